This design comes from an exercise in tuning for small area and a short achievable clock period on the open sky130 flow, not from production work.
At most, simulation tests tie the RTL to the original design; equivalence was not proved.
The runs stand in the order in which they began. Some may have run side by side, so a run need not build on the results above it, and the first need not be the original design.
Some runs may be left out. An edit can pass the tests and still lose a function that they never use.
No functional check of the RTL was part of run 2.
Power figures rest on the tool's default switching activity, not on a simulated workload.

<file path="config.mk">
export PLATFORM = sky130hd
export DESIGN_NAME = cam_masked_mc
export DESIGN_NICKNAME = cam_masked_mc
export VERILOG_FILES = /design/flow/design.v
export SDC_FILE = /design/flow/constraint.sdc
export NUM_CORES = 4
export LEC_CHECK = 0
export CAP_MARGIN = 20
export CORE_MARGIN = 2
export CORE_UTILIZATION = 40
export SLEW_MARGIN = 20
</file>
<file path="constraint.sdc">
create_clock -name core_clock -period 7.5 [get_ports {clk}]
set_input_delay 1.5000 -clock core_clock [delete_from_list [all_inputs] [get_ports {clk}]]
set_output_delay 1.5000 -clock core_clock [all_outputs]
set_load 0.01 [all_outputs]
</file>
<file path="design.v">
package cam_pkg;
  localparam int unsigned CAM_DATA_WIDTH = 32;
  localparam int unsigned CAM_DEPTH_LOG2 = 5;
  localparam int unsigned DEPTH          = 2 ** CAM_DEPTH_LOG2;
  typedef logic [CAM_DEPTH_LOG2-1:0] cam_idx_t;
  typedef logic [CAM_DATA_WIDTH-1:0] cam_data_t;
  typedef logic [DEPTH-1:0]          cam_vec_t;
  typedef logic [CAM_DEPTH_LOG2:0]   cam_cnt_t;
  function automatic int unsigned cam_depth(input int unsigned depth_log2);
    cam_depth = 32'd1 << depth_log2;
  endfunction
endpackage
module cam_prio_enc #(
  parameter int unsigned DEPTH_LOG2 = 5
) (
  input  logic [(2**DEPTH_LOG2)-1:0] match,
  output logic                       hit,
  output logic [DEPTH_LOG2-1:0]      index,
  output logic                       multi
);
  localparam int unsigned ENTRIES = 2 ** DEPTH_LOG2;
  always_comb begin
    hit   = 1'b0;
    index = '0;
    multi = 1'b0;
    for (int unsigned i = 0; i < ENTRIES; i++) begin
      if (match[i]) begin
        if (hit) begin
          multi = 1'b1;
        end else begin
          hit   = 1'b1;
          index = DEPTH_LOG2'(i);
        end
      end
    end
  end
endmodule
module cam_masked_mc
#(
  parameter int unsigned DATA_WIDTH = 32,
  parameter int unsigned DEPTH_LOG2 = 5
) (
  input  logic                  clk,
  input  logic                  reset_n,
  input  logic                  read_i,
  input  logic [DEPTH_LOG2-1:0] read_index_i,
  input  logic                  write_i,
  input  logic [DEPTH_LOG2-1:0] write_index_i,
  input  logic [DATA_WIDTH-1:0] write_data_i,
  input  logic                  invalidate_i,
  input  logic [DEPTH_LOG2-1:0] invalidate_index_i,
  input  logic                  flush_i,
  input  logic                  search_i,
  input  logic [DATA_WIDTH-1:0] search_data_i,
  input  logic [DATA_WIDTH-1:0] search_mask_i,
  output logic                  read_valid_o,
  output logic [DATA_WIDTH-1:0] read_value_o,
  output logic                  read_hit_o,
  output logic                  search_valid_o,
  output logic                  search_hit_o,
  output logic [DEPTH_LOG2-1:0] search_index_o,
  output logic                  search_multi_o,
  output logic [DEPTH_LOG2:0]   occupancy_o
);
  localparam int unsigned ENTRIES = cam_pkg::cam_depth(DEPTH_LOG2);
  logic [DATA_WIDTH-1:0] mem [ENTRIES];
  logic [ENTRIES-1:0]    valid;
  logic [ENTRIES-1:0]    match_c;
  logic [ENTRIES-1:0]    s1_match;
  logic                  s1_valid;
  logic                  enc_hit;
  logic [DEPTH_LOG2-1:0] enc_index;
  logic                  enc_multi;
  always_ff @(posedge clk) begin
    if (write_i) mem[write_index_i] <= write_data_i;
  end
  always_ff @(posedge clk or negedge reset_n) begin
    if (!reset_n) begin
      valid <= '0;
    end else if (flush_i) begin
      valid <= '0;
    end else begin
      if (write_i)      valid[write_index_i]      <= 1'b1;
      if (invalidate_i) valid[invalidate_index_i] <= 1'b0;
    end
  end
  always_ff @(posedge clk or negedge reset_n) begin
    if (!reset_n) begin
      read_valid_o <= 1'b0;
      read_value_o <= '0;
      read_hit_o   <= 1'b0;
    end else begin
      read_valid_o <= read_i;
      if (read_i) begin
        read_value_o <= mem[read_index_i];
        read_hit_o   <= valid[read_index_i];
      end
    end
  end
  always_comb begin
    match_c = '0;
    for (int unsigned i = 0; i < ENTRIES; i++) begin
      match_c[i] = valid[i] & (((mem[i] ^ search_data_i) & search_mask_i) == '0);
    end
  end
  always_ff @(posedge clk or negedge reset_n) begin
    if (!reset_n) begin
      s1_valid <= 1'b0;
      s1_match <= '0;
    end else begin
      s1_valid <= search_i;
      if (search_i) s1_match <= match_c;
    end
  end
  cam_prio_enc #(
    .DEPTH_LOG2(DEPTH_LOG2)
  ) u_prio_enc (
    .match(s1_match),
    .hit  (enc_hit),
    .index(enc_index),
    .multi(enc_multi)
  );
  always_ff @(posedge clk or negedge reset_n) begin
    if (!reset_n) begin
      search_valid_o <= 1'b0;
      search_hit_o   <= 1'b0;
      search_index_o <= '0;
      search_multi_o <= 1'b0;
    end else begin
      search_valid_o <= s1_valid;
      if (s1_valid) begin
        search_hit_o   <= enc_hit;
        search_index_o <= enc_index;
        search_multi_o <= enc_multi;
      end
    end
  end
  always_comb begin
    occupancy_o = '0;
    for (int unsigned i = 0; i < ENTRIES; i++) begin
      occupancy_o = occupancy_o + {{DEPTH_LOG2{1'b0}}, valid[i]};
    end
  end
endmodule
</file>
<file path="run.sh">
#!/bin/bash
# synth_recipe.tcl (not shown) runs the flow's synth.tcl, then flattens the netlist and writes it again
# the make line also repeats each setting of config.mk as NAME=value (left out here)
make -C /OpenROAD-flow-scripts/flow DESIGN_CONFIG=/design/flow/config.mk WORK_HOME=/design/flow/orfs CLKGATE_MAP_FILE= SYNTH_SCRIPT=/design/flow/synth_recipe.tcl finish
</file>
==> flow_metrics.py, run 1 <==
metrics = {
    "sta": {
        "hold_ws_ns": 0.5245,
        "setup_viol": 0,
        "fin_ws_ns": 0.2699,
        "fin_crit_ns": 7.230,
        "setup_tns_ns": 0,
        "relSlewSlack": 0.1501,
        "slew_violations": 0,
        "worst_pin_slew_ns": 1.275,
        "rsz0062_at_grt": "false",
        "post-route-period-util": 0.9640,
        "fmax_ghz": 0.1383,
        "fin_skew_ns": 0.03210,
        "finalHoldViolations": 0,
    },
    "clock_network": {
        "postCtsResizedCells": 1,
        "clk_pin_slew_ns": 0.06,
        "cts_sinks": 1131,
        "numCtsBuffers": 131,
        "clock_path_buffers": 3,
        "cts_setup_buffers": 0,
        "cts_tree": "done",
        "cts-root-buf": "clkbuf_16",
        "ctsHoldBuffers": 0,
        "cts_max_level": 4,
        "clk_latency_ns": 0.80,
    },
    "finish": {
        "final_nets": 4210,
        "nFillCells": 12960,
        "drive_gt1_frac": 0.1725,
        "multi_input_area_um2": 24860,
        "regArea_um2": 33430,
        "area_delta_synth_final_pct": 13.20,
        "layout_commonest_cell": "xor2_1",
        "final_cell_mix": "xor2_1 (1029), edfxtp_1 (1024), mux4_2 (330)",
        "fin_cells": 6092,
    },
    "placement": {
        "dp.cells": 5850,
        "gp_congestion": 0.9366,
        "dp_hpwl_um": 144600,
        "port_buffers": 165,
        "pre_cts_ws_ns": 0.8231,
    },
    "critical_path": {
        "cp_common_cell": "fa_1",
        "crit_arrival_ns": 5.73,
        "path_buf_inv": 6,
        "max_stage_delay_ns": 0.55,
        "cp_max_fo": 4,
        "path_class": "reg2out",
        "cp_data_required_time_ns": 6.00,
        "crit_path_cell_trace": "inv_1, fa_1, fa_1, inv_1, fa_1, inv_1, fa_1, fa_1, fa_1, inv_1, ha_1, inv_1, fa_1, xnor2_1, clkdlybuf4s50_1",
        "crit_path_end_kind": "output pin",
        "critical_path.top_delay_family": "adder cells",
        "critical_path.slowest_cell": "clkdlybuf4s50_1",
        "r2r_setup_slack_ns": 4.44,
        "crit_path_start_kind": "flop",
    },
    "synthesis": {
        "ys_types": 62,
        "seq_area_frac_synth": 0.5603,
        "synthAdderAreaFrac": 0.01154,
        "synth_compound_gate_area_share": 0.09155,
        "async_reset_ff_frac": 0.09461,
        "synth_edf_count": 1024,
        "synth_seq_cells": 1131,
        "synth-simple-area-share": 0.02729,
        "syn-instance-count": 3973,
        "ys.flop_type": "edfxtp_1",
        "syn_nets": 4130,
        "ys_warn_count": 2,
        "syn_area_um2": 59660,
        "synth_comb_area_leader": "XOR/XNOR gates",
        "syn_avg_cell_area_um2": 15.02,
        "synthMuxAreaShare": 0.1303,
        "synth-xor-area-share": 0.1521,
    },
    "detailed_routing": {
        "via_count": 38240,
        "viasPerCell": 6.276,
        "drt_iter0_drc": 4970,
        "dr.pass1.iters": 9,
        "wl_per_cell_um": 34.53,
        "routed_wl_um": 210400,
        "postRouteAntennaNets": 0,
        "drc_errors": 0,
    },
    "die": {
        "io_pins": 166,
        "rows": 141,
        "initial_core_util": 0.4035,
        "core_um2": 147800,
        "die_x_um": 390.2,
        "fp.dieH_um": 390.2,
        "die-area_um2": 152200,
    },
    "global_route": {
        "grt_max_degree": 85,
        "antenna_found_initial": 10,
        "grt_pass1_wl_um": 296400,
        "first_global_vias": 38020,
        "grt_util_all_layers": 0.2753,
        "gr-total-overflow": 0,
    },
    "job": {
        "maxCapViolations": 0,
    },
    "power_and_ir_drop": {
        "powerDensity_nw_per_um2": 224.2,
        "vdd_drop_max_mv": 0.1658,
        "leakage_uw": 0.02313,
        "power.total_uw": 15140,
    },
    "status": {
        "outcome": "no timing/DRC/antenna violations",
    },
    "hold_path": {
        "worstHoldPathType": "reg2reg",
    },
}
==> synthesized netlist by cell type (all sizes together) (3+ instances only) <==
cell type,instances,area (um^2)
a222oi,32,320.3
nor2,111,416.7
dfrtp,107,2678
a41oi,4,35.03
nand3,12,60.06
nand2,49,183.9
nor2b,6,37.54
nor3,16,80.08
a2111oi,3,26.28
a211oi,32,240.2
edfxtp,1024,30750
nand4,102,638.1
clkbuf,213,799.5
o211ai,6,45.04
a21oi,69,345.3
nor4,12,93.84
buf,114,514.2
fa,24,480.5
nand3b,4,30.03
o21ai,13,65.06
a221oi,195,1708
mux4,330,7432
xor2,1029,9012
inv,78,292.8
a31oi,6,37.54
xnor2,7,61.31
mux2i,34,340.3
ha,15,187.7
a22oi,66,495.5
a22o,192,1682
o32ai,34,297.8
==> state kept, by name (all words and copies together) (netlist names), 5 cells and up <==
register	count
valid	32
s1_match	32
mem	1024
read_value_o	32
search_index_o	5
==> metrics by stage <==
step / util / instance area [um^2]
floorplan: - / 59660
global placement: 0.4284 / 63340
detailed placement: 0.4287 / 63370
CTS: 0.4570 / 67560
global route: 0.4568 / 67530
finish: 0.4568 / 67530
==> worst reg2reg max path, delay by kind of cell (launching register included) <==
kind | cells | cell delay (ns)
compound gates | 3 | 1.61
xor+xnor | 1 | 0.18
flops | 1 | 0.41
simple gates | 1 | 0.76
==> power by group <==
group / leakage [uW] / internal [uW] / switching, uW / total [uW]
registers: 0.0106 / 6980 / 71.8 / 7050
logic: 0.0105 / 641 / 1100 / 1740
clock network: 0.00205 / 3670 / 2680 / 6350
total: 0.0231 / 11300 / 3850 / 15100
==> worst paths after layout <==
check | from | cells after the start | endpoint
max | valid[23] | 15 | occupancy_o[2]
min | read_value_o[21] | 2 | read_value_o[21]
max reg2reg | mem[4][1] | 5 | s1_match[4]
min reg2reg | read_value_o[21] | 2 | read_value_o[21]
max in group asynchronous | reset_n | 2 | read_value_o[9]
min in group asynchronous | reset_n | 1 | valid[4]
==> logic make-up (layout without fill, tap and decap cells) <==
kind of cell,count (synthesis),in the layout
DFF,1131,1131
xor gates and xnor gates,1036,1036
AOI/OAI and AO/OA,672,672
buffers and inverters,405,589
muxes,364,364
and+or+nand+nor,324,324
adders and majority gates,41,41
other,0,5
==> area by class of cell <==
cell class	instances	share of cell area
diodes	5	0.0001853
repair buffers	274	0.03450
flip-flops and latches	1131	0.4950
well taps	1930	0.03576
clock buffers	186	0.05514
clock inverters	51	0.006911
inverters	78	0.004336
multi-input cells	2437	0.3682
==> per-layer routing <==
metal	vias to the layer above	global-route usage	wire length, um
li1	15800	-	-
met1	20140	0.3762	85130
met2	1978	0.4240	96840
met3	321	0.06507	19660
met4	6	0.1108	8690
met5	-	0	38
==> run 2: changes to the inputs <==
--- a/design.v
+++ b/design.v
@@ -71,8 +71,19 @@
   logic                  enc_hit;
   logic [DEPTH_LOG2-1:0] enc_index;
   logic                  enc_multi;
+  logic [ENTRIES-1:0]    wr_sel;
+  logic [ENTRIES-1:0]    inv_sel;
+  logic [ENTRIES-1:0]    rd_sel;
+  always_comb begin
+    for (int unsigned i = 0; i < ENTRIES; i++) begin
+      wr_sel[i]  = write_i      & (write_index_i      == DEPTH_LOG2'(i));
+      inv_sel[i] = invalidate_i & (invalidate_index_i == DEPTH_LOG2'(i));
+      rd_sel[i]  = (read_index_i == DEPTH_LOG2'(i));
+    end
+  end
   always_ff @(posedge clk) begin
-    if (write_i) mem[write_index_i] <= write_data_i;
+    for (int unsigned i = 0; i < ENTRIES; i++)
+      if (wr_sel[i]) mem[i] <= write_data_i;
   end
   always_ff @(posedge clk or negedge reset_n) begin
     if (!reset_n) begin
@@ -80,9 +91,30 @@
     end else if (flush_i) begin
       valid <= '0;
     end else begin
-      if (write_i)      valid[write_index_i]      <= 1'b1;
-      if (invalidate_i) valid[invalidate_index_i] <= 1'b0;
+      valid <= (valid | wr_sel) & ~inv_sel;
     end
+  end
+  logic wr_adds, inv_removes;
+  logic [DEPTH_LOG2:0] occ_inc, occ_dec;
+  assign wr_adds     = write_i & ~valid[write_index_i] &
+                       ~(invalidate_i & (invalidate_index_i == write_index_i));
+  assign inv_removes = invalidate_i & valid[invalidate_index_i];
+  assign occ_inc     = occupancy_o + 1'b1;
+  assign occ_dec     = occupancy_o - 1'b1;
+  always_ff @(posedge clk or negedge reset_n) begin
+    if (!reset_n) begin
+      occupancy_o <= '0;
+    end else if (flush_i) begin
+      occupancy_o <= '0;
+    end else if (wr_adds != inv_removes) begin
+      occupancy_o <= wr_adds ? occ_inc : occ_dec;
+    end
+  end
+  logic [DATA_WIDTH-1:0] rd_data;
+  always_comb begin
+    rd_data = '0;
+    for (int unsigned i = 0; i < ENTRIES; i++)
+      rd_data = rd_data | (mem[i] & {DATA_WIDTH{rd_sel[i]}});
   end
   always_ff @(posedge clk or negedge reset_n) begin
     if (!reset_n) begin
@@ -92,25 +124,28 @@
     end else begin
       read_valid_o <= read_i;
       if (read_i) begin
-        read_value_o <= mem[read_index_i];
-        read_hit_o   <= valid[read_index_i];
+        read_value_o <= rd_data;
+        read_hit_o   <= |(valid & rd_sel);
       end
     end
   end
+  logic [DATA_WIDTH-1:0] miss_if1, miss_if0;
+  assign miss_if1 = search_mask_i & ~search_data_i;
+  assign miss_if0 = search_mask_i &  search_data_i;
   always_comb begin
-    match_c = '0;
     for (int unsigned i = 0; i < ENTRIES; i++) begin
-      match_c[i] = valid[i] & (((mem[i] ^ search_data_i) & search_mask_i) == '0);
+      logic [DATA_WIDTH-1:0] miss;
+      for (int unsigned j = 0; j < DATA_WIDTH; j++)
+        miss[j] = mem[i][j] ? miss_if1[j] : miss_if0[j];
+      match_c[i] = valid[i] & ~|miss;
     end
   end
   always_ff @(posedge clk or negedge reset_n) begin
-    if (!reset_n) begin
-      s1_valid <= 1'b0;
-      s1_match <= '0;
-    end else begin
-      s1_valid <= search_i;
-      if (search_i) s1_match <= match_c;
-    end
+    if (!reset_n) s1_valid <= 1'b0;
+    else          s1_valid <= search_i;
+  end
+  always_ff @(posedge clk) begin
+    s1_match <= match_c;
   end
   cam_prio_enc #(
     .DEPTH_LOG2(DEPTH_LOG2)
@@ -135,10 +170,4 @@
       end
     end
   end
-  always_comb begin
-    occupancy_o = '0;
-    for (int unsigned i = 0; i < ENTRIES; i++) begin
-      occupancy_o = occupancy_o + {{DEPTH_LOG2{1'b0}}, valid[i]};
-    end
-  end
 endmodule
--- a/config.mk
+++ b/config.mk
@@ -7,5 +7,6 @@
 export LEC_CHECK = 0
 export CAP_MARGIN = 20
 export CORE_MARGIN = 2
-export CORE_UTILIZATION = 40
+export CORE_UTILIZATION = 30
+export SETUP_SLACK_MARGIN = 4.5
 export SLEW_MARGIN = 20
==> flow_metrics.py, run 2 <==
metrics = {
    "status": {
        "outcome": "finished with violations",
        "so.violations": "capacitance limit, slew limit",
    },
    "global_route": {
        "antenna_found_initial": 124,
        "grt_max_degree": 51,
        "first_global_vias": 53940,
        "gr-total-overflow": 0,
        "grt_pass1_wl_um": 722000,
        "grt_util_all_layers": 0.6274,
    },
    "die": {
        "die-area_um2": 187700,
        "initial_core_util": 0.3019,
        "rows": 157,
        "core_um2": 183100,
        "io_pins": 166,
        "die_x_um": 433.2,
        "fp.dieH_um": 433.2,
    },
    "clock_network": {
        "clk_latency_ns": 0.88,
        "clk_pin_slew_ns": 0.06,
        "cts_sinks": 1137,
        "cts_tree": "done",
        "cts_max_level": 4,
        "ctsHoldBuffers": 0,
        "numCtsBuffers": 140,
        "cts-root-buf": "clkbuf_16",
        "clock_path_buffers": 3,
    },
    "critical_path": {
        "endpoint": "s1_match[6]",
        "crit_path_start_kind": "flop",
        "path_class": "reg2reg",
        "cp_max_fo": 3,
        "rr_startpoint": "mem[6][10]",
        "crit_path_end_kind": "flop",
        "crit_path_start": "mem[6][10]",
        "cp_data_required_time_ns": 8.31,
        "crit_arrival_ns": 4.91,
        "r2r_cells": 7,
        "r2r_setup_slack_ns": 3.40,
        "timing.rr.end": "s1_match[6]",
    },
    "job": {
        "maxCapViolations": 1,
    },
    "detailed_routing": {
        "via_count": 65140,
        "routed_wl_um": 607900,
        "postRouteAntennaNets": 0,
        "wl_per_cell_um": 77.56,
        "viasPerCell": 8.312,
        "drt_iter0_drc": 16850,
        "dr.pass1.iters": 14,
        "drc_errors": 0,
    },
    "sta": {
        "setup_viol": 0,
        "post-route-period-util": 0.5468,
        "rsz0062_at_grt": "true",
        "slew_violations": 6,
        "worst_pin_slew_ns": 1.508,
        "relSlewSlack": -0.005594,
        "fin_crit_ns": 4.101,
        "fin_skew_ns": 0.04787,
        "fmax_ghz": 0.2438,
        "finalHoldViolations": 0,
        "setup_tns_ns": 0,
    },
    "synthesis": {
        "synth_seq_cells": 1137,
        "synth_area_leader_cell": "edfxtp_1",
        "synth_edf_count": 1024,
        "ys_top_cells_by_count": "edfxtp_1 (1024), xor2_1 (611), a221oi_1 (318), nor2_1 (295), clkbuf_1 (279)",
        "async_reset_ff_frac": 0.07124,
        "synth_top_cell_area_share": 0.5564,
        "syn-instance-count": 4331,
        "syn_area_um2": 55270,
        "ys_types": 70,
        "seq_area_frac_synth": 0.6047,
        "yosys-top-cells-area": "edfxtp_1 (56%), xor2_1 (9.7%), a221oi_1 (5.0%)",
        "yosysMostFrequentCell": "edfxtp_1",
        "ys.flop_type": "edfxtp_1",
        "syn_avg_cell_area_um2": 12.76,
        "ys_warn_count": 3,
        "syn_nets": 4454,
    },
    "placement": {
        "place_area_um2": 62710,
        "dp_hpwl_um": 423000,
        "gp_congestion": 1.221,
        "port_buffers": 165,
    },
    "finish": {
        "final_cell_mix": "edfxtp_1 (1024), xor2_1 (572), buf_4 (516)",
        "multi_input_area_um2": 24380,
        "area_delta_synth_final_pct": 39.07,
        "drive_gt1_frac": 0.3183,
        "final_nets": 5251,
        "layout_commonest_cell": "edfxtp_1",
        "regArea_um2": 33430,
        "final_area_um2": 76860,
        "largest_reg_flops": 1024,
        "largest-register": "mem",
        "nFillCells": 17020,
    },
    "power_and_ir_drop": {
        "powerDensity_nw_per_um2": 231.6,
        "vdd_drop_max_mv": 0.1642,
        "leakage_uw": 0.02661,
    },
    "hold_path": {
        "worstHoldPathType": "reg2reg",
    },
}
## run 2: changes by cell type in the layout (fill, tap and decap cells not counted), moves of 88 or more
cell and change:
mux4_2 -317, buf_12 +150, buf_4 +414, clkdlybuf4s50_1 -88, a22oi_1 +162, xor2_1 -457, buf_6 +100, diode_2 +128
nor2_1 +149
## run 2: cell families after synthesis
family / share of synthesized area
AO/OA/AOI/OAI: 0.1884
adder cells (fa/ha/maj): 0.002173
AND/OR/NAND/NOR: 0.07503
flip-flops: 0.6046
multiplexers: 0.007154
XOR/XNOR: 0.09855
buffers and inverters: 0.02400
## run 2: worst min path at each step
stage | from | cells past startpoint | end | slack, ns
finish | search_index_o[3] | 1 | search_index_o[3] | 0.51
global route | search_index_o[3] | 1 | search_index_o[3] | 0.52
CTS | search_index_o[3] | 1 | search_index_o[3] | 0.51
detailed placement | search_index_o[4] | 2 | search_index_o[4] | 0.49
global placement | search_index_o[3] | 1 | search_index_o[3] | 0.49
floorplan | s1_valid | 0 | search_valid_o | 0.41
## run 2: timing repair
action | in CTS | in global routing
gates cloned | 14 | 4
setup buffers | 300 | 101
setup endpoints to repair | 1171 | 412
pin swaps | 161 | 113
resized for setup | 1195 | 286
## run 2: final cells by class
type | count | share of cell area
diodes | 133 | 0.004330
well taps | 2464 | 0.04011
flip-flops and latches | 1137 | 0.4350
clock buffers | 190 | 0.05105
inverters | 18 | 0.0008790
multi-input cells | 2844 | 0.3172
clock inverters | 64 | 0.009653
repair buffers | 987 | 0.1418
## run 2: per-stage QoR
step	hold slack, ns	utilization	power (uW)	instances	worst slack (ns)
2_1_floorplan	0.4052	-	7965	4331	3.571
3_3_place_gp	0.4895	0.3408	9667	7005	0.3139
3_5_place_dp	0.4948	0.3425	9641	7022	1.666
4_1_cts	0.5088	0.4053	17100	7590	4.217
5_1_grt	0.5221	0.4186	17610	7751	3.745
6_report	0.5057	0.4198	17800	7837	3.399
## run 2: worst max-delay path, stage by stage, from the launching register on
cell	delay [ns]
edfxtp_1	1.24
o21ai_0	0.68
nor4_2	0.33
buf_4	0.20
nand4_1	0.82
buf_4	0.46
nor4_4	0.14
buf_4	0.16
## run 2: where the power goes
part	internal, uW	total [uW]	switching [uW]
clock	4110	7340	3240
sequential	7020	7210	186
combinational	897	3250	2350
## run 2: per-layer routing
| layer | GRT usage | wire length, um |
|---|---|---|
| met2 | 0.7707 | 215600 |
| met5 | 0.1996 | 5800 |
| met3 | 0.4798 | 112600 |
| met4 | 0.6261 | 81780 |
| met1 | 0.6380 | 192100 |
==> run 3: changes to the inputs <==
--- a/design.v
+++ b/design.v
@@ -71,19 +71,8 @@
   logic                  enc_hit;
   logic [DEPTH_LOG2-1:0] enc_index;
   logic                  enc_multi;
-  logic [ENTRIES-1:0]    wr_sel;
-  logic [ENTRIES-1:0]    inv_sel;
-  logic [ENTRIES-1:0]    rd_sel;
-  always_comb begin
-    for (int unsigned i = 0; i < ENTRIES; i++) begin
-      wr_sel[i]  = write_i      & (write_index_i      == DEPTH_LOG2'(i));
-      inv_sel[i] = invalidate_i & (invalidate_index_i == DEPTH_LOG2'(i));
-      rd_sel[i]  = (read_index_i == DEPTH_LOG2'(i));
-    end
-  end
   always_ff @(posedge clk) begin
-    for (int unsigned i = 0; i < ENTRIES; i++)
-      if (wr_sel[i]) mem[i] <= write_data_i;
+    if (write_i) mem[write_index_i] <= write_data_i;
   end
   always_ff @(posedge clk or negedge reset_n) begin
     if (!reset_n) begin
@@ -91,30 +80,9 @@
     end else if (flush_i) begin
       valid <= '0;
     end else begin
-      valid <= (valid | wr_sel) & ~inv_sel;
+      if (write_i)      valid[write_index_i]      <= 1'b1;
+      if (invalidate_i) valid[invalidate_index_i] <= 1'b0;
     end
-  end
-  logic wr_adds, inv_removes;
-  logic [DEPTH_LOG2:0] occ_inc, occ_dec;
-  assign wr_adds     = write_i & ~valid[write_index_i] &
-                       ~(invalidate_i & (invalidate_index_i == write_index_i));
-  assign inv_removes = invalidate_i & valid[invalidate_index_i];
-  assign occ_inc     = occupancy_o + 1'b1;
-  assign occ_dec     = occupancy_o - 1'b1;
-  always_ff @(posedge clk or negedge reset_n) begin
-    if (!reset_n) begin
-      occupancy_o <= '0;
-    end else if (flush_i) begin
-      occupancy_o <= '0;
-    end else if (wr_adds != inv_removes) begin
-      occupancy_o <= wr_adds ? occ_inc : occ_dec;
-    end
-  end
-  logic [DATA_WIDTH-1:0] rd_data;
-  always_comb begin
-    rd_data = '0;
-    for (int unsigned i = 0; i < ENTRIES; i++)
-      rd_data = rd_data | (mem[i] & {DATA_WIDTH{rd_sel[i]}});
   end
   always_ff @(posedge clk or negedge reset_n) begin
     if (!reset_n) begin
@@ -124,28 +92,25 @@
     end else begin
       read_valid_o <= read_i;
       if (read_i) begin
-        read_value_o <= rd_data;
-        read_hit_o   <= |(valid & rd_sel);
+        read_value_o <= mem[read_index_i];
+        read_hit_o   <= valid[read_index_i];
       end
     end
   end
-  logic [DATA_WIDTH-1:0] miss_if1, miss_if0;
-  assign miss_if1 = search_mask_i & ~search_data_i;
-  assign miss_if0 = search_mask_i &  search_data_i;
   always_comb begin
+    match_c = '0;
     for (int unsigned i = 0; i < ENTRIES; i++) begin
-      logic [DATA_WIDTH-1:0] miss;
-      for (int unsigned j = 0; j < DATA_WIDTH; j++)
-        miss[j] = mem[i][j] ? miss_if1[j] : miss_if0[j];
-      match_c[i] = valid[i] & ~|miss;
+      match_c[i] = valid[i] & (((mem[i] ^ search_data_i) & search_mask_i) == '0);
     end
   end
   always_ff @(posedge clk or negedge reset_n) begin
-    if (!reset_n) s1_valid <= 1'b0;
-    else          s1_valid <= search_i;
-  end
-  always_ff @(posedge clk) begin
-    s1_match <= match_c;
+    if (!reset_n) begin
+      s1_valid <= 1'b0;
+      s1_match <= '0;
+    end else begin
+      s1_valid <= search_i;
+      if (search_i) s1_match <= match_c;
+    end
   end
   cam_prio_enc #(
     .DEPTH_LOG2(DEPTH_LOG2)
@@ -170,4 +135,20 @@
       end
     end
   end
+  logic wr_adds, inv_removes;
+  logic [DEPTH_LOG2:0] occ_inc, occ_dec;
+  assign wr_adds     = write_i & ~valid[write_index_i] &
+                       ~(invalidate_i & (invalidate_index_i == write_index_i));
+  assign inv_removes = invalidate_i & valid[invalidate_index_i];
+  assign occ_inc     = occupancy_o + 1'b1;
+  assign occ_dec     = occupancy_o - 1'b1;
+  always_ff @(posedge clk or negedge reset_n) begin
+    if (!reset_n) begin
+      occupancy_o <= '0;
+    end else if (flush_i) begin
+      occupancy_o <= '0;
+    end else if (wr_adds != inv_removes) begin
+      occupancy_o <= wr_adds ? occ_inc : occ_dec;
+    end
+  end
 endmodule
--- a/config.mk
+++ b/config.mk
@@ -5,8 +5,9 @@
 export SDC_FILE = /design/flow/constraint.sdc
 export NUM_CORES = 4
 export LEC_CHECK = 0
-export CAP_MARGIN = 20
+export CAP_MARGIN = 30
 export CORE_MARGIN = 2
-export CORE_UTILIZATION = 30
+export CORE_UTILIZATION = 35
 export SETUP_SLACK_MARGIN = 4.5
-export SLEW_MARGIN = 20
+export SLEW_MARGIN = 30
+export TNS_END_PERCENT = 5
==> flow_metrics.py, run 3 <==
metrics = {
    "synthesis": {
        "synth_edf_count": 1024,
        "synthAdderAreaFrac": 0.003004,
        "ys_types": 74,
        "synthMuxAreaShare": 0.1369,
        "synth-simple-area-share": 0.02872,
        "syn_nets": 4132,
        "syn_avg_cell_area_um2": 14.99,
        "seq_area_frac_synth": 0.5598,
        "synth-xor-area-share": 0.1521,
        "ys_warn_count": 2,
        "synth_top_cell_area_share": 0.5126,
        "syn-instance-count": 4001,
        "ys.flop_type": "edfxtp_1",
        "synth_comb_area_leader": "XOR/XNOR gates",
        "syn_area_um2": 59980,
        "synth_compound_gate_area_share": 0.09426,
        "yosysMostFrequentCell": "xor2_1",
        "synth_seq_cells": 1137,
        "yosys-top-cells-area": "edfxtp_1 (51%), xor2_1 (15%), mux4_2 (13%)",
        "synth_area_leader_cell": "edfxtp_1",
        "async_reset_ff_frac": 0.09938,
        "ys_top_cells_by_count": "xor2_1 (1028), edfxtp_1 (1024), mux4_2 (337), clkbuf_1 (222)",
    },
    "critical_path": {
        "r2r_cells": 13,
        "timing.rr.end": "occupancy_o[5]",
        "rr_startpoint": "valid[7]",
        "cp_max_fo": 32,
        "cp_data_required_time_ns": 8.18,
        "r2r_setup_slack_ns": 4.31,
        "path_class": "in2reg",
        "crit_path_end_kind": "flop",
        "crit_path_start_kind": "input pin",
        "crit_arrival_ns": 4.18,
    },
    "sta": {
        "slew_violations": 0,
        "relSlewSlack": 0.2519,
        "rsz0062_at_grt": "true",
        "setup_viol": 0,
        "finalHoldViolations": 0,
        "setup_tns_ns": 0,
        "fin_crit_ns": 3.507,
        "worst_pin_slew_ns": 1.122,
        "fin_skew_ns": 0.04883,
        "fmax_ghz": 0.2851,
        "post-route-period-util": 0.4676,
    },
    "power_and_ir_drop": {
        "powerDensity_nw_per_um2": 219.9,
        "pwr-share-clk": 0.411,
        "power_switching_uw": 4013,
        "leakage_uw": 0.02402,
        "pwr-share-seq": 0.462,
        "vdd_drop_max_mv": 0.2299,
        "swShare": 0.2606,
        "p_int_uw": 11380,
        "pwr-share-comb": 0.127,
    },
    "die": {
        "io_pins": 166,
        "initial_core_util": 0.3532,
        "core_um2": 169800,
        "fp.dieH_um": 418.0,
        "rows": 151,
        "die-area_um2": 174700,
        "die_x_um": 418.0,
    },
    "clock_network": {
        "cts_sinks": 1137,
        "clk_latency_ns": 0.79,
        "cts_tree": "done",
        "clock_path_buffers": 3,
        "cts_max_level": 4,
        "numCtsBuffers": 130,
        "clk_pin_slew_ns": 0.06,
        "cts-root-buf": "clkbuf_16",
    },
    "global_route": {
        "grt_max_degree": 66,
        "grt_util_all_layers": 0.2517,
        "gr-total-overflow": 0,
        "grt_pass1_wl_um": 309800,
        "first_global_vias": 38420,
        "antenna_found_initial": 11,
    },
    "detailed_routing": {
        "wl_per_cell_um": 34.88,
        "drc_errors": 0,
        "highest_layer": "met5",
        "dr.pass1.iters": 8,
        "route.met3.wl_um": 22020,
        "routed-wl-met2_um": 101200,
        "via_count": 39980,
        "wl_met1_um": 89760,
        "drt_iter0_drc": 5946,
        "routed_wl_um": 226100,
        "viasPerCell": 6.168,
        "postRouteAntennaNets": 0,
    },
    "finish": {
        "largest_reg_flops": 1024,
        "final_cell_mix": "xor2_1 (1028), edfxtp_1 (1024), mux4_2 (340)",
        "layout_commonest_cell": "xor2_1",
        "finish.utilization": 0.4122,
        "largest-register": "mem",
        "fin_cells": 6482,
        "nFillCells": 15230,
        "multi_input_area_um2": 25640,
        "drive_gt1_frac": 0.2133,
        "regArea_um2": 33590,
        "final_nets": 4283,
        "area_delta_synth_final_pct": 16.73,
    },
    "hold_path": {
        "min_to": "search_valid_o",
        "worstHoldPathCells": 0,
        "min_from": "s1_valid",
        "worstHoldPathType": "reg2reg",
    },
    "placement": {
        "port_buffers": 165,
        "dp_hpwl_um": 149800,
        "gp_congestion": 1.007,
        "dp.cells": 6163,
    },
    "status": {
        "outcome": "no timing/DRC/antenna violations",
    },
    "job": {
        "maxCapViolations": 0,
    },
}
run 3: changes by cell type after synthesis, sizes merged, moves of 122 or more:
cell and change:
nor2 -194, mux4 +330, a22oi -195, nand2 -122, xor2 +416, a221oi -126
run 3: what timing repair did:
action	CTS	global route
setup buffers	50	10
gates cloned	4	6
resized for setup	91	77
setup endpoints to repair	1173	606
pin swaps	27	15
hold buffers	0	0
run 3: worst max-delay path, stage by stage:
cell	delay, ns
clkdlybuf4s50_1	0.40
buf_4	0.26
a22o_1	0.30
a221oi_1	0.85
nand4_1	0.46
o32ai_1	0.37
run 3: power by group through the flow:
stage / sequential [uW] / clock, uW / combinational, uW
floorplan: 7220 / 0 / 1030
global placement: 7240 / 0 / 1820
detailed placement: 7240 / 0 / 1820
CTS: 7110 / 6410 / 1870
global route: 7110 / 6630 / 2040
finish: 7110 / 6330 / 1960
run 3: worst max-delay path by stage:
stage,from,end,slack [ns],cells after the start
floorplan,write_index_i[0],occupancy_o[5],3.26,14
global placement,write_index_i[0],occupancy_o[5],1.93,14
detailed placement,write_index_i[0],occupancy_o[5],1.94,14
CTS,write_index_i[0],occupancy_o[5],4.14,14
global route,write_index_i[0],occupancy_o[5],4.02,14
finish,search_mask_i[24],s1_match[31],3.99,6
run 3: cell families after synthesis:
logic type               Yosys count
XOR/XNOR                        1041
adder cells (fa/ha/maj)           14
buffers and inverters            386
flip-flops                      1137
AO/OA/AOI/OAI                    700
multiplexers                     388
AND/OR/NAND/NOR                  335
run 3: metal layers:
| layer | up-vias | global-route usage |
|---|---|---|
| li1 | 16120 | - |
| met1 | 20850 | 0.3449 |
| met2 | 2529 | 0.3811 |
| met3 | 474 | 0.05148 |
| met4 | 6 | 0.1224 |
| met5 | - | 0 |
run 3: area by class of cell:
type / instances / area share
multi-input combinational: 2478 / 0.3662
inverter: 43 / 0.002377
clock buffer: 170 / 0.05052
timing repair buffer: 362 / 0.05259
sequential: 1137 / 0.4797
antenna: 7 / 0.0002502
tap: 2218 / 0.03963
clock inverter: 67 / 0.008756
run 3: through the flow:
| stage | total power, uW | hold WS (ns) | setup WS, ns | area, um^2 |
|---|---|---|---|---|
| after floorplan | 8244 | 0.4382 | 3.257 | 60110 |
| after global placement | 9056 | 0.4577 | 1.932 | 64030 |
| after detailed placement | 9063 | 0.4728 | 1.942 | 64310 |
| after CTS | 15390 | 0.4857 | 4.135 | 69250 |
| after global routing | 15790 | 0.5117 | 4.016 | 70010 |
| final | 15400 | 0.4774 | 3.993 | 70020 |
==> run 4: changes to the inputs <==
--- a/config.mk
+++ b/config.mk
@@ -8,6 +8,6 @@
 export CAP_MARGIN = 30
 export CORE_MARGIN = 2
 export CORE_UTILIZATION = 35
-export SETUP_SLACK_MARGIN = 4.5
+export SETUP_SLACK_MARGIN = 4.7
 export SLEW_MARGIN = 30
-export TNS_END_PERCENT = 5
+export TNS_END_PERCENT = 30
==> flow_metrics.py, run 4 <==
metrics = {
    "die": {
        "fp.dieH_um": 418.0,
        "initial_core_util": 0.3532,
        "rows": 151,
        "die_x_um": 418.0,
        "io_pins": 166,
        "die-area_um2": 174700,
        "core_um2": 169800,
    },
    "finish": {
        "layout_commonest_cell": "xor2_1",
        "nFillCells": 15100,
        "largest_reg_flops": 1024,
        "largest-register": "mem",
        "final_cell_mix": "xor2_1 (1025), edfxtp_1 (1024), mux4_2 (340)",
        "final_area_um2": 72690,
        "final_nets": 4381,
        "area_delta_synth_final_pct": 21.18,
        "drive_gt1_frac": 0.2647,
        "regArea_um2": 33590,
        "multi_input_area_um2": 26510,
    },
    "sta": {
        "fin_crit_ns": 3.340,
        "finalHoldViolations": 0,
        "fmax_ghz": 0.2994,
        "worst_pin_slew_ns": 1.354,
        "fin_skew_ns": 0.03761,
        "setup_viol": 0,
        "post-route-period-util": 0.4453,
        "hold_ws_ns": 0.5260,
        "rsz0062_at_grt": "true",
        "slew_violations": 0,
        "fin_ws_ns": 4.160,
        "relSlewSlack": 0.09765,
        "setup_tns_ns": 0,
    },
    "hold_path": {
        "worstHoldPathType": "reg2reg",
    },
    "placement": {
        "place_area_um2": 64140,
        "gp_congestion": 0.9470,
        "dp_hpwl_um": 145800,
        "pre_cts_ws_ns": 1.973,
        "port_buffers": 165,
    },
    "power_and_ir_drop": {
        "pwr-share-clk": 0.419,
        "vdd_drop_max_mv": 0.1830,
        "power.total_uw": 15920,
        "powerDensity_nw_per_um2": 219.0,
        "pwr-share-seq": 0.446,
        "leakage_uw": 0.02529,
        "swShare": 0.2613,
        "pwr-share-comb": 0.135,
        "p_int_uw": 11760,
        "power_switching_uw": 4161,
    },
    "synthesis": {
        "ys.flop_type": "edfxtp_1",
        "ys_top_cells_by_count": "xor2_1 (1028), edfxtp_1 (1024), mux4_2 (337), clkbuf_1 (222)",
        "syn_avg_cell_area_um2": 14.99,
        "syn-instance-count": 4001,
        "synth_top_cell_area_share": 0.5126,
        "synth_area_leader_cell": "edfxtp_1",
        "synth_seq_cells": 1137,
        "yosys-top-cells-area": "edfxtp_1 (51%), xor2_1 (15%), mux4_2 (13%)",
        "seq_area_frac_synth": 0.5598,
        "ys_warn_count": 2,
        "syn_nets": 4132,
        "yosysMostFrequentCell": "xor2_1",
        "ys_types": 74,
        "synth_edf_count": 1024,
        "syn_area_um2": 59980,
        "async_reset_ff_frac": 0.09938,
    },
    "critical_path": {
        "crit_path_end_kind": "flop",
        "path_buf_inv": 2,
        "cp_data_required_time_ns": 8.17,
        "cp_common_cell": "a21oi_2",
        "cp_max_fo": 8,
        "crit_path_cell_trace": "buf_16, mux4_2, nand2b_1, nand4_2, nor4b_4, inv_2, ha_1, a21oi_2, o21bai_1, a21oi_2, nor3b_2, a21oi_2, mux2_4",
        "critical_path.slowest_cell": "mux4_2",
        "crit_path_start_kind": "input pin",
        "crit_arrival_ns": 4.01,
        "critical_path.top_delay_family": "multiplexers",
        "max_stage_delay_ns": 0.49,
        "path_class": "in2reg",
    },
    "clock_network": {
        "clock_path_buffers": 3,
        "numCtsBuffers": 134,
        "clk_latency_ns": 0.81,
        "cts_max_level": 4,
        "clk_pin_slew_ns": 0.06,
        "cts_sinks": 1137,
        "cts_tree": "done",
        "cts-root-buf": "clkbuf_16",
    },
    "global_route": {
        "use_met1": 0.3305,
        "grt_pass1_wl_um": 303900,
        "first_global_vias": 38270,
        "grtUsageMet3": 0.05056,
        "gr-total-overflow": 0,
        "grt_max_degree": 83,
        "busiest_layer": "met2",
        "antenna_found_initial": 6,
        "use_met2": 0.3802,
        "grt_util_all_layers": 0.2454,
    },
    "detailed_routing": {
        "viasPerCell": 6.137,
        "postRouteAntennaNets": 0,
        "via_count": 40390,
        "drt_iter0_drc": 6063,
        "dr.pass1.iters": 6,
        "drc_errors": 0,
        "wl_per_cell_um": 35.15,
        "routed_wl_um": 231400,
    },
    "job": {
        "maxCapViolations": 0,
    },
    "status": {
        "outcome": "no timing/DRC/antenna violations",
    },
}
==> run 4: layer usage <==
layer	vias up	share of wire	wire [um]
li1	16380	-	-
met1	21180	0.39	89510
met2	2395	0.46	106500
met3	434	0.097	22400
met4	0	0.056	12990
met5	-	0	0
==> run 4: kinds of logic after synthesis <==
kind of cell,share of synthesized area
xor+xnor,0.1521
flops,0.5598
compound gates,0.09426
fa+ha+maj,0.003004
simple gates,0.02872
buf+inv,0.02526
mux,0.1369
==> run 4: through the flow <==
stage | instances | util
after floorplan | 4001 | -
after global placement | 6150 | 0.3771
after detailed placement | 6156 | 0.3776
after CTS | 6448 | 0.4074
after global routing | 6579 | 0.4279
final | 6582 | 0.4280
==> run 4: path summary, 6_finish.rpt <==
path,startpoint,end,slack [ns],depth (start not counted)
worst max-delay path,write_index_i[0],occupancy_o[5],4.16,13
max in group asynchronous,reset_n,read_value_o[12],5.40,2
worst max register to register,valid[7],occupancy_o[5],4.31,12
min in group asynchronous,reset_n,occupancy_o[2],0.77,1
worst min-delay path,read_value_o[11],read_value_o[11],0.53,2
worst min register to register,read_value_o[11],read_value_o[11],0.53,2
==> run 4: power groups by stage <==
| stage | sequential (uW) | clock (uW) | combinational [uW] |
|---|---|---|---|
| after CTS | 7100 | 6730 | 1840 |
| final | 7100 | 6670 | 2150 |
| after detailed placement | 7230 | 0 | 1800 |
| after floorplan | 7220 | 0 | 1030 |
| after global placement | 7230 | 0 | 1790 |
| after global routing | 7110 | 6980 | 2230 |
==> run 4: what timing repair did <==
item | CTS | global route
cloned | 2 | 40
hold buffers | 0 | 0
setup endpoints to repair | 1176 | 944
setup buffers | 45 | 87
gates resized for setup | 97 | 555
pin swaps | 32 | 70
==> run 4: cell type report <==
class / count / area share
Antenna cell: 5 / 0.0001721
Clock buffer: 182 / 0.05100
Clock inverter: 63 / 0.01005
Inverter: 43 / 0.002289
Multi-Input combinational cell: 2478 / 0.3647
Sequential cell: 1137 / 0.4621
Tap cell: 2218 / 0.03818
Timing Repair Buffer: 456 / 0.07150
==> run 4: tightest hold or removal path: stages (launching register included) <==
cell	delay [ns]
dfrtp_1	0.34
nor2_1	0.05
a21oi_2	0.10
==> run 5: changes to the inputs <==
--- a/config.mk
+++ b/config.mk
@@ -8,6 +8,7 @@
 export CAP_MARGIN = 30
 export CORE_MARGIN = 2
 export CORE_UTILIZATION = 35
-export SETUP_SLACK_MARGIN = 4.7
+export CTS_BUF_LIST = sky130_fd_sc_hd__clkbuf_8
+export SETUP_SLACK_MARGIN = 4.5
 export SLEW_MARGIN = 30
-export TNS_END_PERCENT = 30
+export TNS_END_PERCENT = 5
==> flow_metrics.py, run 5 <==
metrics = {
    "status": {
        "outcome": "no timing/DRC/antenna violations",
    },
    "global_route": {
        "grt_util_all_layers": 0.2493,
        "grt_pass1_wl_um": 307500,
        "antenna_found_initial": 14,
        "grt_max_degree": 66,
        "gr-total-overflow": 0,
        "first_global_vias": 38770,
    },
    "die": {
        "initial_core_util": 0.3532,
        "core_um2": 169800,
        "fp.dieH_um": 418.0,
        "io_pins": 166,
        "die-area_um2": 174700,
        "rows": 151,
        "die_x_um": 418.0,
    },
    "synthesis": {
        "synth_top_cell_area_share": 0.5126,
        "synth_area_leader_cell": "edfxtp_1",
        "synth_seq_cells": 1137,
        "syn_nets": 4132,
        "yosys-top-cells-area": "edfxtp_1 (51%), xor2_1 (15%), mux4_2 (13%)",
        "ys_types": 74,
        "syn_avg_cell_area_um2": 14.99,
        "ys.flop_type": "edfxtp_1",
        "syn-instance-count": 4001,
        "ys_warn_count": 2,
        "async_reset_ff_frac": 0.09938,
        "yosysMostFrequentCell": "xor2_1",
        "seq_area_frac_synth": 0.5598,
        "synth_edf_count": 1024,
        "ys_top_cells_by_count": "xor2_1 (1028), edfxtp_1 (1024), mux4_2 (337), clkbuf_1 (222)",
        "syn_area_um2": 59980,
    },
    "placement": {
        "dp_hpwl_um": 149800,
        "gp_congestion": 1.007,
        "pre_cts_ws_ns": 1.942,
        "dp.cells": 6163,
        "port_buffers": 165,
    },
    "clock_network": {
        "clk_pin_slew_ns": 0.06,
        "cts_tree": "done",
        "cts-root-buf": "clkbuf_8",
        "clk_latency_ns": 0.97,
        "clock_path_buffers": 3,
        "cts_max_level": 4,
        "cts_sinks": 1137,
        "numCtsBuffers": 196,
    },
    "critical_path": {
        "crit_path_start_kind": "input pin",
        "cp_max_fo": 32,
        "cp_data_required_time_ns": 8.35,
        "path_class": "in2reg",
        "critical_path.slowest_cell": "a221oi_1",
        "crit_path_end_kind": "flop",
        "crit_path_cell_trace": "clkdlybuf4s50_1, buf_4, a22o_1, a221oi_1, nand4_1, o32ai_1",
        "max_stage_delay_ns": 0.76,
        "crit_arrival_ns": 4.29,
    },
    "sta": {
        "relSlewSlack": 0.2677,
        "slew_violations": 0,
        "fin_ws_ns": 4.066,
        "setup_viol": 0,
        "post-route-period-util": 0.4579,
        "fin_skew_ns": 0.06721,
        "setup_tns_ns": 0,
        "worst_pin_slew_ns": 1.098,
        "fin_crit_ns": 3.434,
        "rsz0062_at_grt": "true",
        "finalHoldViolations": 0,
        "fmax_ghz": 0.2912,
    },
    "finish": {
        "nFillCells": 15420,
        "fin_cells": 6598,
        "finish.utilization": 0.4058,
        "final_nets": 4333,
        "layout_commonest_cell": "xor2_1",
        "largest_reg_flops": 1024,
        "area_delta_synth_final_pct": 14.92,
        "largest-register": "mem",
        "drive_gt1_frac": 0.2127,
        "regArea_um2": 33590,
        "multi_input_area_um2": 25270,
        "final_cell_mix": "xor2_1 (1028), edfxtp_1 (1024), mux4_2 (340)",
    },
    "power_and_ir_drop": {
        "powerDensity_nw_per_um2": 209.1,
        "vdd_drop_max_mv": 0.1864,
        "power.total_uw": 14410,
        "leakage_uw": 0.02433,
    },
    "detailed_routing": {
        "postRouteAntennaNets": 0,
        "via_count": 39850,
        "drt_iter0_drc": 5983,
        "dr.pass1.iters": 8,
        "routed_wl_um": 221900,
        "drc_errors": 0,
        "viasPerCell": 6.039,
        "wl_per_cell_um": 33.63,
    },
    "job": {
        "maxCapViolations": 0,
    },
    "hold_path": {
        "worstHoldPathType": "reg2reg",
    },
}
## run 5: path summary, 6_finish.rpt
path	startpoint	end	slack (ns)	cells past startpoint
setup reg to reg	valid[7]	occupancy_o[5]	4.30	13
min in group asynchronous	reset_n	read_value_o[16]	0.58	1
hold / removal	s1_valid	search_valid_o	0.48	0
max in group asynchronous	reset_n	search_index_o[2]	5.10	3
setup / recovery	search_mask_i[3]	s1_match[16]	4.07	6
hold reg to reg	s1_valid	search_valid_o	0.48	0
## run 5: final cells by class
cell class                 count  share of cell area
sequential                  1137              0.4873
multi-input combinational   2478              0.3666
timing repair buffer         346             0.04943
clock buffer                 211             0.04213
tap                         2218             0.04026
clock inverter               153             0.01140
inverter                      43            0.002414
antenna                       12           0.0004356
## run 5: power breakdown
group,leakage (uW),internal [uW],switching (uW)
Combinational,0.0115,697,1170
Sequential,0.0107,7020,87.1
Clock,0.00215,2710,2730
Total,0.0243,10400,3990
## run 5: layer usage
layer | global-route usage | vias to the layer above | routed length [um] | part of all wire
met4 | 0.1285 | 6 | 12470 | 0.056
met1 | 0.3362 | 20620 | 87420 | 0.39
met5 | 0 | - | 40 | 0.00018
met3 | 0.05562 | 438 | 22340 | 0.10
li1 | - | 16260 | - | -
met2 | 0.3769 | 2521 | 99640 | 0.45
## run 5: logic make-up after synthesis
| logic type | Yosys count | share of synthesized area |
|---|---|---|
| muxes | 388 | 0.1369 |
| adders and majority gates | 14 | 0.003004 |
| buffers and inverters | 386 | 0.02526 |
| AOI/OAI and AO/OA | 700 | 0.09426 |
| xor gates and xnor gates | 1041 | 0.1521 |
| DFF | 1137 | 0.5598 |
| and+or+nand+nor | 335 | 0.02872 |
## run 5: metrics by stage
stage / area (um^2) / hold slack (ns)
global placement: 64030 / 0.4577
floorplan: 60110 / 0.4382
detailed placement: 64310 / 0.4728
global route: 68920 / 0.5124
finish: 68930 / 0.4786
CTS: 68240 / 0.4857
## run 5: repair_timing
action,in CTS,in global routing
pin swaps,7,16
cloned,0,2
setup endpoints to repair,1155,952
resized for setup,21,111
setup buffers,20,33
hold buffers,0,0
## run 5: worst max-delay path: cells and delay by family
| kind | cells | cell delay (ns) |
|---|---|---|
| buffers and inverters | 2 | 0.72 |
| AND/OR/NAND/NOR | 1 | 0.60 |
| AO/OA/AOI/OAI | 3 | 1.45 |
==> run 6: changes to the inputs <==
--- a/design.v
+++ b/design.v
@@ -65,7 +65,6 @@
   localparam int unsigned ENTRIES = cam_pkg::cam_depth(DEPTH_LOG2);
   logic [DATA_WIDTH-1:0] mem [ENTRIES];
   logic [ENTRIES-1:0]    valid;
-  logic [ENTRIES-1:0]    match_c;
   logic [ENTRIES-1:0]    s1_match;
   logic                  s1_valid;
   logic                  enc_hit;
@@ -97,21 +96,26 @@
       end
     end
   end
+  localparam int unsigned HALF = DATA_WIDTH / 2;
+  logic [ENTRIES-1:0] match_lo_c, match_hi_c;
+  logic [ENTRIES-1:0] s1_lo, s1_hi;
   always_comb begin
-    match_c = '0;
     for (int unsigned i = 0; i < ENTRIES; i++) begin
-      match_c[i] = valid[i] & (((mem[i] ^ search_data_i) & search_mask_i) == '0);
+      match_lo_c[i] = valid[i] & (((mem[i][HALF-1:0] ^ search_data_i[HALF-1:0]) &
+                        search_mask_i[HALF-1:0]) == '0);
+      match_hi_c[i] = (((mem[i][DATA_WIDTH-1:HALF] ^ search_data_i[DATA_WIDTH-1:HALF]) &
+                        search_mask_i[DATA_WIDTH-1:HALF]) == '0);
     end
   end
   always_ff @(posedge clk or negedge reset_n) begin
-    if (!reset_n) begin
-      s1_valid <= 1'b0;
-      s1_match <= '0;
-    end else begin
-      s1_valid <= search_i;
-      if (search_i) s1_match <= match_c;
-    end
+    if (!reset_n) s1_valid <= 1'b0;
+    else          s1_valid <= search_i;
   end
+  always_ff @(posedge clk) begin
+    s1_lo  <= match_lo_c;
+    s1_hi  <= match_hi_c;
+  end
+  assign s1_match = s1_lo & s1_hi;
   cam_prio_enc #(
     .DEPTH_LOG2(DEPTH_LOG2)
   ) u_prio_enc (
@@ -140,15 +144,23 @@
   assign wr_adds     = write_i & ~valid[write_index_i] &
                        ~(invalidate_i & (invalidate_index_i == write_index_i));
   assign inv_removes = invalidate_i & valid[invalidate_index_i];
-  assign occ_inc     = occupancy_o + 1'b1;
-  assign occ_dec     = occupancy_o - 1'b1;
   always_ff @(posedge clk or negedge reset_n) begin
     if (!reset_n) begin
       occupancy_o <= '0;
+      occ_inc     <= (DEPTH_LOG2+1)'(1);
+      occ_dec     <= '1;
     end else if (flush_i) begin
       occupancy_o <= '0;
-    end else if (wr_adds != inv_removes) begin
-      occupancy_o <= wr_adds ? occ_inc : occ_dec;
+      occ_inc     <= (DEPTH_LOG2+1)'(1);
+      occ_dec     <= '1;
+    end else if (wr_adds & ~inv_removes) begin
+      occupancy_o <= occ_inc;
+      occ_inc     <= occ_inc + 1'b1;
+      occ_dec     <= occupancy_o;
+    end else if (inv_removes & ~wr_adds) begin
+      occupancy_o <= occ_dec;
+      occ_inc     <= occupancy_o;
+      occ_dec     <= occ_dec - 1'b1;
     end
   end
 endmodule
--- a/config.mk
+++ b/config.mk
@@ -8,7 +8,6 @@
 export CAP_MARGIN = 30
 export CORE_MARGIN = 2
 export CORE_UTILIZATION = 35
-export CTS_BUF_LIST = sky130_fd_sc_hd__clkbuf_8
-export SETUP_SLACK_MARGIN = 4.5
+export SETUP_SLACK_MARGIN = 4.7
 export SLEW_MARGIN = 30
 export TNS_END_PERCENT = 5
==> flow_metrics.py, run 6 <==
metrics = {
    "finish": {
        "layout_commonest_cell": "xor2_1",
        "largest_reg_flops": 1024,
        "final_nets": 4468,
        "largest-register": "mem",
        "drive_gt1_frac": 0.2122,
        "final_cell_mix": "xor2_1 (1030), edfxtp_1 (1024), a22oi_1 (367)",
        "area_delta_synth_final_pct": 16.83,
    },
    "critical_path": {
        "rr_startpoint": "s1_lo[8]",
        "crit_path_start_kind": "input pin",
        "max_stage_delay_ns": 0.53,
        "cp_data_required_time_ns": 8.19,
        "crit_path_end_kind": "flop",
        "timing.rr.end": "search_index_o[1]",
        "r2r_setup_slack_ns": 4.71,
        "critical_path.top_delay_family": "buffers and inverters",
        "path_buf_inv": 2,
        "critical_path.slowest_cell": "buf_2",
        "path_class": "in2reg",
        "r2r_cells": 7,
        "cp_max_fo": 20,
        "crit_arrival_ns": 3.75,
        "crit_path_cell_trace": "buf_2, buf_4, xor2_1, a22oi_2, nand4_1, nor2_1",
    },
    "synthesis": {
        "syn-instance-count": 4184,
        "synth_edf_count": 1024,
        "syn_avg_cell_area_um2": 14.60,
        "yosys-top-cells-area": "edfxtp_1 (50%), xor2_1 (15%), mux4_2 (12%)",
        "synth_area_leader_cell": "edfxtp_1",
        "ys_warn_count": 2,
        "async_reset_ff_frac": 0.07875,
        "synth_top_cell_area_share": 0.5033,
        "syn_nets": 4312,
        "synth_seq_cells": 1181,
        "ys_top_cells_by_count": "xor2_1 (1030), edfxtp_1 (1024), a22oi_1 (369), mux4_2 (337), clkbuf_1 (215)",
        "syn_area_um2": 61100,
        "seq_area_frac_synth": 0.5625,
        "ys.flop_type": "edfxtp_1",
        "yosysMostFrequentCell": "xor2_1",
        "ys_types": 72,
    },
    "global_route": {
        "grt_pass1_wl_um": 304300,
        "grt_util_all_layers": 0.2398,
        "antenna_found_initial": 14,
        "grt_max_degree": 62,
        "first_global_vias": 39460,
        "gr-total-overflow": 0,
    },
    "sta": {
        "slew_violations": 0,
        "relSlewSlack": 0.2610,
        "setup_viol": 0,
        "worst_pin_slew_ns": 1.109,
        "post-route-period-util": 0.4075,
        "rsz0062_at_grt": "true",
        "fin_skew_ns": 0.02482,
        "fin_crit_ns": 3.056,
        "setup_tns_ns": 0,
        "finalHoldViolations": 0,
        "fmax_ghz": 0.3272,
    },
    "clock_network": {
        "ctsHoldBuffers": 0,
        "cts_sinks": 1181,
        "clk_latency_ns": 0.80,
        "clk_pin_slew_ns": 0.06,
        "clock_path_buffers": 3,
        "cts_tree": "done",
        "cts-root-buf": "clkbuf_16",
        "cts_max_level": 4,
        "numCtsBuffers": 131,
    },
    "die": {
        "fp.dieH_um": 421.8,
        "die_x_um": 421.8,
        "io_pins": 166,
        "initial_core_util": 0.3519,
        "rows": 153,
        "core_um2": 173600,
        "die-area_um2": 177900,
    },
    "detailed_routing": {
        "drt_iter0_drc": 5905,
        "dr.pass1.iters": 7,
        "viasPerCell": 6.042,
        "via_count": 40970,
        "wl_per_cell_um": 33.00,
        "drc_errors": 0,
        "postRouteAntennaNets": 0,
        "routed_wl_um": 223700,
    },
    "status": {
        "outcome": "no timing/DRC/antenna violations",
    },
    "power_and_ir_drop": {
        "vdd_drop_max_mv": 0.2167,
        "leakage_uw": 0.02462,
        "power.total_uw": 15860,
        "powerDensity_nw_per_um2": 222.2,
    },
    "placement": {
        "port_buffers": 165,
        "dp_hpwl_um": 142700,
        "gp_congestion": 0.9656,
    },
    "hold_path": {
        "min_from": "read_value_o[25]",
        "worstHoldPathType": "reg2reg",
        "worstHoldPathCells": 2,
        "min_to": "read_value_o[25]",
    },
    "job": {
        "maxCapViolations": 0,
    },
}
run 6: cell types whose count changed after synthesis, moves of 31 or more:
cell | previous run | this run
a221oi_1 | 193 | 46
a22o_1 | 193 | 49
a22oi_1 | 68 | 369
dfxtp_1 | 0 | 64
nand2_1 | 59 | 107
nor2_1 | 101 | 165
o32ai_1 | 33 | 2
run 6: layout make-up:
cell class,instances,area (um^2)
diodes,6,15.01
clock buffers,173,3591
clock inverters,69,755.7
fillers,15890,102300
inverters,18,76.32
multi-input cells,2646,25870
flip-flops and latches,1181,34380
well taps,2325,2909
repair buffers,362,3779
run 6: through the flow:
stage / instances / hold slack, ns / area, um^2 / util / worst slack, ns
6_report: 6780 / 0.5215 / 71380 / 0.4111 / 4.444
5_1_grt: 6776 / 0.5618 / 71370 / 0.4110 / 4.533
4_1_cts: 6725 / 0.5230 / 70290 / 0.4048 / 4.400
3_5_place_dp: 6450 / 0.5145 / 65320 / 0.3762 / 2.129
3_3_place_gp: 6444 / 0.5060 / 65200 / 0.3755 / 2.215
2_1_floorplan: 4184 / 0.4106 / 61450 / - / 4.011
run 6: report_power, final:
group	switching, uW	internal (uW)	total, uW
sequential	97.4	7260	7360
combinational	1170	706	1880
clock	2790	3840	6630
total	4060	11800	15900
run 6: cells by family (layout without fill, tap and decap cells):
logic type,after synthesis,after routing,synth area share
xor+xnor,1044,1044,0.1498
simple gates,498,499,0.04090
fa+ha+maj,14,14,0.002703
compound gates,683,683,0.08384
buf+inv,358,622,0.02421
flops,1181,1181,0.5625
mux,406,406,0.1361
other cells,0,6,0
run 6: timing repair:
action / in CTS / in global routing
setup buffers: 26 / 30
gates cloned: 7 / 17
pin swaps: 16 / 17
resized for setup: 168 / 173
endpoints found under the setup margin: 1169 / 333
run 6: per-layer routing:
metal / share of wire / GRT usage
met5: 0.00035 / 0
met1: 0.40 / 0.3335
met3: 0.10 / 0.05524
met4: 0.047 / 0.1007
met2: 0.45 / 0.3599
run 6: how the worst max path moves through the flow:
stage | from | end | slack (ns) | depth (start not counted)
3_3_place_gp | write_index_i[0] | mem[27][30] | 2.22 | 5
2_1_floorplan | write_index_i[0] | occ_inc[1] | 4.01 | 10
5_1_grt | write_index_i[3] | mem[17][24] | 4.53 | 5
6_report | search_data_i[24] | s1_hi[7] | 4.44 | 6
4_1_cts | read_index_i[0] | read_value_o[3] | 4.40 | 6
3_5_place_dp | write_index_i[0] | mem[27][21] | 2.13 | 5
run 6: worst reg2reg max path, cell delays in order (launching register included):
cell      delay (ns)
dfxtp_1         0.33
a222oi_1        0.70
nand4_1         0.37
or2_2           0.44
nor2_1          0.21
o21ai_0         0.15
a31oi_1         0.31
a31oi_1         0.14
==> run 7: changes to the inputs <==
--- a/config.mk
+++ b/config.mk
@@ -8,6 +8,7 @@
 export CAP_MARGIN = 30
 export CORE_MARGIN = 2
 export CORE_UTILIZATION = 35
+export CTS_BUF_LIST = sky130_fd_sc_hd__clkbuf_8
 export SETUP_SLACK_MARGIN = 4.7
 export SLEW_MARGIN = 30
 export TNS_END_PERCENT = 5
==> flow_metrics.py, run 7 <==
metrics = {
    "synthesis": {
        "yosys-top-cells-area": "edfxtp_1 (50%), xor2_1 (15%), mux4_2 (12%)",
        "syn-instance-count": 4184,
        "yosysMostFrequentCell": "xor2_1",
        "ys_warn_count": 2,
        "async_reset_ff_frac": 0.07875,
        "ys_top_cells_by_count": "xor2_1 (1030), edfxtp_1 (1024), a22oi_1 (369), mux4_2 (337), clkbuf_1 (215)",
        "syn_avg_cell_area_um2": 14.60,
        "ys_types": 72,
        "synth_seq_cells": 1181,
        "seq_area_frac_synth": 0.5625,
        "syn_area_um2": 61100,
        "ys.flop_type": "edfxtp_1",
        "synth_area_leader_cell": "edfxtp_1",
        "syn_nets": 4312,
        "synth_top_cell_area_share": 0.5033,
        "synth_edf_count": 1024,
    },
    "critical_path": {
        "crit_arrival_ns": 3.96,
        "max_stage_delay_ns": 0.71,
        "rr_startpoint": "s1_hi[0]",
        "r2r_setup_slack_ns": 4.72,
        "crit_path_cell_trace": "buf_2, buf_4, xor2_1, a222oi_1, nand4_1, nor2_1",
        "cp_data_required_time_ns": 8.29,
        "crit_path_end_kind": "flop",
        "path_class": "in2reg",
        "critical_path.slowest_cell": "a222oi_1",
        "cp_max_fo": 32,
        "crit_path_start_kind": "input pin",
        "timing.rr.end": "search_multi_o",
        "path_buf_inv": 2,
        "r2r_cells": 7,
        "critical_path.top_delay_family": "simple AND/OR/NAND/NOR gates",
    },
    "die": {
        "fp.dieH_um": 421.8,
        "rows": 153,
        "core_um2": 173600,
        "die-area_um2": 177900,
        "io_pins": 166,
        "initial_core_util": 0.3519,
        "die_x_um": 421.8,
    },
    "placement": {
        "port_buffers": 165,
        "gp_congestion": 0.9656,
        "dp_hpwl_um": 142700,
    },
    "clock_network": {
        "cts_tree": "done",
        "numCtsBuffers": 195,
        "clk_pin_slew_ns": 0.06,
        "clk_latency_ns": 0.96,
        "cts_max_level": 4,
        "clock_path_buffers": 3,
        "cts-root-buf": "clkbuf_8",
        "cts_sinks": 1181,
    },
    "detailed_routing": {
        "drc_errors": 0,
        "viasPerCell": 5.944,
        "wl_per_cell_um": 32.13,
        "via_count": 40830,
        "dr.pass1.iters": 8,
        "postRouteAntennaNets": 0,
        "drt_iter0_drc": 5956,
        "routed_wl_um": 220700,
    },
    "power_and_ir_drop": {
        "p_int_uw": 11000,
        "pwr-share-clk": 0.390,
        "powerDensity_nw_per_um2": 214.3,
        "power_switching_uw": 3998,
        "leakage_uw": 0.02442,
        "vdd_drop_max_mv": 0.1461,
        "pwr-share-seq": 0.490,
        "swShare": 0.2665,
        "pwr-share-comb": 0.120,
    },
    "finish": {
        "final_nets": 4496,
        "finish.utilization": 0.4031,
        "final_cell_mix": "xor2_1 (1030), edfxtp_1 (1024), a22oi_1 (369)",
        "layout_commonest_cell": "xor2_1",
        "area_delta_synth_final_pct": 14.56,
        "largest_reg_flops": 1024,
        "drive_gt1_frac": 0.2134,
        "largest-register": "mem",
    },
    "sta": {
        "setup_tns_ns": 0,
        "rsz0062_at_grt": "true",
        "slew_violations": 0,
        "setup_viol": 0,
        "fin_skew_ns": 0.03668,
        "relSlewSlack": 0.3006,
        "post-route-period-util": 0.4230,
        "fin_crit_ns": 3.173,
        "worst_pin_slew_ns": 1.049,
        "hold_ws_ns": 0.5144,
        "finalHoldViolations": 0,
        "fmax_ghz": 0.3152,
    },
    "global_route": {
        "grt_util_all_layers": 0.2371,
        "grt_pass1_wl_um": 302300,
        "gr-total-overflow": 0,
        "grt_max_degree": 94,
        "first_global_vias": 39910,
        "antenna_found_initial": 18,
    },
    "hold_path": {
        "worstHoldPathType": "in2async",
    },
    "job": {
        "maxCapViolations": 0,
    },
    "status": {
        "outcome": "no timing/DRC/antenna violations",
    },
}
==> run 7: cell types whose count changed in the layout (fill, tap and decap cells not counted), moves of 9 or more <==
cell,before,now
clkinv_2,13,27
clkbuf_8,7,240
buf_2,51,67
buf_12,22,6
inv_1,14,78
nor2_1,126,136
clkbuf_16,150,10
mux2i_1,57,66
clkbuf_2,24,13
clkbuf_1,31,0
==> run 7: stage by stage <==
step	cells	power (uW)	instance area, um^2	setup WS (ns)
after global routing	6864	15450	69980	4.349
after global placement	6444	9192	65200	2.215
final	6869	15000	69990	4.327
after detailed placement	6450	9212	65320	2.129
after floorplan	4184	8476	61450	4.011
after CTS	6841	15020	69610	4.306
==> run 7: layout make-up <==
class                      instances  area, um^2
sequential                      1181       34380
tap                             2325        2909
antenna                            8       20.02
multi-input combinational       2646       25630
clock buffer                     239        3289
timing repair buffer             326        2972
inverter                          18       72.57
clock inverter                   126       715.7
fill                           16080      103600
==> run 7: how the worst max path moves through the flow <==
stage                            startpoint           endpoint  cells after the start
after floorplan            write_index_i[0]         occ_inc[1]                     10
after global placement     write_index_i[0]        mem[27][30]                      5
after detailed placement   write_index_i[0]        mem[27][21]                      5
after CTS                  read_value_o[31]   read_value_o[31]                      1
after global routing      search_index_o[2]  search_index_o[2]                      1
final                     search_data_i[15]           s1_lo[6]                      6
==> run 7: power by group through the flow <==
stage,sequential (uW),clock [uW],combinational (uW)
2_1_floorplan,7470,0,1010
3_3_place_gp,7490,0,1710
3_5_place_dp,7490,0,1720
4_1_cts,7350,5940,1730
5_1_grt,7360,6210,1880
6_report,7350,5850,1800
==> run 7: kinds of logic (layout without fill, tap and decap cells) <==
group	count (synthesis)	after routing	synth area share
DFF	1181	1181	0.5625
xor gates and xnor gates	1044	1044	0.1498
AOI/OAI and AO/OA	683	683	0.08384
and+or+nand+nor	498	499	0.04090
muxes	406	406	0.1361
buffers and inverters	358	709	0.02421
adders and majority gates	14	14	0.002703
other	0	8	0
==> run 7: metal layers <==
| layer | vias to the layer above | track usage | share of wire |
|---|---|---|---|
| met5 | - | 0 | 0.00039 |
| met4 | 16 | 0.09438 | 0.043 |
| met3 | 374 | 0.06151 | 0.11 |
| met2 | 2540 | 0.3535 | 0.45 |
| met1 | 21180 | 0.3292 | 0.40 |
| li1 | 16720 | - | - |
==> run 7: what timing repair did <==
item                        CTS  global route
gates cloned                  2            12
setup buffers                24             5
resized for setup           189            61
pin swaps                    11             0
hold buffers                  0             0
setup endpoints to repair  1158           443
==> run 8: changes to the inputs <==
==> flow/run.sh (new file) <==
#!/bin/bash
# The standard layout, with clock tree synthesis told not to add dummy load
# cells for balancing (the other CTS arguments are the standard ones).
set -euo pipefail
bash standard.sh finish \
  "CTS_ARGS=-sink_clustering_enable -repair_clock_nets -dont_use_dummy_load -buf_list sky130_fd_sc_hd__clkbuf_8" \
  > log_standard_finish.txt 2>&1
==> standard.sh (new file) <==
#!/bin/bash
# synth_recipe.tcl (not shown) runs the flow's synth.tcl, then flattens the netlist and writes it again
# the make line also repeats each setting of config.mk as NAME=value (left out here)
make -C /OpenROAD-flow-scripts/flow DESIGN_CONFIG=/design/flow/config.mk WORK_HOME=/design/flow/orfs CLKGATE_MAP_FILE= SYNTH_SCRIPT=/design/flow/synth_recipe.tcl "${@:-finish}"
removed: run.sh
==> flow_metrics.py, run 8 <==
metrics = {
    "detailed_routing": {
        "dr.pass1.iters": 8,
        "routed_wl_um": 220500,
        "drc_errors": 0,
        "viasPerCell": 6.062,
        "via_count": 40570,
        "wl_per_cell_um": 32.95,
        "postRouteAntennaNets": 0,
        "drt_iter0_drc": 5852,
    },
    "critical_path": {
        "crit_path_end_kind": "flop",
        "crit_path_start": "search_mask_i[26]",
        "cp_data_required_time_ns": 8.32,
        "r2r_cells": 7,
        "crit_path_start_kind": "input pin",
        "timing.rr.end": "search_multi_o",
        "cp_max_fo": 32,
        "endpoint": "s1_hi[7]",
        "rr_startpoint": "s1_hi[0]",
        "crit_arrival_ns": 4.06,
        "path_class": "in2reg",
        "r2r_setup_slack_ns": 4.72,
    },
    "global_route": {
        "grt_pass1_wl_um": 301200,
        "grt_max_degree": 94,
        "first_global_vias": 39510,
        "antenna_found_initial": 13,
        "grt_util_all_layers": 0.2365,
        "gr-total-overflow": 0,
    },
    "synthesis": {
        "syn_avg_cell_area_um2": 14.60,
        "ys_types": 72,
        "synth_area_leader_cell": "edfxtp_1",
        "async_reset_ff_frac": 0.07875,
        "ys_warn_count": 2,
        "syn_nets": 4312,
        "yosysMostFrequentCell": "xor2_1",
        "ys_top_cells_by_count": "xor2_1 (1030), edfxtp_1 (1024), a22oi_1 (369), mux4_2 (337), clkbuf_1 (215)",
        "synth_edf_count": 1024,
        "ys.flop_type": "edfxtp_1",
        "seq_area_frac_synth": 0.5625,
        "syn-instance-count": 4184,
        "synth_seq_cells": 1181,
        "yosys-top-cells-area": "edfxtp_1 (50%), xor2_1 (15%), mux4_2 (12%)",
        "synth_top_cell_area_share": 0.5033,
        "syn_area_um2": 61100,
    },
    "sta": {
        "fmax_ghz": 0.3089,
        "relSlewSlack": 0.2809,
        "setup_tns_ns": 0,
        "fin_crit_ns": 3.237,
        "hold_ws_ns": 0.5215,
        "finalHoldViolations": 0,
        "worst_pin_slew_ns": 1.079,
        "setup_viol": 0,
        "fin_skew_ns": 0.04594,
        "slew_violations": 0,
        "post-route-period-util": 0.4316,
        "rsz0062_at_grt": "true",
    },
    "power_and_ir_drop": {
        "p_int_uw": 10190,
        "pwr-share-seq": 0.531,
        "powerDensity_nw_per_um2": 201.8,
        "pwr-share-clk": 0.339,
        "power_switching_uw": 3661,
        "vdd_drop_max_mv": 0.1597,
        "swShare": 0.2643,
        "pwr-share-comb": 0.130,
        "leakage_uw": 0.02355,
    },
    "die": {
        "core_um2": 173600,
        "fp.dieH_um": 421.8,
        "die-area_um2": 177900,
        "io_pins": 166,
        "initial_core_util": 0.3519,
        "rows": 153,
        "die_x_um": 421.8,
    },
    "finish": {
        "layout_commonest_cell": "xor2_1",
        "final_cell_mix": "xor2_1 (1030), edfxtp_1 (1024), a22oi_1 (368)",
        "area_delta_synth_final_pct": 12.36,
        "drive_gt1_frac": 0.2024,
        "largest_reg_flops": 1024,
        "largest-register": "mem",
        "nFillCells": 16170,
        "final_nets": 4493,
    },
    "hold_path": {
        "worstHoldPathType": "reg2reg",
    },
    "job": {
        "maxCapViolations": 0,
    },
    "clock_network": {
        "clock_path_buffers": 3,
        "ctsHoldBuffers": 0,
        "clk_pin_slew_ns": 0.06,
        "cts_max_level": 4,
        "cts_sinks": 1181,
        "clk_latency_ns": 0.95,
        "numCtsBuffers": 195,
        "cts_tree": "done",
        "cts-root-buf": "clkbuf_8",
    },
    "placement": {
        "gp_congestion": 0.9656,
        "port_buffers": 165,
        "dp_hpwl_um": 142700,
    },
    "status": {
        "outcome": "no timing/DRC/antenna violations",
    },
}
-- run 8: cell counts after synthesis --
Identical to the previous run, type by type.
-- run 8: worst min path at each step --
stage          depth (start not counted)               end              from  slack [ns]
5_1_grt                                1          s1_valid           reset_n        0.54
3_3_place_gp                           2  read_value_o[25]  read_value_o[25]        0.51
4_1_cts                                1  read_value_o[25]           reset_n        0.51
6_report                               2  read_value_o[25]  read_value_o[25]        0.52
3_5_place_dp                           2  read_value_o[25]  read_value_o[25]        0.51
2_1_floorplan                          0    search_valid_o          s1_valid        0.41
-- run 8: metal layers --
metal	GRT usage	vias up	part of all wire
met5	0	-	0.00036
met4	0.09528	14	0.046
met3	0.05748	413	0.11
met2	0.3534	2527	0.44
met1	0.3298	21080	0.40
li1	-	16540	-
-- run 8: worst max-delay path: stages --
cell,delay [ns]
clkdlybuf4s50_1,0.41
buf_4,0.27
a22oi_1,0.89
nand4_1,0.60
nor2_1,0.33
-- run 8: cell families (layout without fill, tap and decap cells) --
logic type,count (synthesis),count (layout),synth area share
adders and majority gates,14,14,0.002703
AOI/OAI and AO/OA,683,683,0.08384
xor gates and xnor gates,1044,1044,0.1498
and+or+nand+nor,498,499,0.04090
buffers and inverters,358,536,0.02421
other,0,5,0
DFF,1181,1181,0.5625
muxes,406,406,0.1361
-- run 8: repair_timing --
item                       in CTS  in global routing
setup buffers                  21                  6
resized for setup              90                136
setup endpoints to repair    1162                424
pin swaps                      11                  0
cloned                          2                 13
-- run 8: power groups by stage --
stage / clock [uW] / sequential (uW) / combinational, uW
after floorplan: 0 / 7470 / 1010
after global placement: 0 / 7490 / 1710
after detailed placement: 0 / 7490 / 1720
after CTS: 4770 / 7360 / 1730
after global routing: 5020 / 7370 / 1880
final: 4700 / 7360 / 1800
-- run 8: layout make-up --
cell class | count | area [um^2] | share of cell area
diodes | 5 | 12.51 | 0.0001823
well taps | 2325 | 2909 | 0.04238
flip-flops and latches | 1181 | 34380 | 0.5008
inverters | 18 | 72.57 | 0.001057
repair buffers | 323 | 2948 | 0.04294
clock buffers | 195 | 2684 | 0.03910
multi-input cells | 2646 | 25640 | 0.3735
-- run 8: through the flow --
step,power (uW),setup WS (ns),util,cell area [um^2],instances
CTS,13860,4.083,0.3931,68260,6668
global placement,9192,2.215,0.3755,65200,6444
finish,13860,4.263,0.3954,68650,6693
global route,14270,4.383,0.3953,68640,6689
detailed placement,9212,2.129,0.3762,65320,6450
floorplan,8476,4.011,-,61450,4184
==> run 9: changes to the inputs <==
==> run.sh (new file) <==
#!/bin/bash
# synth_recipe.tcl (not shown) runs the flow's synth.tcl, then flattens the netlist and writes it again
# the make line also repeats each setting of config.mk as NAME=value (left out here)
make -C /OpenROAD-flow-scripts/flow DESIGN_CONFIG=/design/flow/config.mk WORK_HOME=/design/flow/orfs CLKGATE_MAP_FILE= SYNTH_SCRIPT=/design/flow/synth_recipe.tcl finish
--- a/config.mk
+++ b/config.mk
@@ -9,6 +9,6 @@
 export CORE_MARGIN = 2
 export CORE_UTILIZATION = 35
 export CTS_BUF_LIST = sky130_fd_sc_hd__clkbuf_8
-export SETUP_SLACK_MARGIN = 4.7
+export SETUP_SLACK_MARGIN = 4.9
 export SLEW_MARGIN = 30
-export TNS_END_PERCENT = 5
+export TNS_END_PERCENT = 10
removed: flow/run.sh
removed: standard.sh
==> flow_metrics.py, run 9 <==
metrics = {
    "synthesis": {
        "ys_top_cells_by_count": "xor2_1 (1030), edfxtp_1 (1024), a22oi_1 (369), mux4_2 (337), clkbuf_1 (215)",
        "syn_avg_cell_area_um2": 14.60,
        "synth_top_cell_area_share": 0.5033,
        "yosysMostFrequentCell": "xor2_1",
        "synth_area_leader_cell": "edfxtp_1",
        "yosys-top-cells-area": "edfxtp_1 (50%), xor2_1 (15%), mux4_2 (12%)",
        "synthAdderAreaFrac": 0.002703,
        "synth_comb_area_leader": "XOR/XNOR gates",
        "syn_area_um2": 61100,
        "synthMuxAreaShare": 0.1361,
        "synth-xor-area-share": 0.1498,
        "ys_warn_count": 2,
        "async_reset_ff_frac": 0.07875,
        "synth_compound_gate_area_share": 0.08384,
        "synth_edf_count": 1024,
        "syn-instance-count": 4184,
        "synth_seq_cells": 1181,
        "ys.flop_type": "edfxtp_1",
        "seq_area_frac_synth": 0.5625,
        "synth-simple-area-share": 0.04090,
        "ys_types": 72,
        "syn_nets": 4312,
    },
    "clock_network": {
        "cts_max_level": 4,
        "cts_sinks": 1181,
        "numCtsBuffers": 197,
        "clk_pin_slew_ns": 0.07,
        "cts-root-buf": "clkbuf_8",
        "clk_latency_ns": 0.94,
        "cts_tree": "done",
        "clock_path_buffers": 3,
    },
    "power_and_ir_drop": {
        "p_int_uw": 11080,
        "swShare": 0.2677,
        "vdd_drop_max_mv": 0.1897,
        "pwr-share-clk": 0.391,
        "powerDensity_nw_per_um2": 214.3,
        "power_switching_uw": 4049,
        "pwr-share-comb": 0.122,
        "pwr-share-seq": 0.487,
        "leakage_uw": 0.02463,
    },
    "critical_path": {
        "crit_path_cell_trace": "buf_6",
        "cp.depth": 1,
        "path_class": "reg2out",
        "r2r_setup_slack_ns": 4.60,
        "cp_max_fo": 2,
        "critical_path.top_delay_family": "flip-flops",
        "timing.rr.end": "search_multi_o",
        "critical_path.slowest_cell": "dfrtp_2",
        "crit_path_start": "read_value_o[31]",
        "crit_path_start_kind": "flop",
        "endpoint": "read_value_o[31]",
        "crit_path_end_kind": "output pin",
        "path_buf_inv": 1,
        "max_stage_delay_ns": 0.50,
        "r2r_cells": 7,
        "crit_arrival_ns": 1.61,
        "rr_startpoint": "s1_lo[8]",
        "cp_data_required_time_ns": 6.00,
    },
    "status": {
        "outcome": "no timing/DRC/antenna violations",
    },
    "detailed_routing": {
        "routed-wl-met2_um": 99580,
        "routed_wl_um": 224700,
        "wl_per_cell_um": 32.62,
        "highest_layer": "met5",
        "drc_errors": 0,
        "route.met3.wl_um": 24340,
        "viasPerCell": 5.987,
        "drt_iter0_drc": 6290,
        "dr.pass1.iters": 11,
        "wl_met1_um": 90040,
        "via_count": 41240,
        "postRouteAntennaNets": 0,
    },
    "global_route": {
        "grt_util_all_layers": 0.2417,
        "gr-total-overflow": 0,
        "first_global_vias": 39950,
        "antenna_found_initial": 14,
        "grt_pass1_wl_um": 307900,
        "grt_max_degree": 80,
    },
    "sta": {
        "post-route-period-util": 0.4152,
        "worst_pin_slew_ns": 1.127,
        "setup_tns_ns": 0,
        "fin_crit_ns": 3.114,
        "hold_ws_ns": 0.5221,
        "fin_skew_ns": 0.03788,
        "fmax_ghz": 0.3211,
        "slew_violations": 0,
        "rsz0062_at_grt": "true",
        "setup_viol": 0,
        "relSlewSlack": 0.2486,
        "finalHoldViolations": 0,
    },
    "die": {
        "rows": 153,
        "core_um2": 173600,
        "die_x_um": 421.8,
        "fp.dieH_um": 421.8,
        "initial_core_util": 0.3519,
        "die-area_um2": 177900,
        "io_pins": 166,
    },
    "finish": {
        "area_delta_synth_final_pct": 15.49,
        "final_cell_mix": "xor2_1 (1030), edfxtp_1 (1024), a22oi_1 (368)",
        "layout_commonest_cell": "xor2_1",
        "drive_gt1_frac": 0.2189,
        "largest-register": "mem",
        "fin_cells": 6888,
        "final_nets": 4518,
        "largest_reg_flops": 1024,
    },
    "hold_path": {
        "worstHoldPathType": "reg2reg",
    },
    "placement": {
        "port_buffers": 165,
        "dp.cells": 6449,
        "dp_hpwl_um": 141800,
        "gp_congestion": 0.9364,
    },
    "job": {
        "maxCapViolations": 0,
    },
}
## run 9: changes by cell type in the layout (fill, tap and decap cells not counted), sizes merged, moves of 3 or more
cell and change:
buf +30, bufbuf +3, bufinv +10, clkbuf +16, clkdlybuf4s15 +14, clkdlybuf4s50 +3
clkinv +50, clkinvlp +12, dlymetal6s2s -6, inv +68
## run 9: per-layer routing
layer | GRT usage | vias up
met5 | 0 | -
met4 | 0.1064 | 12
met3 | 0.05726 | 410
met2 | 0.3572 | 2721
met1 | 0.3379 | 21320
li1 | - | 16780
## run 9: cells by family after synthesis
kind of cell / Yosys count
flops: 1181
xor+xnor: 1044
compound gates: 683
simple gates: 498
mux: 406
buf+inv: 358
fa+ha+maj: 14
## run 9: stage by stage
stage | power (uW) | setup WS [ns] | util | instance area (um^2)
final | 15120 | 4.386 | 0.4064 | 70560
after global routing | 15560 | 4.344 | 0.4064 | 70560
after CTS | 15110 | 4.300 | 0.4033 | 70020
after detailed placement | 9217 | 2.415 | 0.3761 | 65290
after global placement | 9207 | 2.501 | 0.3759 | 65260
after floorplan | 8477 | 4.011 | - | 61460
## run 9: timing repair
action | in CTS | in global routing
pin swaps | 21 | 0
setup endpoints to repair | 1171 | 184
gates resized for setup | 240 | 70
setup buffers | 37 | 5
hold buffers | 0 | 0
cloned | 8 | 16
## run 9: cell type report
cell class	instances	area, um^2
sequential	1181	34380
fill	16020	103100
inverter	18	72.57
multi-input combinational	2646	25730
timing repair buffer	346	3425
antenna	3	7.507
clock buffer	229	3152
tap	2325	2909
clock inverter	140	883.3
## run 9: worst min path at each step
stage	from	slack, ns	cells past startpoint	to
floorplan	s1_valid	0.41	0	search_valid_o
CTS	reset_n	0.47	1	read_value_o[23]
finish	read_value_o[1]	0.52	2	read_value_o[1]
global placement	read_value_o[16]	0.51	2	read_value_o[16]
global route	reset_n	0.52	1	read_value_o[23]
detailed placement	read_value_o[12]	0.51	2	read_value_o[12]
## run 9: worst reg2reg max path, stage by stage (launching register included)
cell,delay (ns)
dfxtp_1,0.34
a222oi_1,0.68
nand4_1,0.39
nor2_1,0.41
o2111ai_1,0.20
nor4b_2,0.47
o211a_1,0.24
a31oi_1,0.07
## run 9: power by group through the flow
stage          Combinational (uW)  Clock, uW  Sequential [uW]
6_report                     1840       5920             7360
5_1_grt                      1920       6280             7370
4_1_cts                      1760       5990             7360
3_5_place_dp                 1720          0             7490
3_3_place_gp                 1710          0             7490
2_1_floorplan                1010          0             7470
==> run 10: changes to the inputs <==
--- a/design.v
+++ b/design.v
@@ -96,15 +96,16 @@
       end
     end
   end
-  localparam int unsigned HALF = DATA_WIDTH / 2;
-  logic [ENTRIES-1:0] match_lo_c, match_hi_c;
-  logic [ENTRIES-1:0] s1_lo, s1_hi;
+  localparam int unsigned GROUPS = 4;
+  localparam int unsigned GW     = DATA_WIDTH / GROUPS;
+  logic [GROUPS-1:0] grp_c [ENTRIES];
+  logic [GROUPS-1:0] s1_grp [ENTRIES];
   always_comb begin
     for (int unsigned i = 0; i < ENTRIES; i++) begin
-      match_lo_c[i] = valid[i] & (((mem[i][HALF-1:0] ^ search_data_i[HALF-1:0]) &
-                        search_mask_i[HALF-1:0]) == '0);
-      match_hi_c[i] = (((mem[i][DATA_WIDTH-1:HALF] ^ search_data_i[DATA_WIDTH-1:HALF]) &
-                        search_mask_i[DATA_WIDTH-1:HALF]) == '0);
+      for (int unsigned g = 0; g < GROUPS; g++)
+        grp_c[i][g] = (((mem[i][g*GW +: GW] ^ search_data_i[g*GW +: GW]) &
+                        search_mask_i[g*GW +: GW]) == '0);
+      grp_c[i][0] = grp_c[i][0] & valid[i];
     end
   end
   always_ff @(posedge clk or negedge reset_n) begin
@@ -112,10 +113,13 @@
     else          s1_valid <= search_i;
   end
   always_ff @(posedge clk) begin
-    s1_lo  <= match_lo_c;
-    s1_hi  <= match_hi_c;
+    for (int unsigned i = 0; i < ENTRIES; i++)
+      s1_grp[i] <= grp_c[i];
   end
-  assign s1_match = s1_lo & s1_hi;
+  always_comb begin
+    for (int unsigned i = 0; i < ENTRIES; i++)
+      s1_match[i] = &s1_grp[i];
+  end
   cam_prio_enc #(
     .DEPTH_LOG2(DEPTH_LOG2)
   ) u_prio_enc (
--- a/config.mk
+++ b/config.mk
@@ -8,7 +8,6 @@
 export CAP_MARGIN = 30
 export CORE_MARGIN = 2
 export CORE_UTILIZATION = 35
-export CTS_BUF_LIST = sky130_fd_sc_hd__clkbuf_8
-export SETUP_SLACK_MARGIN = 4.9
+export SETUP_SLACK_MARGIN = 4.7
 export SLEW_MARGIN = 30
-export TNS_END_PERCENT = 10
+export TNS_END_PERCENT = 5
==> flow_metrics.py, run 10 <==
metrics = {
    "synthesis": {
        "ys_top_cells_by_count": "xor2_1 (1029), edfxtp_1 (1024), a22oi_1 (421), mux4_2 (337), clkbuf_1 (219)",
        "yosysMostFrequentCell": "xor2_1",
        "syn_avg_cell_area_um2": 14.76,
        "synth_edf_count": 1024,
        "synth_top_cell_area_share": 0.4932,
        "synth_seq_cells": 1245,
        "syn_area_um2": 62350,
        "ys.flop_type": "edfxtp_1",
        "synth_area_leader_cell": "edfxtp_1",
        "ys_warn_count": 4,
        "syn_nets": 4352,
        "seq_area_frac_synth": 0.5718,
        "yosys-top-cells-area": "edfxtp_1 (49%), xor2_1 (14%), mux4_2 (12%)",
        "ys_types": 64,
        "async_reset_ff_frac": 0.07470,
        "syn-instance-count": 4224,
    },
    "finish": {
        "top_regs": "mem x1024, s1_grp x128",
        "nFillCells": 16260,
        "final_cell_mix": "xor2_1 (1029), edfxtp_1 (1024), a22oi_1 (420)",
        "final_nets": 4523,
        "drive_gt1_frac": 0.2117,
        "layout_commonest_cell": "xor2_1",
        "largest-register": "mem",
        "final_area_um2": 72550,
        "area_delta_synth_final_pct": 16.36,
        "finish.utilization": 0.4110,
        "largest_reg_flops": 1024,
    },
    "critical_path": {
        "cp_common_cell": "mux4_2",
        "critical_path.slowest_cell": "mux4_2",
        "rr_startpoint": "s1_grp[1][0]",
        "max_stage_delay_ns": 0.56,
        "crit_path_end_kind": "flop",
        "path_class": "in2reg",
        "crit_path_start": "read_index_i[0]",
        "crit_path_cell_trace": "buf_16, clkbuf_16, mux4_2, mux4_2, mux2i_4, a21oi_1",
        "cp_data_required_time_ns": 8.11,
        "crit_arrival_ns": 3.61,
        "cp_max_fo": 14,
        "crit_path_start_kind": "input pin",
    },
    "detailed_routing": {
        "dr.pass1.iters": 8,
        "postRouteAntennaNets": 0,
        "routed_wl_um": 216500,
        "via_count": 40190,
        "drt_iter0_drc": 4976,
        "viasPerCell": 5.872,
        "wl_per_cell_um": 31.63,
        "drc_errors": 0,
    },
    "die": {
        "die-area_um2": 181500,
        "die_x_um": 426.1,
        "rows": 154,
        "initial_core_util": 0.3533,
        "io_pins": 166,
        "fp.dieH_um": 426.1,
        "core_um2": 176500,
    },
    "clock_network": {
        "cts_sinks": 1245,
        "numCtsBuffers": 134,
        "clk_pin_slew_ns": 0.06,
        "clk_latency_ns": 0.79,
        "ctsHoldBuffers": 0,
        "cts-root-buf": "clkbuf_16",
        "cts_tree": "done",
        "clock_path_buffers": 3,
        "cts_max_level": 4,
    },
    "hold_path": {
        "min_from": "read_value_o[26]",
        "worstHoldPathType": "reg2reg",
    },
    "power_and_ir_drop": {
        "leakage_uw": 0.02551,
        "powerDensity_nw_per_um2": 220.2,
        "power_switching_uw": 4041,
        "pwr-share-seq": 0.486,
        "pwr-share-clk": 0.404,
        "vdd_drop_max_mv": 0.2007,
        "swShare": 0.2530,
        "p_int_uw": 11930,
        "pwr-share-comb": 0.110,
    },
    "sta": {
        "slew_violations": 0,
        "fin_crit_ns": 3.003,
        "rsz0062_at_grt": "true",
        "post-route-period-util": 0.4005,
        "worst_pin_slew_ns": 1.051,
        "relSlewSlack": 0.2993,
        "hold_ws_ns": 0.5161,
        "setup_viol": 0,
        "fmax_ghz": 0.3330,
        "finalHoldViolations": 0,
        "fin_skew_ns": 0.02980,
        "setup_tns_ns": 0,
    },
    "global_route": {
        "grt_util_all_layers": 0.2334,
        "grt_max_degree": 68,
        "gr-total-overflow": 0,
        "first_global_vias": 39510,
        "grt_pass1_wl_um": 302900,
        "antenna_found_initial": 15,
    },
    "placement": {
        "port_buffers": 165,
        "place_area_um2": 66640,
        "gp_congestion": 0.8670,
        "dp_hpwl_um": 141100,
    },
    "job": {
        "maxCapViolations": 0,
    },
    "status": {
        "outcome": "no timing/DRC/antenna violations",
    },
}
[run 10: cell types whose count changed after synthesis, sizes merged, moves of 6 or more]
cell,delta
a21oi,-7
a221oi,-14
a22o,-49
a22oi,+52
and3,+39
and4,+105
and4b,-13
dfxtp,+64
mux2,+9
nand2,+6
nand4,-92
nor2,-52
o22ai,-6
[run 10: cell families (layout without fill, tap and decap cells)]
kind of cell,Yosys count,count (layout),share of synthesized area
flip-flops,1245,1245,0.5718
XOR/XNOR,1040,1040,0.1461
AO/OA/AOI/OAI,668,668,0.07879
AND/OR/NAND/NOR,493,496,0.04461
multiplexers,410,410,0.1339
buffers and inverters,354,628,0.02222
adder cells (fa/ha/maj),14,14,0.002649
other,0,3,0
[run 10: worst paths after layout]
kind / end / slack, ns / cells past startpoint
setup / recovery: read_value_o[1] / 4.50 / 6
hold / removal: read_value_o[26] / 0.52 / 2
setup reg to reg: search_multi_o / 4.80 / 7
hold reg to reg: read_value_o[26] / 0.52 / 2
max in group asynchronous: read_value_o[19] / 5.57 / 3
min in group asynchronous: occupancy_o[3] / 0.74 / 1
[run 10: power by group through the flow]
stage                     Sequential, uW  Clock (uW)  Combinational (uW)
after floorplan                     7850           0                 986
after global placement              7900           0                1620
after detailed placement            7900           0                1650
after CTS                           7760        6530                1710
after global routing                7760        6790                1850
final                               7760        6460                1760
[run 10: layer usage]
metal / vias up / GRT usage / share of wire
li1: 16790 / - / -
met1: 21100 / 0.3156 / 0.41
met2: 1965 / 0.3804 / 0.48
met3: 329 / 0.03701 / 0.075
met4: 16 / 0.08239 / 0.038
met5: - / 0 / 0.00062
[run 10: final cells by class]
type	instances	area, um^2	area share
timing repair buffer	371	3722	0.05131
inverter	15	56.30	0.0007761
tap	2340	2928	0.04036
multi-input combinational	2628	26000	0.3584
sequential	1245	35660	0.4915
clock buffer	165	3583	0.04939
antenna	3	7.507	0.0001035
clock inverter	77	596.8	0.008226
[run 10: timing repair]
| item | 4_1_cts | 5_1_grt |
|---|---|---|
| setup endpoints to repair | 1160 | 572 |
| resized for setup | 176 | 99 |
| pin swaps | 35 | 16 |
| cloned | 15 | 5 |
| setup buffers | 67 | 17 |
[run 10: critical path: cells and delay by family]
kind,cells,cell delay (ns)
AO/OA/AOI/OAI,1,0.12
multiplexers,3,1.40
buffers and inverters,2,0.52
[run 10: stage by stage]
stage | instances | total power, uW | setup WS, ns
3_5_place_dp | 6494 | 9549 | 2.242
2_1_floorplan | 4224 | 8834 | 4.086
4_1_cts | 6818 | 16000 | 4.468
3_3_place_gp | 6482 | 9523 | 2.036
5_1_grt | 6844 | 16410 | 4.493
6_report | 6844 | 15980 | 4.497
==> run 11: changes to the inputs <==
--- a/config.mk
+++ b/config.mk
@@ -8,6 +8,6 @@
 export CAP_MARGIN = 30
 export CORE_MARGIN = 2
 export CORE_UTILIZATION = 35
-export SETUP_SLACK_MARGIN = 4.7
+export SETUP_SLACK_MARGIN = 4.9
 export SLEW_MARGIN = 30
-export TNS_END_PERCENT = 5
+export TNS_END_PERCENT = 10
==> flow_metrics.py, run 11 <==
metrics = {
    "finish": {
        "area_delta_synth_final_pct": 18.20,
        "top_regs": "mem x1024, s1_grp x128",
        "layout_commonest_cell": "xor2_1",
        "largest-register": "mem",
        "drive_gt1_frac": 0.2323,
        "nFillCells": 16170,
        "final_cell_mix": "xor2_1 (1028), edfxtp_1 (1024), a22oi_1 (420)",
        "final_nets": 4585,
        "largest_reg_flops": 1024,
    },
    "detailed_routing": {
        "viasPerCell": 5.925,
        "drc_errors": 0,
        "routed_wl_um": 222400,
        "dr.pass1.iters": 9,
        "via_count": 40910,
        "postRouteAntennaNets": 0,
        "drt_iter0_drc": 5319,
        "wl_per_cell_um": 32.21,
    },
    "global_route": {
        "antenna_found_initial": 14,
        "grt_util_all_layers": 0.2338,
        "gr-total-overflow": 0,
        "grt_pass1_wl_um": 303200,
        "grt_max_degree": 68,
        "first_global_vias": 39470,
    },
    "clock_network": {
        "clk_latency_ns": 0.79,
        "cts_max_level": 4,
        "numCtsBuffers": 134,
        "cts-root-buf": "clkbuf_16",
        "cts_sinks": 1245,
        "cts_tree": "done",
        "clock_path_buffers": 3,
        "clk_pin_slew_ns": 0.06,
    },
    "critical_path": {
        "path_class": "in2reg",
        "r2r_setup_slack_ns": 4.93,
        "crit_path_end_kind": "flop",
        "cp.depth": 9,
        "crit_path_start_kind": "input pin",
        "cp_data_required_time_ns": 8.21,
        "critical_path.top_delay_family": "multiplexers",
        "path_buf_inv": 2,
        "cp_max_fo": 6,
        "r2r_cells": 8,
        "crit_arrival_ns": 3.66,
        "timing.rr.end": "search_index_o[3]",
        "crit_path_start": "invalidate_index_i[0]",
        "critical_path.slowest_cell": "or4_4",
        "crit_path_cell_trace": "buf_12, buf_12, mux4_2, mux2i_4, nor2_4, or4_4, mux2i_2, mux2_4, nor2_2",
        "cp_common_cell": "buf_12",
        "endpoint": "occupancy_o[3]",
        "rr_startpoint": "s1_grp[13][1]",
        "max_stage_delay_ns": 0.61,
    },
    "synthesis": {
        "yosysMostFrequentCell": "xor2_1",
        "synth-xor-area-share": 0.1461,
        "synthMuxAreaShare": 0.1339,
        "synth_top_cell_area_share": 0.4932,
        "synth_seq_cells": 1245,
        "syn_area_um2": 62350,
        "synthAdderAreaFrac": 0.002649,
        "syn_nets": 4352,
        "ys_types": 64,
        "seq_area_frac_synth": 0.5718,
        "synth-simple-area-share": 0.04461,
        "ys.flop_type": "edfxtp_1",
        "synth_edf_count": 1024,
        "synth_comb_area_leader": "XOR/XNOR gates",
        "syn-instance-count": 4224,
        "syn_avg_cell_area_um2": 14.76,
        "async_reset_ff_frac": 0.07470,
        "synth_area_leader_cell": "edfxtp_1",
        "synth_compound_gate_area_share": 0.07879,
        "ys_top_cells_by_count": "xor2_1 (1029), edfxtp_1 (1024), a22oi_1 (421), mux4_2 (337), clkbuf_1 (219)",
        "ys_warn_count": 4,
        "yosys-top-cells-area": "edfxtp_1 (49%), xor2_1 (14%), mux4_2 (12%)",
    },
    "die": {
        "die-area_um2": 181500,
        "core_um2": 176500,
        "rows": 154,
        "io_pins": 166,
        "initial_core_util": 0.3533,
        "fp.dieH_um": 426.1,
        "die_x_um": 426.1,
    },
    "sta": {
        "fin_crit_ns": 2.953,
        "setup_viol": 0,
        "fin_skew_ns": 0.02910,
        "finalHoldViolations": 0,
        "slew_violations": 0,
        "relSlewSlack": 0.1591,
        "fmax_ghz": 0.3386,
        "post-route-period-util": 0.3938,
        "worst_pin_slew_ns": 1.261,
        "rsz0062_at_grt": "true",
        "hold_ws_ns": 0.5184,
        "setup_tns_ns": 0,
    },
    "hold_path": {
        "worstHoldPathType": "reg2reg",
    },
    "power_and_ir_drop": {
        "vdd_drop_max_mv": 0.2020,
        "leakage_uw": 0.02600,
        "powerDensity_nw_per_um2": 218.2,
        "power.total_uw": 16080,
    },
    "job": {
        "maxCapViolations": 0,
    },
    "placement": {
        "dp_hpwl_um": 141100,
        "port_buffers": 165,
        "gp_congestion": 0.8670,
    },
    "status": {
        "outcome": "no timing/DRC/antenna violations",
    },
}
[run 11: changes by cell type in the layout (fill, tap and decap cells not counted), moves of 10 or more]
cell / change
buf_6: +24
buf_4: +22
clkbuf_16: +18
dlygate4sd2_1: -17
mux2i_4: +10
[run 11: report_power, final]
| group | switching [uW] | total, uW | internal, uW |
|---|---|---|---|
| sequential | 132 | 7760 | 7630 |
| combinational | 1110 | 1860 | 751 |
| clock | 2850 | 6460 | 3620 |
| total | 4080 | 16100 | 12000 |
[run 11: cells by family (layout without fill, tap and decap cells)]
family,count (synthesis),count (layout)
DFF,1245,1245
xor gates and xnor gates,1040,1040
AOI/OAI and AO/OA,668,668
and+or+nand+nor,493,496
muxes,410,410
buffers and inverters,354,690
adders and majority gates,14,14
other,0,2
[run 11: cell type report]
cell class / instances / area [um^2] / share of cell area
diodes: 2 / 5.005 / 0.00006791
repair buffers: 433 / 4698 / 0.06375
clock buffers: 165 / 3583 / 0.04862
inverters: 15 / 60.06 / 0.0008149
multi-input cells: 2628 / 26170 / 0.3550
clock inverters: 77 / 596.8 / 0.008098
flip-flops and latches: 1245 / 35660 / 0.4839
well taps: 2340 / 2928 / 0.03973
[run 11: timing repair]
| action | in CTS | in global routing |
|---|---|---|
| endpoints found under the setup margin | 1184 | 681 |
| setup buffers | 67 | 54 |
| pin swaps | 34 | 42 |
| resized for setup | 273 | 149 |
| hold buffers | 0 | 0 |
| cloned | 16 | 29 |
[run 11: worst min-delay path by stage]
stage | cells after the start | to | slack, ns | start
floorplan | 0 | search_valid_o | 0.45 | s1_valid
global placement | 2 | read_value_o[9] | 0.50 | read_value_o[9]
detailed placement | 2 | read_value_o[3] | 0.52 | read_value_o[3]
CTS | 2 | read_value_o[3] | 0.53 | read_value_o[3]
global route | 2 | read_value_o[13] | 0.55 | read_value_o[13]
finish | 2 | read_value_o[24] | 0.52 | read_value_o[24]
[run 11: routing by layer]
| metal | up-vias | global-route usage | part of all wire |
|---|---|---|---|
| met5 | - | 0 | 0.00042 |
| met4 | 14 | 0.08398 | 0.042 |
| met3 | 355 | 0.03694 | 0.080 |
| met2 | 2063 | 0.3800 | 0.48 |
| met1 | 21550 | 0.3166 | 0.40 |
| li1 | 16930 | - | - |
[run 11: worst min-delay path: cells and delay by family, from the launching register on]
family | cells | cell delay (ns)
and+or+nand+nor | 1 | 0.05
AOI/OAI and AO/OA | 1 | 0.08
DFF | 1 | 0.35
[run 11: metrics by stage]
step | cell area (um^2) | utilization | cells | setup slack, ns
finish | 73700 | 0.4176 | 6905 | 4.547
floorplan | 62780 | - | 4224 | 4.086
global route | 73700 | 0.4176 | 6905 | 4.492
CTS | 72150 | 0.4088 | 6819 | 4.540
detailed placement | 66640 | 0.3776 | 6494 | 2.242
global placement | 66340 | 0.3759 | 6482 | 2.036
==> run 12: changes to the inputs <==
--- a/config.mk
+++ b/config.mk
@@ -7,7 +7,7 @@
 export LEC_CHECK = 0
 export CAP_MARGIN = 30
 export CORE_MARGIN = 2
-export CORE_UTILIZATION = 35
-export SETUP_SLACK_MARGIN = 4.9
+export CORE_UTILIZATION = 40
+export SETUP_SLACK_MARGIN = 4.7
 export SLEW_MARGIN = 30
-export TNS_END_PERCENT = 10
+export TNS_END_PERCENT = 5
==> flow_metrics.py, run 12 <==
metrics = {
    "job": {
        "maxCapViolations": 0,
    },
    "finish": {
        "largest-register": "mem",
        "final_cell_mix": "xor2_1 (1029), edfxtp_1 (1024), a22oi_1 (421)",
        "nFillCells": 13230,
        "final_nets": 4518,
        "drive_gt1_frac": 0.2149,
        "fin_cells": 6567,
        "area_delta_synth_final_pct": 16.78,
        "top_regs": "mem x1024, s1_grp x128",
        "largest_reg_flops": 1024,
        "final_area_um2": 72810,
        "layout_commonest_cell": "xor2_1",
    },
    "clock_network": {
        "clk_pin_slew_ns": 0.06,
        "clock_path_buffers": 3,
        "cts_tree": "done",
        "cts_sinks": 1245,
        "cts-root-buf": "clkbuf_16",
        "numCtsBuffers": 141,
        "clk_latency_ns": 0.80,
        "cts_max_level": 4,
    },
    "status": {
        "outcome": "no timing/DRC/antenna violations",
    },
    "critical_path": {
        "r2r_cells": 6,
        "path_class": "reg2out",
        "crit_arrival_ns": 1.44,
        "r2r_setup_slack_ns": 4.83,
        "endpoint": "search_multi_o",
        "critical_path.slowest_cell": "dfrtp_2",
        "cp_max_fo": 2,
        "timing.rr.end": "search_index_o[2]",
        "path_buf_inv": 1,
        "cp_data_required_time_ns": 6.00,
        "crit_path_start_kind": "flop",
        "crit_path_start": "search_multi_o",
        "cp.depth": 1,
        "crit_path_end_kind": "output pin",
        "critical_path.top_delay_family": "flip-flops",
        "rr_startpoint": "s1_grp[6][2]",
        "max_stage_delay_ns": 0.48,
        "crit_path_cell_trace": "buf_6",
    },
    "sta": {
        "fin_skew_ns": 0.02555,
        "setup_viol": 0,
        "worst_pin_slew_ns": 1.175,
        "slew_violations": 0,
        "relSlewSlack": 0.2164,
        "fmax_ghz": 0.3397,
        "post-route-period-util": 0.3925,
        "fin_crit_ns": 2.944,
        "rsz0062_at_grt": "true",
        "finalHoldViolations": 0,
        "setup_tns_ns": 0,
    },
    "detailed_routing": {
        "drc_errors": 0,
        "postRouteAntennaNets": 0,
        "via_count": 40930,
        "viasPerCell": 6.232,
        "drt_iter0_drc": 5872,
        "wl_per_cell_um": 33.83,
        "dr.pass1.iters": 6,
        "routed_wl_um": 222100,
    },
    "power_and_ir_drop": {
        "power_switching_uw": 4198,
        "pwr-share-clk": 0.430,
        "leakage_uw": 0.02579,
        "p_int_uw": 12530,
        "vdd_drop_max_mv": 0.1830,
        "pwr-share-seq": 0.463,
        "pwr-share-comb": 0.108,
        "swShare": 0.2509,
        "powerDensity_nw_per_um2": 229.8,
        "power.total_uw": 16730,
    },
    "global_route": {
        "grt_max_degree": 51,
        "first_global_vias": 39920,
        "gr-total-overflow": 0,
        "grt_pass1_wl_um": 308000,
        "grt_util_all_layers": 0.2720,
        "antenna_found_initial": 28,
    },
    "synthesis": {
        "synth_area_leader_cell": "edfxtp_1",
        "ys_top_cells_by_count": "xor2_1 (1029), edfxtp_1 (1024), a22oi_1 (421), mux4_2 (337), clkbuf_1 (219)",
        "synth_top_cell_area_share": 0.4932,
        "ys_types": 64,
        "syn_nets": 4352,
        "synth_edf_count": 1024,
        "syn-instance-count": 4224,
        "ys.flop_type": "edfxtp_1",
        "async_reset_ff_frac": 0.07470,
        "ys_warn_count": 4,
        "synth_seq_cells": 1245,
        "yosysMostFrequentCell": "xor2_1",
        "syn_avg_cell_area_um2": 14.76,
        "seq_area_frac_synth": 0.5718,
        "syn_area_um2": 62350,
        "yosys-top-cells-area": "edfxtp_1 (49%), xor2_1 (14%), mux4_2 (12%)",
    },
    "hold_path": {
        "min_from": "read_value_o[11]",
        "worstHoldPathType": "reg2reg",
        "worstHoldPathCells": 2,
    },
    "placement": {
        "place_area_um2": 66060,
        "dp_hpwl_um": 138700,
        "gp_congestion": 0.9106,
        "dp.cells": 6180,
        "port_buffers": 165,
    },
    "die": {
        "io_pins": 166,
        "initial_core_util": 0.4038,
        "die-area_um2": 159000,
        "rows": 144,
        "core_um2": 154400,
        "fp.dieH_um": 398.8,
        "die_x_um": 398.8,
    },
}
[run 12: cell counts after synthesis]
Identical to the previous run, type by type.
[run 12: per-layer routing]
| layer | up-vias | part of all wire | global-route usage | routed length, um |
|---|---|---|---|---|
| li1 | 16800 | - | - | - |
| met1 | 21310 | 0.41 | 0.3882 | 91100 |
| met2 | 2455 | 0.46 | 0.4163 | 101500 |
| met3 | 360 | 0.094 | 0.04539 | 20800 |
| met4 | 10 | 0.039 | 0.1034 | 8711 |
| met5 | - | 0.00031 | 0 | 69 |
[run 12: per-stage QoR]
step / setup WS [ns] / hold WS (ns) / utilization
6_report: 4.556 / 0.5217 / 0.4715
5_1_grt: 4.526 / 0.5533 / 0.4715
4_1_cts: 4.514 / 0.5294 / 0.4665
3_5_place_dp: 2.265 / 0.5156 / 0.4278
3_3_place_gp: 2.246 / 0.5092 / 0.4260
2_1_floorplan: 4.086 / 0.4494 / -
[run 12: cell families after synthesis]
kind of cell	after synthesis	share of synthesized area
AOI/OAI and AO/OA	668	0.07879
xor gates and xnor gates	1040	0.1461
buffers and inverters	354	0.02222
and+or+nand+nor	493	0.04461
muxes	410	0.1339
DFF	1245	0.5718
adders and majority gates	14	0.002649
[run 12: final cells by class]
class / count / area (um^2) / share of cell area
Antenna cell: 14 / 35.03 / 0.0004812
Clock buffer: 192 / 4030 / 0.05535
Clock inverter: 70 / 773.2 / 0.01062
Inverter: 15 / 63.81 / 0.0008764
Multi-Input combinational cell: 2628 / 25910 / 0.3558
Sequential cell: 1245 / 35650 / 0.4896
Tap cell: 2044 / 2557 / 0.03513
Timing Repair Buffer: 359 / 3791 / 0.05207
[run 12: timing repair]
item / in CTS / in global routing
gates resized for setup: 232 / 59
hold buffers: 0 / 0
cloned: 13 / 16
endpoints found under the setup margin: 1155 / 394
hold endpoints to repair: 0 / 0
pin swaps: 34 / 7
setup buffers: 60 / 22
[run 12: worst min-delay path by stage]
stage                  endpoint  slack, ns
2_1_floorplan    search_valid_o       0.45
3_3_place_gp   read_value_o[11]       0.51
3_5_place_dp   read_value_o[25]       0.52
4_1_cts        read_value_o[25]       0.53
5_1_grt         read_value_o[0]       0.55
6_report       read_value_o[11]       0.52
[run 12: worst reg2reg max path, stage by stage, from the launching register on]
cell and delay, ns:
dfxtp_1 0.37, nand4_1 0.27, nand4_1 0.29, nor4_2 0.67, nand2_1 0.26, o311a_1 0.42, a221oi_1 0.26
[run 12: power by group through the flow]
stage,Sequential [uW],Combinational (uW),Clock [uW]
after floorplan,7850,986,0
after global placement,7890,1640,0
final,7740,1800,7190
after CTS,7740,1720,7260
after global routing,7750,1890,7520
after detailed placement,7890,1660,0
==> run 13: changes to the inputs <==
--- a/config.mk
+++ b/config.mk
@@ -7,7 +7,7 @@
 export LEC_CHECK = 0
 export CAP_MARGIN = 30
 export CORE_MARGIN = 2
-export CORE_UTILIZATION = 40
+export CORE_UTILIZATION = 45
 export SETUP_SLACK_MARGIN = 4.7
 export SLEW_MARGIN = 30
 export TNS_END_PERCENT = 5
==> flow_metrics.py, run 13 <==
metrics = {
    "status": {
        "outcome": "no timing/DRC/antenna violations",
    },
    "sta": {
        "fin_ws_ns": 4.492,
        "setup_tns_ns": 0,
        "rsz0062_at_grt": "true",
        "post-route-period-util": 0.4011,
        "slew_violations": 0,
        "setup_viol": 0,
        "fin_skew_ns": 0.02769,
        "finalHoldViolations": 0,
        "fmax_ghz": 0.3325,
        "hold_ws_ns": 0.5203,
        "fin_crit_ns": 3.008,
        "relSlewSlack": 0.3424,
        "worst_pin_slew_ns": 0.9864,
    },
    "critical_path": {
        "timing.rr.end": "search_multi_o",
        "crit_arrival_ns": 3.70,
        "r2r_cells": 7,
        "crit_path_start_kind": "input pin",
        "path_class": "in2reg",
        "crit_path_end_kind": "flop",
        "cp_max_fo": 7,
        "cp_data_required_time_ns": 8.19,
        "rr_startpoint": "s1_grp[4][0]",
        "r2r_setup_slack_ns": 4.70,
    },
    "placement": {
        "pre_cts_ws_ns": 2.321,
        "gp_congestion": 0.9127,
        "dp_hpwl_um": 135900,
        "port_buffers": 165,
    },
    "detailed_routing": {
        "drc_errors": 0,
        "postRouteAntennaNets": 0,
        "via_count": 40130,
        "routed_wl_um": 212000,
        "viasPerCell": 6.355,
        "dr.pass1.iters": 6,
        "drt_iter0_drc": 4582,
        "wl_per_cell_um": 33.57,
    },
    "finish": {
        "nFillCells": 11470,
        "area_delta_synth_final_pct": 15.88,
        "drive_gt1_frac": 0.2083,
        "layout_commonest_cell": "xor2_1",
        "largest-register": "mem",
        "final_cell_mix": "xor2_1 (1027), edfxtp_1 (1024), a22oi_1 (421)",
        "final_nets": 4525,
        "top_regs": "mem x1024, s1_grp x128",
        "largest_reg_flops": 1024,
    },
    "hold_path": {
        "min_to": "read_value_o[7]",
        "worstHoldPathCells": 2,
        "worstHoldPathType": "reg2reg",
        "min_from": "read_value_o[7]",
    },
    "clock_network": {
        "numCtsBuffers": 142,
        "cts_tree": "done",
        "clock_path_buffers": 3,
        "clk_latency_ns": 0.78,
        "cts_sinks": 1245,
        "clk_pin_slew_ns": 0.06,
        "cts-root-buf": "clkbuf_16",
        "ctsHoldBuffers": 0,
        "cts_max_level": 4,
    },
    "synthesis": {
        "ys_warn_count": 4,
        "syn_area_um2": 62350,
        "ys_types": 64,
        "synth_top_cell_area_share": 0.4932,
        "yosysMostFrequentCell": "xor2_1",
        "syn_avg_cell_area_um2": 14.76,
        "ys.flop_type": "edfxtp_1",
        "synth_edf_count": 1024,
        "synth_seq_cells": 1245,
        "async_reset_ff_frac": 0.07470,
        "synth_area_leader_cell": "edfxtp_1",
        "yosys-top-cells-area": "edfxtp_1 (49%), xor2_1 (14%), mux4_2 (12%)",
        "syn-instance-count": 4224,
        "seq_area_frac_synth": 0.5718,
        "syn_nets": 4352,
        "ys_top_cells_by_count": "xor2_1 (1029), edfxtp_1 (1024), a22oi_1 (421), mux4_2 (337), clkbuf_1 (219)",
    },
    "power_and_ir_drop": {
        "swShare": 0.2495,
        "p_int_uw": 12280,
        "powerDensity_nw_per_um2": 226.5,
        "vdd_drop_max_mv": 0.2030,
        "pwr-share-seq": 0.473,
        "pwr-share-comb": 0.107,
        "pwr-share-clk": 0.420,
        "power_switching_uw": 4082,
        "leakage_uw": 0.02566,
    },
    "die": {
        "die-area_um2": 141500,
        "initial_core_util": 0.4535,
        "die_x_um": 376.2,
        "core_um2": 137500,
        "io_pins": 166,
        "rows": 136,
        "fp.dieH_um": 376.2,
    },
    "global_route": {
        "grt_pass1_wl_um": 299400,
        "grt_max_degree": 49,
        "antenna_found_initial": 8,
        "gr-total-overflow": 0,
        "grt_util_all_layers": 0.2967,
        "first_global_vias": 39800,
    },
    "job": {
        "maxCapViolations": 0,
    },
}
run 13: cell counts after synthesis:
No cell type changed its count.
run 13: worst max path at each step:
stage / startpoint / to / slack, ns
after floorplan: invalidate_index_i[0] / occupancy_o[1] / 4.09
after global placement: write_index_i[1] / mem[11][13] / 2.26
after detailed placement: write_index_i[1] / mem[3][10] / 2.32
after CTS: write_index_i[2] / valid[0] / 4.54
after global routing: invalidate_index_i[0] / occ_dec[5] / 4.40
final: invalidate_index_i[0] / occ_inc[5] / 4.49
run 13: layout make-up:
cell class / instances / area (um^2) / area share
Antenna cell: 2 / 5.005 / 0.00006927
Sequential cell: 1245 / 35650 / 0.4935
Clock inverter: 53 / 456.7 / 0.006321
Tap cell: 1794 / 2245 / 0.03107
Multi-Input combinational cell: 2627 / 25940 / 0.3591
Timing Repair Buffer: 366 / 3761 / 0.05206
Inverter: 15 / 60.06 / 0.0008313
Clock buffer: 212 / 4123 / 0.05706
run 13: power groups by stage:
stage	registers [uW]	logic, uW	clock network (uW)
2_1_floorplan	7850	986	0
3_3_place_gp	7890	1630	0
3_5_place_dp	7890	1640	0
4_1_cts	7740	1710	6960
5_1_grt	7750	1850	7240
6_report	7750	1750	6870
run 13: stage by stage:
stage                     utilization  total power [uW]  std cells  cell area, um^2
after global placement         0.4785              9514       5943            65790
after detailed placement       0.4805              9531       5953            66060
after global routing           0.5254             16830       6313            72240
final                          0.5255             16360       6314            72250
after floorplan                     -              8834       4224            62780
after CTS                      0.5229             16420       6293            71890
run 13: cell families after synthesis:
family,Yosys count,synth area share
compound gates,668,0.07879
fa+ha+maj,14,0.002649
flops,1245,0.5718
buf+inv,354,0.02222
xor+xnor,1040,0.1461
simple gates,493,0.04461
mux,410,0.1339
run 13: repair_timing:
| action | 4_1_cts | 5_1_grt |
|---|---|---|
| endpoints found under the setup margin | 1158 | 406 |
| gates resized for setup | 239 | 55 |
| setup buffers | 62 | 15 |
| pin swaps | 31 | 18 |
| cloned | 13 | 1 |
run 13: critical path, cell delays in order:
cell and delay [ns]:
buf_8 0.10, buf_12 0.13, buf_4 0.13, mux2i_1 0.10, a2111oi_1 0.46, and3_4 0.30, nor4_4 0.06, buf_6 0.13
buf_6 0.12, nand4_1 0.11, or3b_4 0.38, a31oi_1 0.17
run 13: metal layers:
metal,global-route usage,vias up,wire [um]
met4,0.08558,2,5924
met2,0.4711,1982,100100
met5,0,-,13
met3,0.04778,273,16900
met1,0.4228,21070,89010
li1,-,16800,-
==> run 14: changes to the inputs <==
--- a/config.mk
+++ b/config.mk
@@ -7,7 +7,8 @@
 export LEC_CHECK = 0
 export CAP_MARGIN = 30
 export CORE_MARGIN = 2
-export CORE_UTILIZATION = 45
+export CORE_UTILIZATION = 40
+export CTS_BUF_LIST = sky130_fd_sc_hd__clkbuf_8
 export SETUP_SLACK_MARGIN = 4.7
 export SLEW_MARGIN = 30
 export TNS_END_PERCENT = 5
==> flow_metrics.py, run 14 <==
metrics = {
    "detailed_routing": {
        "dr.pass1.iters": 6,
        "drt_iter0_drc": 5129,
        "postRouteAntennaNets": 0,
        "via_count": 40760,
        "wl_per_cell_um": 32.34,
        "viasPerCell": 6.133,
        "routed_wl_um": 214900,
        "drc_errors": 0,
    },
    "sta": {
        "setup_tns_ns": 0,
        "fin_ws_ns": 4.245,
        "slew_violations": 0,
        "fin_skew_ns": 0.04083,
        "fmax_ghz": 0.3072,
        "finalHoldViolations": 0,
        "relSlewSlack": 0.3334,
        "hold_ws_ns": 0.5076,
        "rsz0062_at_grt": "true",
        "fin_crit_ns": 3.255,
        "setup_viol": 0,
        "post-route-period-util": 0.4340,
        "worst_pin_slew_ns": 1.000,
    },
    "finish": {
        "largest-register": "mem",
        "final_cell_mix": "xor2_1 (1029), edfxtp_1 (1024), a22oi_1 (421)",
        "multi_input_area_um2": 25750,
        "largest_reg_flops": 1024,
        "finish.utilization": 0.4602,
        "layout_commonest_cell": "xor2_1",
        "drive_gt1_frac": 0.2121,
        "top_regs": "mem x1024, s1_grp x128",
        "final_nets": 4539,
        "regArea_um2": 35650,
        "area_delta_synth_final_pct": 13.96,
        "nFillCells": 13530,
    },
    "synthesis": {
        "synth_area_leader_cell": "edfxtp_1",
        "seq_area_frac_synth": 0.5718,
        "ys_top_cells_by_count": "xor2_1 (1029), edfxtp_1 (1024), a22oi_1 (421), mux4_2 (337), clkbuf_1 (219)",
        "synth-xor-area-share": 0.1461,
        "synth_compound_gate_area_share": 0.07879,
        "synth_seq_cells": 1245,
        "synth_comb_area_leader": "XOR/XNOR gates",
        "ys_types": 64,
        "syn_nets": 4352,
        "yosys-top-cells-area": "edfxtp_1 (49%), xor2_1 (14%), mux4_2 (12%)",
        "synthMuxAreaShare": 0.1339,
        "synth_top_cell_area_share": 0.4932,
        "syn_avg_cell_area_um2": 14.76,
        "ys_warn_count": 4,
        "synthAdderAreaFrac": 0.002649,
        "synth_edf_count": 1024,
        "synth-simple-area-share": 0.04461,
        "yosysMostFrequentCell": "xor2_1",
        "async_reset_ff_frac": 0.07470,
        "ys.flop_type": "edfxtp_1",
        "syn-instance-count": 4224,
        "syn_area_um2": 62350,
    },
    "power_and_ir_drop": {
        "leakage_uw": 0.02538,
        "powerDensity_nw_per_um2": 219.2,
        "vdd_drop_max_mv": 0.1572,
    },
    "critical_path": {
        "path_buf_inv": 2,
        "critical_path.slowest_cell": "mux4_2",
        "cp_data_required_time_ns": 8.29,
        "cp_common_cell": "mux4_2",
        "path_class": "in2reg",
        "critical_path.top_delay_family": "multiplexers",
        "cp_max_fo": 82,
        "crit_path_cell_trace": "buf_12, buf_16, mux4_2, mux4_2, mux2i_1, a21oi_1",
        "crit_path_start_kind": "input pin",
        "crit_path_end_kind": "flop",
        "crit_arrival_ns": 4.05,
        "max_stage_delay_ns": 0.54,
    },
    "die": {
        "fp.dieH_um": 398.8,
        "initial_core_util": 0.4038,
        "die-area_um2": 159000,
        "die_x_um": 398.8,
        "rows": 144,
        "io_pins": 166,
        "core_um2": 154400,
    },
    "clock_network": {
        "clk_latency_ns": 0.96,
        "cts-root-buf": "clkbuf_8",
        "cts_tree": "done",
        "numCtsBuffers": 210,
        "clk_pin_slew_ns": 0.07,
        "cts_sinks": 1245,
        "clock_path_buffers": 3,
        "ctsHoldBuffers": 0,
        "cts_max_level": 4,
    },
    "global_route": {
        "grt_util_all_layers": 0.2692,
        "antenna_found_initial": 31,
        "grt_max_degree": 83,
        "gr-total-overflow": 0,
        "grt_pass1_wl_um": 305600,
        "first_global_vias": 40220,
    },
    "placement": {
        "port_buffers": 165,
        "dp_hpwl_um": 138700,
        "gp_congestion": 0.9106,
        "pre_cts_ws_ns": 2.265,
    },
    "hold_path": {
        "worstHoldPathType": "in2async",
    },
    "job": {
        "maxCapViolations": 0,
    },
    "status": {
        "outcome": "no timing/DRC/antenna violations",
    },
}
run 14: final timing paths:
kind / start / to / slack, ns / depth (start not counted)
min: reset_n / occ_inc[1] / 0.51 / 1
max: read_index_i[1] / read_value_o[2] / 4.25 / 6
min in group core_clock: read_value_o[25] / read_value_o[25] / 0.52 / 2
max reg2reg: s1_grp[7][3] / search_multi_o / 4.79 / 7
min reg2reg: read_value_o[25] / read_value_o[25] / 0.52 / 2
max in group asynchronous: reset_n / search_multi_o / 5.67 / 2
run 14: report_power, final:
group	switching, uW	leakage (uW)	internal [uW]	total (uW)
Combinational	1060	0.0115	627	1690
Clock	2900	0.00242	3230	6140
Sequential	115	0.0114	7630	7750
Total	4080	0.0254	11500	15600
run 14: final cells by class:
class / instances / area share
diodes: 15 / 0.0005283
inverters: 15 / 0.0008453
repair buffers: 311 / 0.03934
flip-flops and latches: 1245 / 0.5018
well taps: 2044 / 0.03599
clock buffers: 240 / 0.04649
clock inverters: 148 / 0.01263
multi-input cells: 2628 / 0.3624
run 14: cells by family after synthesis:
logic type,Yosys count
buffers and inverters,354
adders and majority gates,14
xor gates and xnor gates,1040
muxes,410
and+or+nand+nor,493
DFF,1245
AOI/OAI and AO/OA,668
run 14: per-layer routing:
layer  track usage  vias to the layer above  routed length (um)
met4       0.09757                        8                8125
met3       0.04506                      374               19770
met5             0                        -                  52
li1              -                    16860                   -
met2        0.4134                     2274               98280
met1        0.3847                    21250               88720
run 14: timing repair:
action	4_1_cts	5_1_grt
endpoints found under the setup margin	1154	851
cloned	5	0
resized for setup	180	12
setup buffers	46	12
hold endpoints to repair	0	0
pin swaps	25	6
run 14: through the flow:
stage               power, uW  std cells  instance area (um^2)
floorplan                8834       4224                 62780
detailed placement       9544       6180                 66060
CTS                     15650       6619                 70860
global route            16070       6642                 71040
finish                  15570       6646                 71050
global placement         9530       6169                 65770

## port drivers added, routing unchanged
The results above use ideal ports. As a check the final layouts listed here were re-extracted and re-timed, cells and wires unchanged.
Step 1 (the two cells are an assumption about what drives the block):
set clk [get_ports {clk}]
set_driving_cell -lib_cell sky130_fd_sc_hd__clkbuf_16 $clk
set_driving_cell -lib_cell sky130_fd_sc_hd__buf_2 [delete_from_list [all_inputs] $clk]
Step 2 moves the port delays by t, midway between the first and last clock arrival at a register: inputs arrive t later, outputs are due t later. That takes back most of the time a late clock gives input paths.
Slacks: ideal ports / drivers / drivers and shift; pairs: ideal ports / drivers.
| run | t, ns | setup slack, ns | slew at the worst register clock pin (ns) | pins driven straight from the clock port |
|---|---|---|---|---|
| run 1 | 0.855 | 0.270 / 0.195 / 1.049 | 0.06 / 0.06 | 1 |
| run 2 | 0.953 | 3.399 / 3.399 / 2.790 | 0.07 / 0.07 | 1 |
| run 3 | 0.853 | 3.993 / 4.056 / 3.202 | 0.07 / 0.07 | 1 |
| run 4 | 0.874 | 4.160 / 4.155 / 3.281 | 0.06 / 0.06 | 1 |
| run 5 | 1.013 | 4.066 / 4.121 / 3.108 | 0.07 / 0.07 | 1 |
| run 6 | 0.863 | 4.444 / 4.289 / 3.426 | 0.07 / 0.07 | 1 |
| run 7 | 1.019 | 4.327 / 4.318 / 3.333 | 0.07 / 0.07 | 1 |
| run 8 | 0.992 | 4.263 / 4.297 / 3.304 | 0.07 / 0.07 | 1 |
| run 9 | 1.001 | 4.386 / 4.311 / 3.310 | 0.07 / 0.07 | 1 |
| run 10 | 0.852 | 4.497 / 4.300 / 3.448 | 0.07 / 0.07 | 1 |
| run 11 | 0.857 | 4.547 / 4.154 / 3.297 | 0.07 / 0.07 | 1 |
| run 12 | 0.879 | 4.556 / 4.327 / 3.449 | 0.07 / 0.07 | 1 |
| run 13 | 0.851 | 4.492 / 4.307 / 3.455 | 0.06 / 0.06 | 1 |
| run 14 | 1.027 | 4.245 / 4.176 / 3.149 | 0.07 / 0.07 | 1 |
The setup slack of run 11, which loses most, moves by -0.393 ns with the drivers and by -1.250 ns with both steps.
